Source: an optimization exercise on an open RTL-to-GDS flow (aim: small area). Production flows keep margins and buffers that such runs may drop. RTL that was checked went through simulation tests only; none was proved equivalent to the original. Runs are listed by start time; runs that overlapped did not see each other's results, and the first one shown may already differ from the original design. Not every run is shown, and edits may drop behaviour that the tests do not exercise. For runs 1 and 2, only the layout was checked, not whether the RTL still works.

## design.v

```verilog
package register_bank_pkg;
  localparam int DEF_WIDTH = 32;
  localparam int DEF_DEPTH = 16;
  typedef enum logic {DUMP_IDLE, DUMP_RUN} dump_state_t;
endpackage
module register_bank_read_port #(
  parameter int WIDTH = 32,
  parameter int DEPTH = 16
) (
  input  logic [DEPTH-1:0]            sel,
  input  logic [DEPTH-1:0][WIDTH-1:0] words,
  output logic [WIDTH-1:0]            data
);
  always_comb begin
    data = '0;
    for (int i = 0; i < DEPTH; i++)
      data = data | (words[i] & {WIDTH{sel[i]}});
  end
endmodule
module register_bank_mux #(
  parameter int WIDTH = register_bank_pkg::DEF_WIDTH,
  parameter int DEPTH = register_bank_pkg::DEF_DEPTH,
  parameter bit R0_ZERO = 1'b0,
  parameter int AW = $clog2(DEPTH)
) (
  input  logic             clk,
  input  logic             reset,
  input  logic             we,
  input  logic [AW-1:0]    waddr,
  input  logic [WIDTH-1:0] wdata,
  input  logic [AW-1:0]    raddr_a,
  output logic [WIDTH-1:0] rdata_a,
  input  logic [AW-1:0]    raddr_b,
  output logic [WIDTH-1:0] rdata_b,
  input  logic             dump_start,
  output logic             dump_busy,
  output logic             dump_valid,
  input  logic             dump_ready,
  output logic [AW-1:0]    dump_addr,
  output logic [WIDTH-1:0] dump_data,
  output logic             dump_last
);
  localparam logic [AW-1:0] LAST = AW'(DEPTH - 1);
  logic [DEPTH-1:0][WIDTH-1:0] regs;
  logic [DEPTH-1:0] wen, valid, sel_a, sel_b, sel_d;
  logic [AW-1:0] ra_q, rb_q;
  logic running, accept, hold, hit;
  logic [AW-1:0] ptr, ptr_nxt;
  logic [WIDTH-1:0] beat;
  always_comb
    for (int i = 0; i < DEPTH; i++)
      wen[i] = we && waddr == AW'(i) && !(R0_ZERO && i == 0);
  always_ff @(posedge clk)
    for (int i = 0; i < DEPTH; i++)
      if (wen[i]) regs[i] <= wdata;
  always_ff @(posedge clk)
    if (reset) valid <= '0;
    else valid <= valid | wen;
  always_ff @(posedge clk) begin
    ra_q <= raddr_a;
    rb_q <= raddr_b;
  end
  always_comb
    for (int i = 0; i < DEPTH; i++) begin
      sel_a[i] = valid[i] && ra_q == AW'(i);
      sel_b[i] = valid[i] && rb_q == AW'(i);
    end
  register_bank_read_port #(.WIDTH(WIDTH), .DEPTH(DEPTH)) u_port_a (
    .sel(sel_a), .words(regs), .data(rdata_a)
  );
  register_bank_read_port #(.WIDTH(WIDTH), .DEPTH(DEPTH)) u_port_b (
    .sel(sel_b), .words(regs), .data(rdata_b)
  );
  assign accept = running && dump_ready;
  assign hold = running && !dump_ready;
  always_ff @(posedge clk)
    if (reset) running <= 1'b0;
    else if (!running) running <= dump_start;
    else if (dump_ready && ptr == LAST) running <= 1'b0;
  assign ptr_nxt = (accept && ptr != LAST) ? ptr + AW'(1) : '0;
  always_ff @(posedge clk)
    if (reset) ptr <= '0;
    else if (!hold) ptr <= ptr_nxt;
  always_comb
    for (int i = 0; i < DEPTH; i++)
      sel_d[i] = valid[i] && !wen[i] && ptr_nxt == AW'(i);
  assign hit = we && waddr == ptr_nxt && !(R0_ZERO && waddr == '0);
  register_bank_read_port #(.WIDTH(WIDTH), .DEPTH(DEPTH)) u_beat (
    .sel(sel_d), .words(regs), .data(beat)
  );
  always_ff @(posedge clk)
    if (!hold) dump_data <= beat | (wdata & {WIDTH{hit}});
  assign dump_busy = running;
  assign dump_valid = running;
  assign dump_addr = ptr;
  assign dump_last = running && ptr == LAST;
endmodule
```

## run.sh

```bash
#!/bin/bash
# synth_recipe.tcl (not shown) runs the flow's synth.tcl, then flattens the netlist and writes it again
# the make line also repeats each setting of config.mk as NAME=value (left out here)
make -C /OpenROAD-flow-scripts/flow DESIGN_CONFIG=/design/flow/config.mk WORK_HOME=/design/flow/orfs CLKGATE_MAP_FILE= SYNTH_SCRIPT=/design/flow/synth_recipe.tcl finish
```

## config.mk

```make
export PLATFORM = sky130hd
export DESIGN_NAME = register_bank_mux
export DESIGN_NICKNAME = register_bank_mux
export VERILOG_FILES = /design/flow/design.v
export SDC_FILE = /design/flow/constraint.sdc
export NUM_CORES = 4
export LEC_CHECK = 0
export CAP_MARGIN = 20
export CORE_MARGIN = 2
export CORE_UTILIZATION = 40
export SLEW_MARGIN = 20
```

## constraint.sdc

```tcl
create_clock -name core_clock -period 5.0 [get_ports {clk}]
set_input_delay 1.0000 -clock core_clock [delete_from_list [all_inputs] [get_ports {clk}]]
set_output_delay 1.0000 -clock core_clock [all_outputs]
set_load 0.01 [all_outputs]
```

==> results of run 1 <==
## sequential cells by signal, summed over array words and instances, names as in the netlist
name,flops
regs,512
running,1
valid,16
dump_data,32
rb_q,4
ptr,4
ra_q,4
## layout by cell type, fill, tap and decap left out, types with 11 or more instances in the layout
master | netlist | routed
inv_1 | 17 | 14
buf_4 | 8 | 102
nor2b_1 | 11 | 11
a22o_1 | 301 | 301
nand2_1 | 60 | 60
edfxtp_1 | 544 | 544
a221oi_1 | 282 | 282
clkdlybuf4s50_1 | 0 | 151
and3_2 | 0 | 34
a22oi_1 | 48 | 48
nand3_1 | 92 | 92
nor2_4 | 0 | 15
and4_1 | 13 | 13
dfxtp_1 | 29 | 29
buf_12 | 0 | 21
clkinv_2 | 0 | 12
nand4_1 | 109 | 109
a222oi_1 | 24 | 24
and2_1 | 14 | 14
a21oi_1 | 48 | 46
a211oi_1 | 16 | 15
and3_1 | 54 | 20
o211ai_1 | 14 | 14
clkbuf_16 | 0 | 62
clkbuf_1 | 156 | 11
nor2_1 | 62 | 48
## critical path: cells and delay by family (launching register included)
family / cells / cell delay (ns)
buf+inv: 2 / 0.95
compound gates: 2 / 0.23
flops: 1 / 0.41
simple gates: 3 / 1.42
## per-layer routing
| layer | track usage | up-vias | share of wire |
|---|---|---|---|
| met5 | 0 | - | 0.00056 |
| met4 | 0.223 | 8 | 0.078 |
| met3 | 0.172 | 949 | 0.18 |
| met2 | 0.547 | 3255 | 0.40 |
| met1 | 0.497 | 12400 | 0.35 |
| li1 | - | 9274 | - |
## cells by family after synthesis
kind of cell | share of synthesized area
AOI/OAI and AO/OA | 0.249
DFF | 0.615
and+or+nand+nor | 0.0972
buffers and inverters | 0.0359
xor gates and xnor gates | 0.00196
adders and majority gates | 0.000455
## layout make-up
cell class,instances,area [um^2]
fill,5829,35700
sequential,573,16900
multi-input combinational,1277,9800
timing repair buffer,275,2730
clock buffer,77,1650
tap,882,1100
clock inverter,35,345
inverter,17,63.8
antenna,5,12.5
## synth_stat cells, drive strengths merged, types with 3 or more instances
library cell and number:
xor2 3, a32o 3, and4b 3, and3b 3, a221o 7, nand2b 7
o21a 4, a222oi 24, o2111a 3, o22a 3, clkbuf 157, inv 17
dfxtp 29, nand2 60, a21oi 50, o211ai 14, a22oi 48, nand4 109
a2111o 3, nand3b 4, o211a 3, nand3 92, and3 54, nor4 7
a211oi 16, a2111oi 10, o2111ai 7, or2 3, a21boi 7, edfxtp 544
buf 55, and2 14, nor4b 5, a221oi 282, nor3 6, nor3b 6
a22o 301, and4 14, nor2b 11, nor2 65, o21ai 5
## per-stage QoR
stage	util	area (um^2)	setup slack, ns
2_1_floorplan	-	27500	0.951
3_3_place_gp	0.447	30500	0.403
3_5_place_dp	0.447	30600	0.472
4_1_cts	0.476	32600	0.535
5_1_grt	0.477	32600	0.357
6_report	0.477	32600	0.322
## worst max path at each step
| stage | from | end | slack (ns) |
|---|---|---|---|
| floorplan | waddr[1] | dump_data[21]$_DFFE_PN_ | 0.95 |
| global placement | waddr[2] | dump_data[20]$_DFFE_PN_ | 0.40 |
| detailed placement | dump_ready | dump_data[22]$_DFFE_PN_ | 0.47 |
| CTS | ra_q[3]$_DFF_P_ | rdata_a[8] | 0.54 |
| global route | ra_q[3]$_DFF_P_ | rdata_a[8] | 0.36 |
| finish | ra_q[3]$_DFF_P_ | rdata_a[8] | 0.32 |
==> impl_metrics.csv, run 1 <==
group,metric,value,unit
critical_path,cp_slowest_cell,"and3_2",
critical_path,cp_max_fo,20,
global_routing,grt_pass1_wl,192,mm
critical_path,reg2reg_slack,0.98,ns
die,start_util,0.402,
cts,root_buffer,"clkbuf_16",
die,rows,96,
critical_path,worstPathCellList,"nor2b_1 > and3_2 > buf_4 > a22o_1 > a221oi_1 > nand4_1 > clkdlybuf4s50_1",
synthesis,synth_seq_area_share,0.615,
placement,port_buffers,151,
cells_and_area,drive_gt1_frac,0.135,
cells_and_area,syn2layout_area_growth,18.6,%
drt,wl_per_cell,45.2,um
die,core-area,68300,um^2
drt,firstDrtPassIters,10,
cts,tritoncts,"built",
critical_path,cp_data_required_time,4.00,ns
critical_path,r2r_cells,8,
global_routing,gr-total-overflow,0,
die,fp.dieW,266,um
synthesis,synth_ff_type,"edfxtp_1",
synthesis,synth_edf_count,544,
drt,ant_nets,0,
die,die_h,266,um
timing,relSlewSlack,0.240,
worst_hold_path,worstHoldEndpoint,"valid[8]$_SDFF_PP0_",
synthesis,syn_nets,2129,
timing,hold_viol_final,0,
synthesis,synth_area_per_cell,13.2,um^2
worst_hold_path,hold_class,"flop to flop",
synthesis,post-synth-top-area-cell,"edfxtp_1",
timing,tns,0,ns
drt,dr.first_iter.drc_count,6558,
drt,vias,25900,
die,dieArea,70800,um^2
die,ioPinCount,152,
cts,holdBufCountCts,0,
global_routing,grt_max_degree,34,
synthesis,synth_top_area_frac,0.594,
critical_path,rr_startpoint,"ptr[0]$_SDFFE_PP0N_",
critical_path,crit_type,"flop to output port",
cts,clkLatencyLatePin,0.67,ns
critical_path,cpPeakStageDelay,1.00,ns
timing,setup_viol,0,
cts,cts.path.max_buffers,3,
cts,numClockSinks,573,
drt,drcViolationCount,0,
timing,period_share,0.936,
synthesis,synth_area_leaders,"edfxtp_1 59%, a22o_1 9.6%, a221oi_1 9.0%",
worst_hold_path,hp-start,"valid[8]$_SDFF_PP0_",
timing,hold_slack,0.517,ns
placement,gp_congestion,0.996,
cts,path_clk_slew,0.06,ns
critical_path,r2r-end,"dump_data[22]$_DFFE_PN_",
placement,dpl.hpwl,80.8,mm
timing,fmax,214,MHz
placement,dp_cells,3023,
cts,h-tree-depth,2,
timing,rsz0062_at_grt,"no",
global_routing,grtUsageTotal,0.389,
synthesis,ys_warn_count,2,
global_routing,grt_pass1_vias,24100,
critical_path,arrival,3.68,ns
critical_path,end_kind,"output port",
worst_hold_path,min_delay_path_depth,2,
critical_path,start_kind,"flop",
cts,cts_setup_buffers,0,
cts,cts_buffers,61,
drt,vias_per_cell,8.24,
timing,period_needed,4.68,ns
timing,tightest_slew,1.14,ns
synthesis,synth_area,27500,um^2
cts,ctsResizeCount,0,
synthesis,synth_cells,2079,
synthesis,async_flop_share,0,
cells_and_area,fin_nets,2255,
synthesis,yosysUniqueCellTypes,76,
cells_and_area,final_cells,3141,
timing,fin_skew,0.0380,ns
synthesis,ys_ff_latch,573,
global_routing,antenna_found_initial,5,
drt,drt_wl_total,142,mm
run,max_cap_violations,0,
timing,slew_viol_final,0,
status,status,"no timing/DRC/antenna violations",
Power of run 1 is not shown: the default activity estimate is doubtful for this run.
==> inputs of run 2 (changes only) <==
--- a/design.v
+++ b/design.v
@@ -13,7 +13,8 @@
 );
   always_comb begin
-    data = '0;
+    data = '1;
     for (int i = 0; i < DEPTH; i++)
-      data = data | (words[i] & {WIDTH{sel[i]}});
+      data = data & (words[i] | {WIDTH{!sel[i]}});
+    data = data & {WIDTH{|sel}};
   end
 endmodule
@@ -43,7 +44,7 @@
   localparam logic [AW-1:0] LAST = AW'(DEPTH - 1);
   logic [DEPTH-1:0][WIDTH-1:0] regs;
-  logic [DEPTH-1:0] wen, valid, sel_a, sel_b, sel_d;
+  logic [DEPTH-1:0] wen, sel_a, sel_b, sel_d;
   logic [AW-1:0] ra_q, rb_q;
-  logic running, accept, hold, hit;
+  logic running, start, advance, hit;
   logic [AW-1:0] ptr, ptr_nxt;
   logic [WIDTH-1:0] beat;
@@ -51,10 +52,9 @@
     for (int i = 0; i < DEPTH; i++)
       wen[i] = we && waddr == AW'(i) && !(R0_ZERO && i == 0);
+  logic [WIDTH-1:0] wd;
+  assign wd = wdata & {WIDTH{!reset}};
   always_ff @(posedge clk)
     for (int i = 0; i < DEPTH; i++)
-      if (wen[i]) regs[i] <= wdata;
-  always_ff @(posedge clk)
-    if (reset) valid <= '0;
-    else valid <= valid | wen;
+      if (reset || wen[i]) regs[i] <= wd;
   always_ff @(posedge clk) begin
     ra_q <= raddr_a;
@@ -63,6 +63,6 @@
   always_comb
     for (int i = 0; i < DEPTH; i++) begin
-      sel_a[i] = valid[i] && ra_q == AW'(i);
-      sel_b[i] = valid[i] && rb_q == AW'(i);
+      sel_a[i] = ra_q == AW'(i);
+      sel_b[i] = rb_q == AW'(i);
     end
   register_bank_read_port #(.WIDTH(WIDTH), .DEPTH(DEPTH)) u_port_a (
@@ -72,23 +72,22 @@
     .sel(sel_b), .words(regs), .data(rdata_b)
   );
-  assign accept = running && dump_ready;
-  assign hold = running && !dump_ready;
+  assign start = !running && dump_start;
+  assign advance = running && dump_ready && ptr != LAST;
   always_ff @(posedge clk)
     if (reset) running <= 1'b0;
     else if (!running) running <= dump_start;
     else if (dump_ready && ptr == LAST) running <= 1'b0;
-  assign ptr_nxt = (accept && ptr != LAST) ? ptr + AW'(1) : '0;
+  assign ptr_nxt = advance ? ptr + AW'(1) : '0;
   always_ff @(posedge clk)
-    if (reset) ptr <= '0;
-    else if (!hold) ptr <= ptr_nxt;
+    if (reset || !running || dump_ready) ptr <= reset ? '0 : ptr_nxt;
   always_comb
     for (int i = 0; i < DEPTH; i++)
-      sel_d[i] = valid[i] && !wen[i] && ptr_nxt == AW'(i);
-  assign hit = we && waddr == ptr_nxt && !(R0_ZERO && waddr == '0);
+      sel_d[i] = !reset && !wen[i] && ptr_nxt == AW'(i);
+  assign hit = !reset && we && waddr == ptr_nxt && !(R0_ZERO && waddr == '0);
   register_bank_read_port #(.WIDTH(WIDTH), .DEPTH(DEPTH)) u_beat (
     .sel(sel_d), .words(regs), .data(beat)
   );
   always_ff @(posedge clk)
-    if (!hold) dump_data <= beat | (wdata & {WIDTH{hit}});
+    if (reset || start || advance) dump_data <= beat | (wdata & {WIDTH{hit}});
   assign dump_busy = running;
   assign dump_valid = running;
==> run 2 against run 1 <==
The layout now fails its checks (setup timing). Die area fell by 5.7%. Critical path depth rose by 1. Non-clock buffer count rose by 2. Register-to-register slack got worse by 0.08 ns. Largest cell class unchanged. Synthesized cell count fell by 1.5%. Fmax fell by 8.9%. Critical path type unchanged. Highest routed layer unchanged. Via count fell by 5.1%.
==> impl_metrics.csv, run 2 <==
group,metric,value,unit
drt,firstDrtPassIters,9,
synthesis,synth_cells,2048,
critical_path,start_kind,"flop",
cts,path_clk_slew,0.07,ns
die,dieArea,66800,um^2
drt,drt_wl_total,131,mm
critical_path,cp_slowest_cell,"nor4_1",
die,ioPinCount,152,
timing,period_needed,5.14,ns
timing,hold_viol_final,0,
synthesis,synth_top_area_frac,0.636,
cells_and_area,reg.largest.list,"regs x512, dump_data x32",
timing,fin_skew,0.0305,ns
cells_and_area,drive_gt1_frac,0.127,
critical_path,arrival,4.14,ns
drt,drcViolationCount,0,
drt,vias,24600,
cells_and_area,largest_reg_flops,512,
timing,setup_slack,-0.137,ns
global_routing,gr-total-overflow,0,
worst_hold_path,hold_class,"flop to flop",
timing,relSlewSlack,0.253,
drt,vias_per_cell,7.88,
synthesis,synth_area_per_cell,12.6,um^2
timing,setup_viol,5,
synthesis,async_flop_share,0,
cts,holdBufCountCts,0,
global_routing,grt_pass1_wl,179,mm
cells_and_area,layout_commonest_cell,"edfxtp_1",
global_routing,grt_max_degree,37,
synthesis,syn_nets,2098,
timing,rsz0062_at_grt,"yes",
synthesis,synth_edf_count,548,
die,rows,93,
cells_and_area,largest-register,"regs",
critical_path,crit_type,"flop to output port",
synthesis,ys_warn_count,2,
synthesis,synth_area,25900,um^2
critical_path,cpPeakStageDelay,0.57,ns
cts,clkLatencyLatePin,0.64,ns
drt,ant_nets,0,
cts,ctsResizeCount,0,
cells_and_area,syn2layout_area_growth,20.2,%
placement,dpl.hpwl,71.6,mm
cts,numClockSinks,557,
cts,cts_buffers,58,
synthesis,synth_area_leaders,"edfxtp_1 64%, o22ai_1 13%, o22a_1 4.7%",
critical_path,worstPathCellList,"nor2b_1 > nand2_2 > buf_4 > o22ai_1 > or4_1 > nor4_1 > buf_4 > clkdlybuf4s50_1",
die,core-area,64200,um^2
synthesis,ys_ff_latch,557,
placement,port_buffers,151,
cts,h-tree-depth,2,
die,fp.dieW,258,um
drt,dr.first_iter.drc_count,5925,
global_routing,antenna_found_initial,2,
synthesis,post-synth-top-area-cell,"edfxtp_1",
die,start_util,0.403,
placement,gp_congestion,1.00,
status,status,"finished with violations",
cts,cts.path.max_buffers,3,
cells_and_area,final_cell_mix,"548 x edfxtp_1, 519 x o22ai_1, 150 x clkdlybuf4s50_1",
cts,cts_setup_buffers,0,
critical_path,critPathMostFrequentCell,"buf_4",
critical_path,cp_max_fo,11,
synthesis,yosysUniqueCellTypes,57,
synthesis,synth.most_common_cell,"edfxtp_1",
timing,slew_viol_final,0,
run,max_cap_violations,0,
synthesis,synth_ff_type,"edfxtp_1",
die,die_h,258,um
global_routing,grt_pass1_vias,23200,
critical_path,cp_data_required_time,4.00,ns
critical_path,end_kind,"output port",
cts,root_buffer,"clkbuf_16",
timing,fmax,195,MHz
cts,tritoncts,"built",
synthesis,synth_seq_area_share,0.643,
timing,tightest_slew,1.12,ns
status,so_faults,"setup timing",
critical_path,critPathTopFamily,"simple AND/OR/NAND/NOR gates",
synthesis,synth_common_cells,"548 x edfxtp_1, 519 x o22ai_1, 141 x nor2_1",
timing,tns,-0.185,ns
critical_path,critPathBufInv,3,
timing,period_share,1.03,
cells_and_area,fin_nets,2263,
global_routing,grtUsageTotal,0.380,
drt,wl_per_cell,42.0,um
-- run 2: changes by cell type after synthesis, moves of 46 or more --
cell / delta
nand4_1: -101
a221oi_1: -282
nand3_1: -67
o221ai_1: +100
a22oi_1: -46
a22o_1: -301
and3_1: -49
clkbuf_1: -49
nor2_1: +79
nor4_1: +84
o22a_1: +136
o22ai_1: +518
-- run 2: worst paths after layout --
kind / start / end / slack [ns] / depth (start not counted)
hold reg to reg: running$_SDFF_PP0_ / running$_SDFF_PP0_ / 0.69 / 2
setup reg to reg: ptr[0]$_SDFFCE_PP0P_ / dump_data[8]$_DFFE_PP_ / 0.90 / 9
setup / recovery: ra_q[1]$_DFF_P_ / rdata_a[11] / -0.14 / 8
hold / removal: running$_SDFF_PP0_ / running$_SDFF_PP0_ / 0.69 / 2
-- run 2: cells by family (layout without fill, tap and decap cells) --
family / Yosys count / count (layout) / synth area share
XOR/XNOR: 7 / 7 / 0.00266
other: 0 / 1 / 0
AND/OR/NAND/NOR: 467 / 467 / 0.0937
buffers and inverters: 177 / 392 / 0.0278
adder cells (fa/ha/maj): 1 / 1 / 0.000483
flip-flops: 557 / 557 / 0.643
AO/OA/AOI/OAI: 839 / 839 / 0.233
-- run 2: final cells by class --
class / count / area [um^2]
Multi-Input combinational cell: 1314 / 8800
Tap cell: 855 / 1070
Fill cell: 5651 / 33100
Sequential cell: 557 / 16600
Inverter: 5 / 18.8
Clock buffer: 71 / 1560
Clock inverter: 39 / 368
Timing Repair Buffer: 277 / 2650
Antenna cell: 1 / 2.50
-- run 2: per-layer routing --
| metal | up-vias | global-route usage | part of all wire |
|---|---|---|---|
| li1 | 9081 | - | - |
| met1 | 11600 | 0.499 | 0.35 |
| met2 | 3054 | 0.528 | 0.40 |
| met3 | 820 | 0.160 | 0.18 |
| met4 | 4 | 0.213 | 0.074 |
| met5 | - | 0.00427 | 0.00040 |
-- run 2: worst min-delay path, cell delays in order, from the launching register on --
cell and delay [ns]:
dfxtp_1 0.40, o22ai_1 0.20, nor2_1 0.05
-- run 2: per-stage QoR --
| stage | hold WS, ns | setup slack [ns] | cells | instance area, um^2 | util |
|---|---|---|---|---|---|
| floorplan | 0.717 | 1.16 | 2048 | 25900 | - |
| global placement | 0.665 | 0.617 | 3007 | 29100 | 0.453 |
| detailed placement | 0.677 | 0.511 | 3007 | 29100 | 0.453 |
| CTS | 0.687 | 0.0547 | 3117 | 31000 | 0.483 |
| global route | 0.767 | -0.0341 | 3118 | 31100 | 0.484 |
| finish | 0.691 | -0.137 | 3119 | 31100 | 0.484 |
Power of run 2 is not shown: the default activity estimate is doubtful for this run.
==> inputs of run 3 (changes only) <==
--- a/design.v
+++ b/design.v
@@ -8,14 +8,34 @@
   parameter int DEPTH = 16
 ) (
-  input  logic [DEPTH-1:0]            sel,
+  input  logic [DEPTH-1:0]            sel_n,
   input  logic [DEPTH-1:0][WIDTH-1:0] words,
   output logic [WIDTH-1:0]            data
 );
-  always_comb begin
-    data = '1;
-    for (int i = 0; i < DEPTH; i++)
-      data = data & (words[i] | {WIDTH{!sel[i]}});
-    data = data & {WIDTH{|sel}};
+  localparam int NP = (DEPTH + 1) / 2;
+  logic [DEPTH-1:0] sel_n_ext;
+  logic [2*NP-1:0][WIDTH-1:0] words_ext;
+  logic [2*NP-1:0] seln_ext;
+  assign words_ext = {{(2*NP-DEPTH)*WIDTH{1'b1}}, words};
+  assign seln_ext = {{(2*NP-DEPTH){1'b1}}, sel_n};
+  for (genvar b = 0; b < WIDTH; b++) begin : g_bit
+    logic [NP-1:0] t;
+    for (genvar k = 0; k < NP; k++) begin : g_pair
+      register_bank_pair_pos u_pair (
+        .d0(words_ext[2*k][b]), .s0_n(seln_ext[2*k]),
+        .d1(words_ext[2*k+1][b]), .s1_n(seln_ext[2*k+1]),
+        .y_n(t[k])
+      );
+    end
+    assign data[b] = ~|t;
   end
+endmodule
+module register_bank_pair_pos (
+  input  logic d0,
+  input  logic s0_n,
+  input  logic d1,
+  input  logic s1_n,
+  output logic y_n
+);
+  assign y_n = ~((d0 | s0_n) & (d1 | s1_n));
 endmodule
 module register_bank_mux #(
@@ -44,13 +64,12 @@
   localparam logic [AW-1:0] LAST = AW'(DEPTH - 1);
   logic [DEPTH-1:0][WIDTH-1:0] regs;
-  logic [DEPTH-1:0] wen, sel_a, sel_b, sel_d;
+  logic [DEPTH-1:0] wen, seln_a, seln_b, seln_d;
   logic [AW-1:0] ra_q, rb_q;
-  logic running, start, advance, hit;
+  logic [WIDTH-1:0] wd, sel_data_a, sel_data_b, beat;
+  logic running, start, advance, hit, hit_or_reset;
   logic [AW-1:0] ptr, ptr_nxt;
-  logic [WIDTH-1:0] beat;
   always_comb
     for (int i = 0; i < DEPTH; i++)
       wen[i] = we && waddr == AW'(i) && !(R0_ZERO && i == 0);
-  logic [WIDTH-1:0] wd;
   assign wd = wdata & {WIDTH{!reset}};
   always_ff @(posedge clk)
@@ -63,13 +82,20 @@
   always_comb
     for (int i = 0; i < DEPTH; i++) begin
-      sel_a[i] = ra_q == AW'(i);
-      sel_b[i] = rb_q == AW'(i);
+      seln_a[i] = ra_q != AW'(i);
+      seln_b[i] = rb_q != AW'(i);
     end
   register_bank_read_port #(.WIDTH(WIDTH), .DEPTH(DEPTH)) u_port_a (
-    .sel(sel_a), .words(regs), .data(rdata_a)
+    .sel_n(seln_a), .words(regs), .data(sel_data_a)
   );
   register_bank_read_port #(.WIDTH(WIDTH), .DEPTH(DEPTH)) u_port_b (
-    .sel(sel_b), .words(regs), .data(rdata_b)
+    .sel_n(seln_b), .words(regs), .data(sel_data_b)
   );
+  if (DEPTH == 2**AW) begin : g_full
+    assign rdata_a = sel_data_a;
+    assign rdata_b = sel_data_b;
+  end else begin : g_part
+    assign rdata_a = sel_data_a & {WIDTH{!(&seln_a)}};
+    assign rdata_b = sel_data_b & {WIDTH{!(&seln_b)}};
+  end
   assign start = !running && dump_start;
   assign advance = running && dump_ready && ptr != LAST;
@@ -81,13 +107,14 @@
   always_ff @(posedge clk)
     if (reset || !running || dump_ready) ptr <= reset ? '0 : ptr_nxt;
+  assign hit = we && waddr == ptr_nxt && !(R0_ZERO && waddr == '0);
+  assign hit_or_reset = hit || reset;
   always_comb
     for (int i = 0; i < DEPTH; i++)
-      sel_d[i] = !reset && !wen[i] && ptr_nxt == AW'(i);
-  assign hit = !reset && we && waddr == ptr_nxt && !(R0_ZERO && waddr == '0);
+      seln_d[i] = hit_or_reset || ptr_nxt != AW'(i);
   register_bank_read_port #(.WIDTH(WIDTH), .DEPTH(DEPTH)) u_beat (
-    .sel(sel_d), .words(regs), .data(beat)
+    .sel_n(seln_d), .words(regs), .data(beat)
   );
   always_ff @(posedge clk)
-    if (reset || start || advance) dump_data <= beat | (wdata & {WIDTH{hit}});
+    if (reset || start || advance) dump_data <= beat & (wd | {WIDTH{!hit_or_reset}});
   assign dump_busy = running;
   assign dump_valid = running;
==> flow/run.sh (new file) <==
#!/bin/bash
# The standard layout, with every port buffered by a sky130_fd_sc_hd__buf_1 instead of the
# delay buffer buffer_ports picks by default. Make's full output goes to flow_make.log here;
# each ORFS step keeps its own log under orfs/logs/.
set -euo pipefail
bash standard.sh "BUFFER_PORTS_ARGS=-buffer_cell sky130_fd_sc_hd__buf_1" finish > flow_make.log 2>&1
==> standard.sh (new file) <==
#!/bin/bash
# synth_recipe.tcl (not shown) runs the flow's synth.tcl, then flattens the netlist and writes it again
# the make line also repeats each setting of config.mk as NAME=value (left out here)
make -C /OpenROAD-flow-scripts/flow DESIGN_CONFIG=/design/flow/config.mk WORK_HOME=/design/flow/orfs CLKGATE_MAP_FILE= SYNTH_SCRIPT=/design/flow/synth_recipe.tcl "${@:-finish}"
--- a/config.mk
+++ b/config.mk
@@ -9,3 +9,7 @@
 export CORE_MARGIN = 2
 export CORE_UTILIZATION = 40
+export CTS_CLUSTER_DIAMETER = 60
+export CTS_CLUSTER_SIZE = 25
 export SLEW_MARGIN = 20
+export SYNTH_HIERARCHICAL = 1
+export SYNTH_MINIMUM_KEEP_SIZE = 0
removed: run.sh
==> run 3 against run 2 <==
The run now finishes clean. Area after synthesis is 4.8% lower. Via count shrank 7.7%. Sequential cell count unchanged. Clock-buffer cell count is 30 lower. Core utilization down 1.7 points. First-iteration DRC count is 22% lower. Non-clock buffer count shrank 37.
==> impl_metrics.csv, run 3 <==
group,metric,value,unit
critical_path,crit_path_end,"rdata_a[16]",
drt,drt_wl_total,108,mm
global_routing,grt_pass1_wl,150,mm
timing,slew_viol_final,0,
cells_and_area,fin_nets,2155,
critical_path,crit_start,"ra_q[2]$_DFF_P_",
synthesis,synth-compound-area-share,0.216,
synthesis,synth_ff_type,"edfxtp_1",
die,ioPinCount,152,
placement,port_buffers,151,
timing,period_needed,4.58,ns
synthesis,syn_nets,1897,
cells_and_area,drive_gt1_frac,0.0997,
global_routing,antenna_found_initial,0,
drt,ant_nets,0,
timing,rsz0062_at_grt,"no",
critical_path,start_kind,"flop",
synthesis,yosysUniqueCellTypes,36,
die,dieArea,63700,um^2
synthesis,synth_area_per_cell,13.4,um^2
cells_and_area,largest_reg_flops,512,
critical_path,reg2reg_slack,0.70,ns
critical_path,rr_startpoint,"ptr[0]$_SDFFCE_PP0P_",
synthesis,synth_cells,1847,
drt,dr.first_iter.drc_count,4595,
cts,cts.path.max_buffers,3,
synthesis,synth_seq_area_share,0.675,
synthesis,synth_top_area_frac,0.667,
global_routing,grtUsageTotal,0.328,
global_routing,grt_pass1_vias,21300,
critical_path,cp_max_fo,32,
cells_and_area,n_antenna_cell,0,
cts,ctsResizeCount,0,
cells_and_area,syn2layout_area_growth,16.4,%
timing,relSlewSlack,0.125,
die,die_h,252,um
synthesis,async_flop_share,0,
critical_path,r2r-end,"dump_data[9]$_DFFE_PP_",
critical_path,crit_type,"flop to output port",
cts,h-tree-depth,2,
worst_hold_path,hp-start,"raddr_b[2]",
synthesis,synthSimpleGateAreaFrac,0.101,
drt,vias,22700,
run,max_cap_violations,0,
cts,root_buffer,"clkbuf_16",
timing,tns,0,ns
cts,cts_buffers,40,
drt,vias_per_cell,7.75,
synthesis,ys_warn_count,7,
cells_and_area,reg.largest.list,"regs x512, dump_data x32",
die,core-area,61400,um^2
cts,numClockSinks,557,
synthesis,ys_ff_latch,557,
cells_and_area,final_cell_mix,"769 x o22ai_1, 548 x edfxtp_1, 192 x or4_1",
critical_path,arrival,3.58,ns
cts,path_clk_slew,0.08,ns
critical_path,r2r_cells,12,
cts,clkLatencyLatePin,0.62,ns
timing,fin_skew,0.0302,ns
drt,firstDrtPassIters,9,
cts,tritoncts,"built",
die,start_util,0.402,
synthesis,synth.mux.area_fraction,0,
global_routing,grt_max_degree,50,
drt,drcViolationCount,0,
synthesis,synth.most_common_cell,"o22ai_1",
cells_and_area,final_core_util,0.468,
critical_path,end_kind,"output port",
synthesis,synth_common_cells,"769 x o22ai_1, 548 x edfxtp_1, 192 x or4_1",
global_routing,gr-total-overflow,0,
status,status,"no timing/DRC/antenna violations",
timing,fmax,219,MHz
drt,wl_per_cell,36.7,um
cts,cts_setup_buffers,0,
cells_and_area,layout_commonest_cell,"o22ai_1",
cells_and_area,fill_cells,5377,
die,fp.dieW,252,um
cells_and_area,largest-register,"regs",
synthesis,post-synth-top-area-cell,"edfxtp_1",
placement,dpl.hpwl,61.2,mm
die,rows,91,
timing,hold_viol_final,0,
synthesis,synthXorXnorAreaFrac,0.00213,
synthesis,synth_adder_area_share,0.000507,
critical_path,cp_data_required_time,4.00,ns
worst_hold_path,hold_class,"input port to flop",
synthesis,synth_comb_area_leader,"compound AO/OA/AOI/OAI gates",
cts,holdBufCountCts,0,
timing,period_share,0.915,
synthesis,synth_area,24700,um^2
timing,setup_viol,0,
synthesis,synth_area_leaders,"edfxtp_1 67%, o22ai_1 20%, or4_1 5.8%",
placement,gp_congestion,0.933,
timing,tightest_slew,1.31,ns
synthesis,synth_edf_count,548,
[run 3: per-layer routing]
metal / up-vias / track usage / part of all wire
li1: 8819 / - / -
met1: 10800 / 0.413 / 0.34
met2: 2466 / 0.505 / 0.44
met3: 599 / 0.0927 / 0.15
met4: 0 / 0.194 / 0.071
met5: - / 0 / 0
[run 3: critical path: stages (launching register included)]
cell	delay, ns
dfxtp_1	0.51
nor2b_1	0.17
nand2_2	0.96
o22ai_1	0.21
or4_1	0.55
nor2_1	0.34
buf_1	0.21
[run 3: area by class of cell]
| type | count | area, um^2 | area share |
|---|---|---|---|
| clock buffer | 41 | 1030 | 0.0358 |
| clock inverter | 33 | 424 | 0.0148 |
| inverter | 2 | 8.76 | 0.000305 |
| multi-input combinational | 1264 | 8290 | 0.289 |
| sequential | 557 | 16600 | 0.580 |
| tap | 790 | 988 | 0.0344 |
| timing repair buffer | 240 | 1320 | 0.0460 |
[run 3: through the flow]
step / hold slack [ns] / instances / setup slack, ns / instance area [um^2]
after floorplan: 0.641 / 1847 / 0.301 / 24700
after global placement: 0.652 / 2849 / 0.751 / 27100
after detailed placement: 0.664 / 2852 / 0.654 / 27200
after CTS: 0.477 / 2926 / 0.643 / 28700
after global routing: 0.492 / 2927 / 0.473 / 28700
final: 0.489 / 2927 / 0.424 / 28700
[run 3: cell families (layout without fill, tap and decap cells)]
logic type               after synthesis  after routing
AO/OA/AOI/OAI                        834            834
flip-flops                           557            557
AND/OR/NAND/NOR                      423            423
buffers and inverters                 26            316
XOR/XNOR                               6              6
adder cells (fa/ha/maj)                1              1
[run 3: per-module statistics from Yosys (local to each module, per instance), excerpt]
| module | copies in the design | cell area, um^2 |
|---|---|---|
| register_bank_mux | 1 | 18100 |
| register_bank_pair_pos | 768 | 6.26 |
[run 3: worst min-delay path by stage]
stage	endpoint	slack, ns	depth (start not counted)
after floorplan	running$_SDFF_PP0_	0.64	2
after global placement	running$_SDFF_PP0_	0.65	2
after detailed placement	running$_SDFF_PP0_	0.66	2
after CTS	rb_q[2]$_DFF_P_	0.48	1
after global routing	ra_q[0]$_DFF_P_	0.49	1
final	rb_q[2]$_DFF_P_	0.49	1
Power of run 3 is not shown: the default activity estimate is doubtful for this run.
==> inputs of run 4 (changes only) <==
==> run.sh (new file) <==
#!/bin/bash
# synth_recipe.tcl (not shown) runs the flow's synth.tcl, then flattens the netlist and writes it again
# the make line also repeats each setting of config.mk as NAME=value (left out here)
make -C /OpenROAD-flow-scripts/flow DESIGN_CONFIG=/design/flow/config.mk WORK_HOME=/design/flow/orfs CLKGATE_MAP_FILE= SYNTH_SCRIPT=/design/flow/synth_recipe.tcl finish
removed: flow/run.sh
removed: standard.sh
==> run 4 against run 3 <==
Design area up 4.2%. Cell count is 0.68% higher. Core utilization grew 2.0 points. Clock-buffer cell count grew 5. Via count about the same. Global-route usage shrank 0.29 points. Critical path type unchanged.
==> impl_metrics.csv, run 4 <==
group,metric,value,unit
status,status,"no timing/DRC/antenna violations",
placement,place_area,28500,um^2
synthesis,synth_seq_area_share,0.675,
drt,vias,22700,
synthesis,yosysUniqueCellTypes,36,
cells_and_area,final_cell_area,29900,um^2
synthesis,synth.most_common_cell,"o22ai_1",
placement,port_buffers,151,
cells_and_area,largest_reg_flops,512,
die,die_h,252,um
timing,period_share,0.973,
worst_hold_path,worstHoldEndpoint,"running$_SDFF_PP0_",
timing,slew_viol_final,0,
timing,tightest_slew,1.09,ns
critical_path,r2r-end,"dump_data[8]$_DFFE_PP_",
cells_and_area,layout_commonest_cell,"o22ai_1",
cells_and_area,syn2layout_area_growth,21.2,%
cells_and_area,drive_gt1_frac,0.104,
synthesis,synth_ff_type,"edfxtp_1",
synthesis,synth_edf_count,548,
die,dieArea,63700,um^2
global_routing,grt_util_met2,0.501,
critical_path,cp_data_required_time,4.00,ns
cts,clkLatencyLatePin,0.60,ns
synthesis,synth_common_cells,"769 x o22ai_1, 548 x edfxtp_1, 192 x or4_1",
cts,holdBufCountCts,0,
timing,setup_slack,0.134,ns
timing,tns,0,ns
worst_hold_path,hp-start,"running$_SDFF_PP0_",
global_routing,antenna_found_initial,2,
synthesis,async_flop_share,0,
global_routing,grtUsageTotal,0.325,
cts,numClockSinks,557,
synthesis,synth_area,24700,um^2
drt,firstDrtPassIters,10,
global_routing,grt_use_met3,0.0874,
global_routing,grt_pass1_vias,21700,
placement,dpl.hpwl,60.3,mm
cells_and_area,final_cell_mix,"769 x o22ai_1, 548 x edfxtp_1, 192 x or4_1",
cts,cts_setup_buffers,0,
run,max_cap_violations,0,
cells_and_area,final_core_util,0.487,
drt,vias_per_cell,7.70,
worst_hold_path,min_delay_path_depth,2,
critical_path,arrival,3.87,ns
synthesis,syn_nets,1897,
drt,ant_nets,0,
critical_path,rr_startpoint,"ptr[0]$_SDFFCE_PP0P_",
critical_path,crit_type,"flop to output port",
drt,wl_per_cell,36.2,um
die,rows,91,
cts,ctsResizeCount,0,
synthesis,synth_cells,1847,
timing,hold_viol_final,0,
critical_path,end_kind,"output port",
timing,fin_skew,0.0207,ns
synthesis,ys_warn_count,7,
placement,preCtsSetupSlack,0.601,ns
placement,gp_congestion,0.908,
synthesis,post-synth-top-area-cell,"edfxtp_1",
die,core-area,61400,um^2
synthesis,ys_ff_latch,557,
synthesis,synth_area_per_cell,13.4,um^2
cts,root_buffer,"clkbuf_16",
global_routing,grt_max_degree,50,
drt,drt_wl_total,107,mm
cts,cts.path.max_buffers,3,
cells_and_area,largest-register,"regs",
drt,dr.first_iter.drc_count,4563,
global_routing,grt_pass1_wl,149,mm
timing,relSlewSlack,0.271,
cells_and_area,reg.largest.list,"regs x512, dump_data x32",
critical_path,reg2reg_slack,1.13,ns
worst_hold_path,hold_class,"flop to flop",
synthesis,synth_top_area_frac,0.667,
critical_path,r2r_cells,11,
critical_path,cp_max_fo,12,
cells_and_area,fin_nets,2175,
die,fp.dieW,252,um
die,ioPinCount,152,
drt,drcViolationCount,0,
timing,setup_viol,0,
global_routing,grt_util_met1,0.404,
timing,period_needed,4.87,ns
global_routing,grt_busiest_layer,"met2",
cts,tritoncts,"built",
global_routing,gr-total-overflow,0,
synthesis,synth_area_leaders,"edfxtp_1 67%, o22ai_1 20%, or4_1 5.8%",
critical_path,start_kind,"flop",
timing,rsz0062_at_grt,"no",
die,start_util,0.402,
timing,fmax,206,MHz
cts,path_clk_slew,0.08,ns
cts,h-tree-depth,2,
cts,cts_buffers,41,
==> run 4: cell count changes in the layout (fill, tap and decap cells not counted), sizes merged <==
cell / delta
buf: -131
bufinv: -1
clkbuf: +5
clkdlybuf4s50: +150
clkinv: -3
clkinvlp: -1
diode: +2
inv: -1
==> run 4: area by class of cell <==
type	instances	area, um^2
fillers	5155	31500
inverters	2	7.51
flip-flops and latches	557	16600
multi-input cells	1264	8280
diodes	2	5.00
repair buffers	259	2580
well taps	790	988
clock buffers	46	1040
clock inverters	27	353
==> run 4: worst max path at each step <==
stage | cells after the start | end | from | slack [ns]
CTS | 7 | rdata_b[7] | rb_q[2]$_DFF_P_ | 0.25
finish | 7 | rdata_b[7] | rb_q[2]$_DFF_P_ | 0.13
detailed placement | 11 | dump_data[2]$_DFFE_PP_ | dump_ready | 0.60
floorplan | 10 | dump_data[14]$_DFFE_PP_ | dump_ready | 0.30
global route | 7 | rdata_a[17] | ra_q[2]$_DFF_P_ | 0.10
global placement | 11 | dump_data[2]$_DFFE_PP_ | dump_ready | 0.60
==> run 4: critical path, stage by stage (launching register included) <==
cell             delay, ns
dfxtp_1               0.52
nor2_1                0.16
nand2_1               0.68
buf_4                 0.38
o22ai_1               0.12
or4_1                 0.54
nor2_1                0.25
clkdlybuf4s50_1       0.59
==> run 4: cell families after synthesis <==
| group | after synthesis | synth area share |
|---|---|---|
| AO/OA/AOI/OAI | 834 | 0.216 |
| flip-flops | 557 | 0.675 |
| AND/OR/NAND/NOR | 423 | 0.101 |
| buffers and inverters | 26 | 0.00553 |
| XOR/XNOR | 6 | 0.00213 |
| adder cells (fa/ha/maj) | 1 | 0.000507 |
==> run 4: per-layer routing <==
metal,up-vias,wire length [um]
li1,8851,-
met3,648,15500
met2,2400,47000
met1,10800,36200
met5,-,0
met4,0,8100
==> run 4: modules after synthesis, one instance, submodules excluded, a selection <==
module,area (um^2),times used,cells,flops+latches
register_bank_mux,18100,1,791,557
register_bank_pair_pos,6.26,768,1,0
==> run 4: through the flow <==
stage               hold WS (ns)  cells
floorplan                  0.641   1847
global placement           0.662   2871
detailed placement         0.684   2871
CTS                        0.697   2944
global route               0.729   2945
finish                     0.691   2947
Power of run 4 is not shown: the default activity estimate is doubtful for this run.
==> inputs of run 5 (changes only) <==
==> flow/run.sh (new file) <==
#!/bin/bash
# The standard layout, with every port buffered by a sky130_fd_sc_hd__buf_1 instead of the
# delay buffer buffer_ports picks by default. Make's full output goes to flow_make.log here;
# each ORFS step keeps its own log under orfs/logs/.
set -euo pipefail
bash standard.sh "BUFFER_PORTS_ARGS=-buffer_cell sky130_fd_sc_hd__buf_1" finish > flow_make.log 2>&1
==> standard.sh (new file) <==
#!/bin/bash
# synth_recipe.tcl (not shown) runs the flow's synth.tcl, then flattens the netlist and writes it again
# the make line also repeats each setting of config.mk as NAME=value (left out here)
make -C /OpenROAD-flow-scripts/flow DESIGN_CONFIG=/design/flow/config.mk WORK_HOME=/design/flow/orfs CLKGATE_MAP_FILE= SYNTH_SCRIPT=/design/flow/synth_recipe.tcl "${@:-finish}"
--- a/config.mk
+++ b/config.mk
@@ -8,7 +8,8 @@
 export CAP_MARGIN = 20
 export CORE_MARGIN = 2
-export CORE_UTILIZATION = 40
+export CORE_UTILIZATION = 60
 export CTS_CLUSTER_DIAMETER = 60
 export CTS_CLUSTER_SIZE = 25
+export PLACE_DENSITY = 0.8
 export SLEW_MARGIN = 20
 export SYNTH_HIERARCHICAL = 1
removed: run.sh
==> run 5 against run 4 <==
Die area is 33% lower. Clock-buffer cell count is 9 lower. Global-route usage is 15 points higher. Non-clock buffer count is 13 lower. Routed wire length is 4.8% lower. Cell count is 9.7% lower. Sequential cell count stayed put. Area after synthesis stayed put. Core utilization is 20 points higher. Synthesized cell count stayed put. Via count is 4.7% higher. Highest routed layer is now met5.
==> impl_metrics.csv, run 5 <==
group,metric,value,unit
cells_and_area,largest_reg_flops,512,
critical_path,critPathMostFrequentCell,"nor2_1",
die,core-area,40700,um^2
synthesis,yosysUniqueCellTypes,36,
cts,holdBufCountCts,0,
cells_and_area,drive_gt1_frac,0.0939,
synthesis,synth_area,24700,um^2
timing,hold_viol_final,0,
worst_hold_path,hold_class,"input port to flop",
timing,fin_skew,0.0243,ns
die,fp.dieW,207,um
critical_path,cpPeakStageDelay,0.68,ns
synthesis,synth-compound-area-share,0.216,
synthesis,syn_nets,1897,
critical_path,worstPathCellList,"nor2_1 > nand3_2 > buf_4 > o22ai_1 > or4_1 > nor2_1 > buf_1",
drt,drcViolationCount,0,
critical_path,arrival,3.53,ns
drt,vias_per_cell,8.93,
cts,cts_buffers,36,
placement,port_buffers,151,
synthesis,synth_edf_count,548,
die,rows,74,
global_routing,gr-total-overflow,0,
cells_and_area,fin_nets,2157,
cts,path_clk_slew,0.08,ns
critical_path,start_kind,"flop",
drt,wl_per_cell,38.2,um
synthesis,async_flop_share,0,
synthesis,synthXorXnorAreaFrac,0.00213,
synthesis,synth_cells,1847,
synthesis,synth_top_area_frac,0.667,
global_routing,grtUsageTotal,0.472,
cells_and_area,final_cell_mix,"769 x o22ai_1, 548 x edfxtp_1, 192 x or4_1",
global_routing,grt_pass1_wl,144,mm
timing,tns,0,ns
timing,setup_slack,0.472,ns
placement,gp_congestion,0.958,
timing,period_share,0.906,
critical_path,cp_max_fo,21,
global_routing,grt_pass1_vias,22300,
synthesis,synth_adder_area_share,0.000507,
synthesis,synth.most_common_cell,"o22ai_1",
cells_and_area,syn2layout_area_growth,14.1,%
placement,dpl.hpwl,56.5,mm
synthesis,synth_common_cells,"769 x o22ai_1, 548 x edfxtp_1, 192 x or4_1",
cells_and_area,final_core_util,0.691,
drt,firstDrtPassIters,12,
cells_and_area,largest-register,"regs",
placement,preCtsSetupSlack,0.720,ns
cts,clkLatencyLatePin,0.61,ns
drt,vias,23800,
synthesis,synth.mux.area_fraction,0,
cells_and_area,layout_commonest_cell,"o22ai_1",
timing,relSlewSlack,0.174,
synthesis,ys_warn_count,7,
drt,drt_wl_total,102,mm
synthesis,synth_ff_type,"edfxtp_1",
synthesis,synth_area_per_cell,13.4,um^2
run,max_cap_violations,0,
die,die_h,207,um
cells_and_area,fill_cells,2714,
cts,root_buffer,"clkbuf_16",
cts,h-tree-depth,2,
timing,setup_viol,0,
cells_and_area,reg.largest.list,"regs x512, dump_data x32",
status,status,"no timing/DRC/antenna violations",
timing,period_needed,4.53,ns
critical_path,crit_type,"flop to output port",
timing,slew_viol_final,0,
global_routing,grt_max_degree,50,
die,start_util,0.605,
cells_and_area,n_antenna_cell,0,
die,dieArea,42700,um^2
synthesis,synthSimpleGateAreaFrac,0.101,
timing,fmax,221,MHz
cts,cts.path.max_buffers,3,
synthesis,post-synth-top-area-cell,"edfxtp_1",
synthesis,synth_area_leaders,"edfxtp_1 67%, o22ai_1 20%, or4_1 5.8%",
synthesis,synth_comb_area_leader,"compound AO/OA/AOI/OAI gates",
cts,ctsResizeCount,0,
synthesis,synth_seq_area_share,0.675,
critical_path,cp_data_required_time,4.00,ns
global_routing,antenna_found_initial,2,
drt,dr.first_iter.drc_count,7054,
cts,numClockSinks,557,
timing,hold_slack,0.490,ns
critical_path,end_kind,"output port",
timing,tightest_slew,1.24,ns
synthesis,ys_ff_latch,557,
cts,cts_setup_buffers,0,
drt,ant_nets,0,
die,ioPinCount,152,
timing,rsz0062_at_grt,"no",
critical_path,cp_slowest_cell,"nand3_2",
cts,tritoncts,"built",
[run 5: cell families (layout without fill, tap and decap cells)]
group / after synthesis / in the layout
AOI/OAI and AO/OA: 834 / 834
adders and majority gates: 1 / 1
DFF: 557 / 557
and+or+nand+nor: 423 / 423
buffers and inverters: 26 / 308
xor gates and xnor gates: 6 / 6
[run 5: worst max-delay path, delay by kind of cell, from the launching register on]
kind / cells / cell delay, ns
flops: 1 / 0.53
simple gates: 4 / 1.58
compound gates: 1 / 0.14
buf+inv: 2 / 0.68
[run 5: path summary, 6_finish.rpt]
path / startpoint / endpoint / slack [ns] / cells after the start
worst max-delay path: ra_q[3]$_DFF_P_ / rdata_a[2] / 0.47 / 7
worst max register to register: ptr[0]$_SDFFCE_PP0P_ / dump_data[29]$_DFFE_PP_ / 0.68 / 11
worst min-delay path: raddr_a[1] / ra_q[1]$_DFF_P_ / 0.49 / 1
worst min register to register: running$_SDFF_PP0_ / running$_SDFF_PP0_ / 0.67 / 2
[run 5: cell type report]
| cell class | count | area [um^2] | area share |
|---|---|---|---|
| clock buffer | 37 | 926 | 0.0329 |
| tap | 532 | 666 | 0.0237 |
| multi-input combinational | 1264 | 8280 | 0.294 |
| timing repair buffer | 246 | 1400 | 0.0499 |
| clock inverter | 23 | 218 | 0.00774 |
| inverter | 2 | 7.51 | 0.000267 |
| sequential | 557 | 16600 | 0.591 |
[run 5: per-module statistics from Yosys, one instance, submodules excluded, a selection]
| module | area (um^2) | cells | copies in the design | flip-flops and latches |
|---|---|---|---|---|
| register_bank_pair_pos | 6.26 | 1 | 768 | 0 |
| register_bank_mux | 18100 | 791 | 1 | 557 |
[run 5: metrics by stage]
| step | cells | area [um^2] |
|---|---|---|
| 5_1_grt | 2661 | 28100 |
| 6_report | 2661 | 28100 |
| 3_5_place_dp | 2596 | 26900 |
| 4_1_cts | 2656 | 28000 |
| 3_3_place_gp | 2594 | 26800 |
| 2_1_floorplan | 1847 | 24700 |
[run 5: per-layer routing]
metal	up-vias	share of wire	GRT usage
met5	-	0.0013	0.0196
met3	1017	0.21	0.241
li1	8795	-	-
met1	10600	0.29	0.574
met4	8	0.093	0.302
met2	3325	0.41	0.665
Power of run 5 is not shown: the default activity estimate is doubtful for this run.
==> inputs of run 6 (changes only) <==
--- a/config.mk
+++ b/config.mk
@@ -9,6 +9,6 @@
 export CORE_MARGIN = 2
 export CORE_UTILIZATION = 60
-export CTS_CLUSTER_DIAMETER = 60
-export CTS_CLUSTER_SIZE = 25
+export CTS_CLUSTER_DIAMETER = 80
+export CTS_CLUSTER_SIZE = 30
 export PLACE_DENSITY = 0.8
 export SLEW_MARGIN = 20
==> run 6 against run 5 <==
Still clean. Routed wire length is 0.69% higher. Die area stayed put. Core utilization is 0.37 points lower. Global-route usage is 0.25 points lower. Setup slack worse by 0.096 ns. Area after synthesis stayed put. Sequential share of layout area is 0.31 points higher. Critical path type unchanged. Critical endpoint is now rdata_b[22].
==> impl_metrics.csv, run 6 <==
group,metric,value,unit
status,status,"no timing/DRC/antenna violations",
synthesis,async_flop_share,0,
cells_and_area,reg.largest.list,"regs x512, dump_data x32",
timing,fin_skew,0.0210,ns
cts,cts_setup_buffers,0,
synthesis,synth_common_cells,"769 x o22ai_1, 548 x edfxtp_1, 192 x or4_1",
synthesis,synth-compound-area-share,0.216,
cts,cts_buffers,28,
global_routing,grt_max_degree,50,
worst_hold_path,hp-start,"raddr_a[1]",
synthesis,synth_cells,1847,
timing,setup_slack,0.375,ns
critical_path,crit_type,"flop to output port",
cells_and_area,largest_reg_flops,512,
cts,root_buffer,"clkbuf_16",
synthesis,synth_edf_count,548,
drt,drt_wl_total,102,mm
drt,ant_nets,0,
cells_and_area,fin_nets,2147,
timing,period_share,0.925,
timing,relSlewSlack,0.108,
synthesis,synth_adder_area_share,0.000507,
cells_and_area,drive_gt1_frac,0.0901,
placement,dpl.hpwl,56.5,mm
timing,setup_viol,0,
drt,dr.first_iter.drc_count,6902,
cells_and_area,final_cell_area,28000,um^2
timing,tightest_slew,1.34,ns
drt,vias,23900,
cells_and_area,final_cell_mix,"769 x o22ai_1, 548 x edfxtp_1, 192 x or4_1",
global_routing,grt_pass1_vias,22300,
timing,hold_viol_final,0,
cts,cts.path.max_buffers,3,
synthesis,synth.mux.area_fraction,0,
worst_hold_path,worstHoldEndpoint,"ra_q[1]$_DFF_P_",
drt,vias_per_cell,9.02,
synthesis,synth_area,24700,um^2
cells_and_area,syn2layout_area_growth,13.5,%
synthesis,synth_seq_area_share,0.675,
timing,fmax,216,MHz
critical_path,cp_data_required_time,4.00,ns
synthesis,synth_area_leaders,"edfxtp_1 67%, o22ai_1 20%, or4_1 5.8%",
cts,path_clk_slew,0.11,ns
timing,period_needed,4.62,ns
synthesis,synth_area_per_cell,13.4,um^2
critical_path,reg2reg_slack,0.68,ns
global_routing,antenna_found_initial,4,
die,core-area,40700,um^2
cts,numClockSinks,557,
timing,rsz0062_at_grt,"no",
cts,h-tree-depth,1,
synthesis,synthXorXnorAreaFrac,0.00213,
drt,wl_per_cell,38.5,um
placement,preCtsSetupSlack,0.720,ns
placement,port_buffers,151,
critical_path,r2r_cells,11,
cts,ctsResizeCount,0,
critical_path,cp_max_fo,32,
cells_and_area,layout_commonest_cell,"o22ai_1",
global_routing,grtUsageTotal,0.470,
synthesis,syn_nets,1897,
critical_path,arrival,3.62,ns
placement,gp_congestion,0.958,
placement,place_area,26900,um^2
cts,tritoncts,"built",
synthesis,synth_top_area_frac,0.667,
cells_and_area,largest-register,"regs",
die,rows,74,
synthesis,post-synth-top-area-cell,"edfxtp_1",
drt,firstDrtPassIters,10,
global_routing,grt_pass1_wl,144,mm
timing,tns,0,ns
critical_path,r2r-end,"dump_data[29]$_DFFE_PP_",
die,die_h,207,um
synthesis,synth_ff_type,"edfxtp_1",
cts,clkLatencyLatePin,0.64,ns
synthesis,synth.most_common_cell,"o22ai_1",
global_routing,gr-total-overflow,0,
run,max_cap_violations,0,
die,dieArea,42700,um^2
worst_hold_path,hold_class,"input port to flop",
cts,holdBufCountCts,0,
drt,drcViolationCount,0,
synthesis,ys_warn_count,7,
synthesis,yosysUniqueCellTypes,36,
synthesis,synth_comb_area_leader,"compound AO/OA/AOI/OAI gates",
die,ioPinCount,152,
die,start_util,0.605,
critical_path,start_kind,"flop",
timing,slew_viol_final,0,
worst_hold_path,min_delay_path_depth,1,
die,fp.dieW,207,um
synthesis,ys_ff_latch,557,
cells_and_area,fill_cells,2724,
critical_path,end_kind,"output port",
synthesis,synthSimpleGateAreaFrac,0.101,
critical_path,rr_startpoint,"ptr[0]$_SDFFCE_PP0P_",
[run 6: cell counts after synthesis]
Identical to the previous run, type by type.
[run 6: routing by layer]
metal | global-route usage | wire [um]
met1 | 0.582 | 30300
met2 | 0.670 | 42200
met3 | 0.216 | 20500
met4 | 0.295 | 9140
met5 | 0.0115 | 117
[run 6: through the flow]
stage,instances,hold WS (ns),util
after floorplan,1847,0.641,-
after global placement,2594,0.657,0.658
after detailed placement,2596,0.657,0.660
after CTS,2648,0.455,0.685
after global routing,2651,0.454,0.687
final,2654,0.450,0.687
[run 6: how the worst max path moves through the flow]
| stage | endpoint | startpoint |
|---|---|---|
| finish | rdata_b[22] | rb_q[0]$_DFF_P_ |
| global route | rdata_b[2] | rb_q[3]$_DFF_P_ |
| CTS | rdata_a[17] | ra_q[2]$_DFF_P_ |
| detailed placement | dump_data[29]$_DFFE_PP_ | dump_ready |
| global placement | dump_data[29]$_DFFE_PP_ | dump_ready |
| floorplan | dump_data[14]$_DFFE_PP_ | dump_ready |
[run 6: cells by family after synthesis]
family / Yosys count
flip-flops: 557
AND/OR/NAND/NOR: 423
XOR/XNOR: 6
buffers and inverters: 26
adder cells (fa/ha/maj): 1
AO/OA/AOI/OAI: 834
[run 6: worst max-delay path, stage by stage (launching register included)]
cell     delay, ns
dfxtp_1       0.51
nor2b_1       0.40
nand3_2       1.07
o22ai_1       0.55
or4_1         0.22
nor2_1        0.08
buf_1         0.13
[run 6: cell type report]
class	instances	area [um^2]	area share
Timing Repair Buffer	244	1360	0.0487
Inverter	2	7.51	0.000268
Clock inverter	22	290	0.0104
Antenna cell	3	7.51	0.000268
Tap cell	532	666	0.0238
Sequential cell	557	16600	0.594
Multi-Input combinational cell	1264	8280	0.296
Clock buffer	30	729	0.0261
[run 6: Yosys stat by module, one instance, submodules excluded, excerpt]
module | area [um^2] | cells | times used | flip-flops and latches
register_bank_mux | 18100 | 791 | 1 | 557
register_bank_pair_pos | 6.26 | 1 | 768 | 0
Power of run 6 is not shown: the default activity estimate is doubtful for this run.
==> inputs of run 7 (changes only) <==
==> flow/run.sh (replaced) <==
#!/bin/bash
# The standard layout, with two changes: every port is buffered by a sky130_fd_sc_hd__buf_1
# instead of the delay buffer buffer_ports picks by default, and clock tree synthesis adds no
# dummy loads. Make's full output goes to flow_make.log here; each ORFS step keeps its own
# log under orfs/logs/.
set -euo pipefail
bash standard.sh \
  "BUFFER_PORTS_ARGS=-buffer_cell sky130_fd_sc_hd__buf_1" \
  "CTS_ARGS=-sink_clustering_enable -repair_clock_nets -sink_clustering_size 25 -sink_clustering_max_diameter 60 -dont_use_dummy_load" \
  finish > flow_make.log 2>&1
--- a/config.mk
+++ b/config.mk
@@ -9,6 +9,6 @@
 export CORE_MARGIN = 2
 export CORE_UTILIZATION = 60
-export CTS_CLUSTER_DIAMETER = 80
-export CTS_CLUSTER_SIZE = 30
+export CTS_CLUSTER_DIAMETER = 60
+export CTS_CLUSTER_SIZE = 25
 export PLACE_DENSITY = 0.8
 export SLEW_MARGIN = 20
==> run 7 against run 6 <==
Still clean. Clock-buffer cell count increased by 6. Critical path depth unchanged. Register-to-register slack about the same. Clock skew increased by 0.019 ns. Sequential cell count unchanged. Synthesized cell count unchanged. First-iteration DRC count decreased by 2.5%. Area after synthesis unchanged. Core utilization decreased by 0.37 points. Setup slack improved by 0.053 ns. Cell count decreased by 0.72%.
==> impl_metrics.csv, run 7 <==
group,metric,value,unit
timing,fin_skew,0.0404,ns
die,ioPinCount,152,
synthesis,synthSimpleGateAreaFrac,0.101,
synthesis,synth.most_common_cell,"o22ai_1",
placement,dp_cells,2596,
cells_and_area,syn2layout_area_growth,12.9,%
run,max_cap_violations,0,
timing,tightest_slew,1.37,ns
die,start_util,0.605,
synthesis,synth_common_cells,"769 x o22ai_1, 548 x edfxtp_1, 192 x or4_1",
synthesis,synth_edf_count,548,
cts,cts_buffers,36,
synthesis,synth_comb_area_leader,"compound AO/OA/AOI/OAI gates",
critical_path,crit_type,"flop to output port",
worst_hold_path,hold_class,"input port to flop",
synthesis,synth_area_per_cell,13.4,um^2
synthesis,synth_area_leaders,"edfxtp_1 67%, o22ai_1 20%, or4_1 5.8%",
global_routing,antenna_found_initial,2,
synthesis,synth_adder_area_share,0.000507,
critical_path,cp_data_required_time,4.00,ns
global_routing,grtUsageTotal,0.471,
placement,gp_congestion,0.958,
global_routing,gr-total-overflow,0,
critical_path,start_kind,"flop",
timing,tns,0,ns
timing,period_needed,4.57,ns
timing,slew_viol_final,0,
global_routing,grt_pass1_vias,22300,
die,fp.dieW,207,um
timing,relSlewSlack,0.0845,
global_routing,grt_pass1_wl,143,mm
cells_and_area,seqCellArea,16600,um^2
cts,tritoncts,"built",
critical_path,cp_max_fo,32,
synthesis,synthXorXnorAreaFrac,0.00213,
drt,dr.first_iter.drc_count,6730,
synthesis,syn_nets,1897,
cells_and_area,final_core_util,0.683,
drt,vias,23600,
cells_and_area,fin_nets,2154,
placement,dpl.hpwl,56.5,mm
cells_and_area,drive_gt1_frac,0.0837,
synthesis,synth.mux.area_fraction,0,
drt,drt_wl_total,102,mm
cts,root_buffer,"clkbuf_16",
cells_and_area,final_cell_mix,"769 x o22ai_1, 548 x edfxtp_1, 192 x or4_1",
die,rows,74,
global_routing,grt_max_degree,50,
cts,holdBufCountCts,0,
cts,h-tree-depth,2,
synthesis,ys_warn_count,7,
cells_and_area,final_cells,2635,
cells_and_area,fill_cells,2764,
timing,hold_viol_final,0,
cells_and_area,multi_input_area,8280,um^2
synthesis,async_flop_share,0,
die,die_h,207,um
synthesis,synth_seq_area_share,0.675,
cts,cts.path.max_buffers,3,
synthesis,yosysUniqueCellTypes,36,
cells_and_area,largest-register,"regs",
cts,numClockSinks,557,
cts,path_clk_slew,0.06,ns
synthesis,synth_area,24700,um^2
drt,drcViolationCount,0,
synthesis,ys_ff_latch,557,
synthesis,synth-compound-area-share,0.216,
synthesis,synth_cells,1847,
timing,setup_viol,0,
synthesis,synth_ff_type,"edfxtp_1",
cts,cts_setup_buffers,0,
cells_and_area,reg.largest.list,"regs x512, dump_data x32",
cts,ctsResizeCount,0,
synthesis,post-synth-top-area-cell,"edfxtp_1",
cells_and_area,layout_commonest_cell,"o22ai_1",
drt,firstDrtPassIters,13,
timing,rsz0062_at_grt,"no",
cts,clkLatencyLatePin,0.61,ns
status,status,"no timing/DRC/antenna violations",
timing,period_share,0.914,
critical_path,arrival,3.57,ns
cells_and_area,largest_reg_flops,512,
placement,port_buffers,151,
drt,vias_per_cell,8.94,
critical_path,end_kind,"output port",
die,dieArea,42700,um^2
drt,ant_nets,0,
timing,fmax,219,MHz
drt,wl_per_cell,38.6,um
synthesis,synth_top_area_frac,0.667,
die,core-area,40700,um^2
==> run 7: cell count changes in the layout (fill, tap and decap cells not counted), sizes merged <==
| cell | before | now |
|---|---|---|
| buf | 243 | 242 |
| bufinv | 2 | 0 |
| clkbuf | 31 | 37 |
| clkinv | 4 | 0 |
| clkinvlp | 3 | 0 |
| diode | 3 | 1 |
| inv | 15 | 2 |
==> run 7: per-stage QoR <==
step / area, um^2 / hold slack [ns] / setup WS (ns)
3_3_place_gp: 26800 / 0.657 / 0.732
4_1_cts: 27800 / 0.516 / 0.708
3_5_place_dp: 26900 / 0.657 / 0.720
2_1_floorplan: 24700 / 0.641 / 0.301
5_1_grt: 27800 / 0.525 / 0.559
6_report: 27800 / 0.501 / 0.428
==> run 7: final cells by class <==
cell class	count	area share
antenna	1	0.0000899
tap	532	0.0239
multi-input combinational	1264	0.298
clock buffer	36	0.0324
sequential	557	0.598
inverter	2	0.000270
timing repair buffer	243	0.0480
==> run 7: path summary, 6_finish.rpt <==
kind / from / end / slack [ns] / cells past startpoint
setup / recovery: ra_q[3]$_DFF_P_ / rdata_a[17] / 0.43 / 6
hold / removal: raddr_a[1] / ra_q[1]$_DFF_P_ / 0.50 / 1
setup reg to reg: ptr[0]$_SDFFCE_PP0P_ / dump_data[29]$_DFFE_PP_ / 0.67 / 11
hold reg to reg: running$_SDFF_PP0_ / running$_SDFF_PP0_ / 0.68 / 2
==> run 7: logic make-up after synthesis <==
group                    count (synthesis)
AO/OA/AOI/OAI                          834
flip-flops                             557
AND/OR/NAND/NOR                        423
buffers and inverters                   26
XOR/XNOR                                 6
adder cells (fa/ha/maj)                  1
==> run 7: worst max-delay path, stage by stage, from the launching register on <==
cell and delay, ns:
dfxtp_1 0.53, nor2b_1 0.35, nand3_2 1.08, o22ai_1 0.58
or4_1 0.19, nor2_1 0.09, buf_1 0.14
==> run 7: routing by layer <==
layer	global-route usage	vias to the layer above	wire [um]	share of wire
met5	0.0242	-	180	0.0018
met4	0.301	8	9680	0.095
met3	0.228	1014	20600	0.20
met2	0.665	3267	41200	0.41
met1	0.577	10500	29900	0.29
li1	-	8761	-	-
==> run 7: Yosys stat by module (local to each module, per instance), a selection <==
module / cells / times used
register_bank_mux: 791 / 1
register_bank_pair_pos: 1 / 768
Power of run 7 is not shown: the default activity estimate is doubtful for this run.
==> inputs of run 8 (changes only) <==
--- a/flow/run.sh
+++ b/flow/run.sh
@@ -7,4 +7,4 @@
 bash standard.sh \
   "BUFFER_PORTS_ARGS=-buffer_cell sky130_fd_sc_hd__buf_1" \
-  "CTS_ARGS=-sink_clustering_enable -repair_clock_nets -sink_clustering_size 25 -sink_clustering_max_diameter 60 -dont_use_dummy_load" \
+  "CTS_ARGS=-sink_clustering_enable -repair_clock_nets -sink_clustering_size 30 -sink_clustering_max_diameter 80 -dont_use_dummy_load" \
   finish > flow_make.log 2>&1
==> run 8 against run 7 <==
Global-route usage down 0.55 points. Via count increased by 0.23%. Design area fell by 0.62%. Still clean.
==> impl_metrics.csv, run 8 <==
group,metric,value,unit
status,status,"no timing/DRC/antenna violations",
cts,holdBufCountCts,0,
drt,ant_nets,0,
synthesis,syn_nets,1897,
critical_path,cp_data_required_time,4.00,ns
synthesis,ys_warn_count,7,
cts,h-tree-depth,1,
timing,setup_viol,0,
drt,drcViolationCount,0,
critical_path,cpPeakStageDelay,1.04,ns
timing,slew_viol_final,0,
die,fp.dieW,207,um
drt,firstDrtPassIters,12,
cells_and_area,fill_cells,2774,
synthesis,async_flop_share,0,
critical_path,r2r-end,"dump_data[29]$_DFFE_PP_",
critical_path,worstPathCellList,"nor2b_1 > nand3_2 > o22ai_1 > or4_1 > nor2_1 > buf_1",
die,start_util,0.605,
synthesis,synth_seq_area_share,0.675,
cells_and_area,reg.largest.list,"regs x512, dump_data x32",
critical_path,critPathBufInv,1,
critical_path,cp_max_fo,32,
cts,clkLatencyLatePin,0.63,ns
synthesis,synth_common_cells,"769 x o22ai_1, 548 x edfxtp_1, 192 x or4_1",
worst_hold_path,hold_class,"input port to flop",
cts,cts.path.max_buffers,3,
critical_path,reg2reg_slack,0.76,ns
placement,gp_congestion,0.958,
global_routing,grt_pass1_wl,142,mm
critical_path,r2r_cells,11,
synthesis,synth_area,24700,um^2
cts,cts_buffers,28,
placement,dpl.hpwl,56.5,mm
worst_hold_path,worstHoldEndpoint,"ra_q[0]$_DFF_P_",
timing,relSlewSlack,0.130,
synthesis,post-synth-top-area-cell,"edfxtp_1",
die,ioPinCount,152,
critical_path,crit_type,"flop to output port",
cells_and_area,layout_commonest_cell,"o22ai_1",
critical_path,end_kind,"output port",
drt,wl_per_cell,38.7,um
critical_path,arrival,3.54,ns
timing,rsz0062_at_grt,"no",
timing,tightest_slew,1.31,ns
cts,tritoncts,"built",
synthesis,synth_top_area_frac,0.667,
synthesis,synth_cells,1847,
timing,tns,0,ns
critical_path,start_kind,"flop",
cts,cts_setup_buffers,0,
placement,port_buffers,151,
cts,path_clk_slew,0.10,ns
cts,numClockSinks,557,
synthesis,synth_edf_count,548,
cells_and_area,drive_gt1_frac,0.0811,
cells_and_area,largest-register,"regs",
global_routing,grtUsageTotal,0.465,
cts,root_buffer,"clkbuf_16",
cells_and_area,fin_nets,2148,
cells_and_area,multi_input_area,8280,um^2
global_routing,antenna_found_initial,0,
die,core-area,40700,um^2
cells_and_area,final_cell_mix,"769 x o22ai_1, 548 x edfxtp_1, 192 x or4_1",
drt,vias_per_cell,8.98,
synthesis,synth_area_leaders,"edfxtp_1 67%, o22ai_1 20%, or4_1 5.8%",
drt,drt_wl_total,102,mm
die,dieArea,42700,um^2
critical_path,cp_slowest_cell,"nand3_2",
global_routing,grt_max_degree,50,
synthesis,yosysUniqueCellTypes,36,
drt,vias,23600,
cts,ctsResizeCount,0,
die,die_h,207,um
critical_path,rr_startpoint,"ptr[0]$_SDFFCE_PP0P_",
run,max_cap_violations,0,
timing,hold_viol_final,0,
cells_and_area,seqCellArea,16600,um^2
worst_hold_path,hp-start,"raddr_a[0]",
worst_hold_path,min_delay_path_depth,1,
synthesis,synth_area_per_cell,13.4,um^2
timing,period_share,0.908,
critical_path,critPathTopFamily,"simple AND/OR/NAND/NOR gates",
synthesis,synth.most_common_cell,"o22ai_1",
timing,fmax,220,MHz
die,rows,74,
drt,dr.first_iter.drc_count,6870,
global_routing,gr-total-overflow,0,
timing,fin_skew,0.0451,ns
cells_and_area,largest_reg_flops,512,
cells_and_area,syn2layout_area_growth,12.2,%
global_routing,grt_pass1_vias,22300,
synthesis,synth_ff_type,"edfxtp_1",
timing,period_needed,4.54,ns
synthesis,ys_ff_latch,557,
[run 8: changes by cell type in the layout (fill, tap and decap cells not counted)]
cell | before | now
buf_12 | 3 | 6
buf_16 | 2 | 1
clkbuf_16 | 36 | 28
diode_2 | 1 | 2
nand3_2 | 13 | 14
nand3_4 | 2 | 1
[run 8: worst max-delay path by stage]
stage / startpoint / endpoint / slack (ns) / cells after the start
CTS: ra_q[2]$_DFF_P_ / rdata_a[2] / 0.67 / 7
global route: ra_q[2]$_DFF_P_ / rdata_a[2] / 0.51 / 7
floorplan: dump_ready / dump_data[14]$_DFFE_PP_ / 0.30 / 10
global placement: dump_ready / dump_data[29]$_DFFE_PP_ / 0.73 / 11
detailed placement: dump_ready / dump_data[29]$_DFFE_PP_ / 0.72 / 11
finish: rb_q[0]$_DFF_P_ / rdata_b[22] / 0.46 / 6
[run 8: modules after synthesis (local to each module, per instance), a selection]
| module | area [um^2] | copies in the design | cells |
|---|---|---|---|
| register_bank_mux | 18100 | 1 | 791 |
| register_bank_pair_pos | 6.26 | 768 | 1 |
[run 8: through the flow]
| step | instances | cell area, um^2 | utilization | hold WS [ns] | setup WS, ns |
|---|---|---|---|---|---|
| floorplan | 1847 | 24700 | - | 0.641 | 0.301 |
| global placement | 2594 | 26800 | 0.658 | 0.657 | 0.732 |
| detailed placement | 2596 | 26900 | 0.660 | 0.657 | 0.720 |
| CTS | 2624 | 27600 | 0.677 | 0.476 | 0.673 |
| global route | 2628 | 27700 | 0.679 | 0.477 | 0.512 |
| finish | 2630 | 27700 | 0.679 | 0.475 | 0.458 |
[run 8: layout make-up]
type | count | area share
Timing Repair Buffer | 245 | 0.0495
Multi-Input combinational cell | 1264 | 0.299
Inverter | 2 | 0.000271
Clock buffer | 28 | 0.0253
Sequential cell | 557 | 0.601
Tap cell | 532 | 0.0241
Antenna cell | 2 | 0.000181
[run 8: metal layers]
metal  wire length, um  global-route usage  vias up
met4              9650               0.295        0
met2             41500               0.665     3343
met5                 0             0.00806        -
met3             20900               0.216      972
met1             29600               0.572    10600
li1                  -                   -     8741
[run 8: cells by family (layout without fill, tap and decap cells)]
family / after synthesis / in the layout / share of synthesized area
buf+inv: 26 / 275 / 0.00553
flops: 557 / 557 / 0.675
compound gates: 834 / 834 / 0.216
simple gates: 423 / 423 / 0.101
other cells: 0 / 2 / 0
xor+xnor: 6 / 6 / 0.00213
fa+ha+maj: 1 / 1 / 0.000507
Power of run 8 is not shown: the default activity estimate is doubtful for this run.
==> inputs of run 9 (changes only) <==
--- a/design.v
+++ b/design.v
@@ -39,4 +39,15 @@
   assign y_n = ~((d0 | s0_n) & (d1 | s1_n));
 endmodule
+module register_bank_hold #(
+  parameter int WIDTH = 32
+) (
+  input  logic             en,
+  input  logic             en_n,
+  input  logic [WIDTH-1:0] w,
+  input  logic [WIDTH-1:0] q,
+  output logic [WIDTH-1:0] d
+);
+  assign d = (w & {WIDTH{en}}) | (q & {WIDTH{en_n}});
+endmodule
 module register_bank_mux #(
   parameter int WIDTH = register_bank_pkg::DEF_WIDTH,
@@ -63,17 +74,21 @@
 );
   localparam logic [AW-1:0] LAST = AW'(DEPTH - 1);
-  logic [DEPTH-1:0][WIDTH-1:0] regs;
-  logic [DEPTH-1:0] wen, seln_a, seln_b, seln_d;
+  logic [DEPTH-1:0][WIDTH-1:0] regs, regs_nxt;
+  logic [DEPTH-1:0] wen, ld, keep, seln_a, seln_b, seln_d;
   logic [AW-1:0] ra_q, rb_q;
-  logic [WIDTH-1:0] wd, sel_data_a, sel_data_b, beat;
-  logic running, start, advance, hit, hit_or_reset;
+  logic [WIDTH-1:0] sel_data_a, sel_data_b, beat, dump_nxt;
+  logic running, start, advance, beat_ld;
   logic [AW-1:0] ptr, ptr_nxt;
   always_comb
     for (int i = 0; i < DEPTH; i++)
       wen[i] = we && waddr == AW'(i) && !(R0_ZERO && i == 0);
-  assign wd = wdata & {WIDTH{!reset}};
-  always_ff @(posedge clk)
-    for (int i = 0; i < DEPTH; i++)
-      if (reset || wen[i]) regs[i] <= wd;
+  assign ld = wen & {DEPTH{!reset}};
+  assign keep = ~(wen | {DEPTH{reset}});
+  for (genvar i = 0; i < DEPTH; i++) begin : g_reg
+    register_bank_hold #(.WIDTH(WIDTH)) u_hold (
+      .en(ld[i]), .en_n(keep[i]), .w(wdata), .q(regs[i]), .d(regs_nxt[i])
+    );
+  end
+  always_ff @(posedge clk) regs <= regs_nxt;
   always_ff @(posedge clk) begin
     ra_q <= raddr_a;
@@ -107,14 +122,15 @@
   always_ff @(posedge clk)
     if (reset || !running || dump_ready) ptr <= reset ? '0 : ptr_nxt;
-  assign hit = we && waddr == ptr_nxt && !(R0_ZERO && waddr == '0);
-  assign hit_or_reset = hit || reset;
   always_comb
     for (int i = 0; i < DEPTH; i++)
-      seln_d[i] = hit_or_reset || ptr_nxt != AW'(i);
+      seln_d[i] = ptr_nxt != AW'(i);
   register_bank_read_port #(.WIDTH(WIDTH), .DEPTH(DEPTH)) u_beat (
-    .sel_n(seln_d), .words(regs), .data(beat)
+    .sel_n(seln_d), .words(regs_nxt), .data(beat)
   );
-  always_ff @(posedge clk)
-    if (reset || start || advance) dump_data <= beat & (wd | {WIDTH{!hit_or_reset}});
+  assign beat_ld = reset || start || advance;
+  register_bank_hold #(.WIDTH(WIDTH)) u_beat_hold (
+    .en(beat_ld), .en_n(!beat_ld), .w(beat), .q(dump_data), .d(dump_nxt)
+  );
+  always_ff @(posedge clk) dump_data <= dump_nxt;
   assign dump_busy = running;
   assign dump_valid = running;
--- a/flow/run.sh
+++ b/flow/run.sh
@@ -7,4 +7,4 @@
 bash standard.sh \
   "BUFFER_PORTS_ARGS=-buffer_cell sky130_fd_sc_hd__buf_1" \
-  "CTS_ARGS=-sink_clustering_enable -repair_clock_nets -sink_clustering_size 30 -sink_clustering_max_diameter 80 -dont_use_dummy_load" \
+  "CTS_ARGS=-sink_clustering_enable -repair_clock_nets -sink_clustering_size 25 -sink_clustering_max_diameter 60 -dont_use_dummy_load" \
   finish > flow_make.log 2>&1
==> run 9 against run 8 <==
First-iteration DRC count rose by 13%. Still clean on timing, DRC and antenna. Worst hold slack improved by 0.0074 ns. Register-to-register slack improved by 0.22 ns. Non-clock buffer count increased by 7. Design area shrank 2.5%. Area after synthesis decreased by 0.61%. Synthesized cell count up 30%. Die area shrank 0.60%. Global-route usage up 6.6 points. Critical endpoint is now rdata_b[25].
==> impl_metrics.csv, run 9 <==
group,metric,value,unit
cells_and_area,largest-register,"regs",
synthesis,synth_area_per_cell,10.2,um^2
critical_path,cp_data_required_time,4.00,ns
die,start_util,0.604,
synthesis,synth_ff_type,"dfxtp_1",
cts,ctsResizeCount,0,
die,die_h,206,um
cts,numClockSinks,557,
global_routing,grt_pass1_vias,27100,
synthesis,synth_common_cells,"768 x o22ai_1, 553 x dfxtp_1, 510 x a22o_1",
drt,drcViolationCount,0,
synthesis,synth_area_leaders,"dfxtp_1 45%, o22ai_1 20%, a22o_1 18%",
critical_path,start_kind,"flop",
synthesis,ys_ff_latch,557,
critical_path,reg2reg_slack,0.98,ns
worst_hold_path,hp-start,"dump_data[30]$_DFF_P_",
global_routing,grtUsageTotal,0.531,
timing,rsz0062_at_grt,"no",
critical_path,crit_type,"flop to output port",
synthesis,synth-compound-area-share,0.398,
critical_path,arrival,3.50,ns
critical_path,end_kind,"output port",
critical_path,cpPeakStageDelay,0.83,ns
synthesis,synth_edf_count,4,
cts,tritoncts,"built",
drt,dr.first_iter.drc_count,7743,
timing,fin_skew,0.0527,ns
critical_path,critPathTopFamily,"simple AND/OR/NAND/NOR gates",
timing,tightest_slew,1.29,ns
cells_and_area,final_cells,3120,
drt,vias,28400,
critical_path,worstPathCellList,"nor2b_1 > nand3_2 > o22ai_1 > or4_1 > nor2_1 > buf_1",
run,max_cap_violations,0,
synthesis,synth_seq_area_share,0.457,
die,dieArea,42500,um^2
cells_and_area,syn2layout_area_growth,10.0,%
status,status,"no timing/DRC/antenna violations",
die,ioPinCount,152,
synthesis,synthXorXnorAreaFrac,0.00138,
timing,slew_viol_final,0,
timing,relSlewSlack,0.142,
cells_and_area,reg.largest.list,"regs x512, dump_data x32",
timing,hold_viol_final,0,
cts,h-tree-depth,2,
die,core-area,40600,um^2
synthesis,synth.mux.area_fraction,0,
timing,period_share,0.899,
global_routing,grt_pass1_wl,168,mm
critical_path,cp_max_fo,32,
synthesis,yosysUniqueCellTypes,33,
cells_and_area,final_cell_mix,"768 x o22ai_1, 553 x dfxtp_1, 510 x a22o_1",
cells_and_area,largest_reg_flops,512,
timing,fmax,222,MHz
critical_path,r2r-end,"dump_data[17]$_DFF_P_",
cts,cts_buffers,39,
timing,setup_viol,0,
worst_hold_path,hold_class,"flop to flop",
placement,dpl.hpwl,65.1,mm
cts,cts.path.max_buffers,3,
critical_path,critPathBufInv,1,
drt,wl_per_cell,37.5,um
critical_path,rr_startpoint,"ptr[0]$_SDFFCE_PP0P_",
drt,vias_per_cell,9.10,
synthesis,syn_nets,2453,
synthesis,synth.most_common_cell,"o22ai_1",
cells_and_area,layout_commonest_cell,"o22ai_1",
global_routing,antenna_found_initial,1,
timing,tns,0,ns
die,rows,74,
synthesis,ys_warn_count,7,
synthesis,synthSimpleGateAreaFrac,0.0949,
die,fp.dieW,206,um
cells_and_area,drive_gt1_frac,0.0897,
synthesis,async_flop_share,0,
placement,gp_congestion,0.996,
placement,port_buffers,151,
global_routing,grt_max_degree,33,
worst_hold_path,worstHoldEndpoint,"dump_data[30]$_DFF_P_",
critical_path,cp_slowest_cell,"nand3_2",
worst_hold_path,min_delay_path_depth,1,
synthesis,post-synth-top-area-cell,"dfxtp_1",
global_routing,gr-total-overflow,0,
drt,drt_wl_total,117,mm
cts,holdBufCountCts,0,
synthesis,synth_comb_area_leader,"compound AO/OA/AOI/OAI gates",
cells_and_area,fin_nets,2639,
placement,dp_cells,3077,
cts,path_clk_slew,0.06,ns
synthesis,synth_adder_area_share,0.000510,
cts,clkLatencyLatePin,0.62,ns
drt,firstDrtPassIters,14,
synthesis,synth_cells,2403,
cts,root_buffer,"clkbuf_16",
synthesis,synth_top_area_frac,0.452,
synthesis,synth_area,24500,um^2
drt,ant_nets,0,
timing,period_needed,4.50,ns
critical_path,r2r_cells,9,
cts,cts_setup_buffers,0,
run 9: changes by cell type after synthesis, moves of 4 or more:
| cell | before | now |
|---|---|---|
| clkbuf_1 | 13 | 3 |
| o311a_1 | 32 | 0 |
| a22o_2 | 0 | 34 |
| buf_6 | 4 | 102 |
| dfxtp_1 | 9 | 553 |
| a21oi_1 | 2 | 12 |
| nor2_1 | 119 | 123 |
| nand3b_1 | 4 | 0 |
| a22o_1 | 0 | 510 |
| o211ai_1 | 4 | 0 |
| edfxtp_1 | 548 | 4 |
| nor2b_1 | 40 | 13 |
| o21ai_0 | 19 | 0 |
run 9: cells by family after synthesis:
group,count (synthesis)
flip-flops,557
AND/OR/NAND/NOR,399
buffers and inverters,110
adder cells (fa/ha/maj),1
AO/OA/AOI/OAI,1333
XOR/XNOR,3
run 9: Yosys stat by module, one instance, submodules excluded, excerpt:
module	cell area, um^2	flops+latches	times used
register_bank_pair_pos	6.26	0	768
register_bank_mux	11900	557	1
run 9: worst max-delay path by stage:
stage	start	endpoint	slack [ns]	cells after the start
6_report	rb_q[2]$_DFF_P_	rdata_b[25]	0.50	6
5_1_grt	rb_q[2]$_DFF_P_	rdata_b[25]	0.63	6
4_1_cts	rb_q[0]$_DFF_P_	rdata_b[21]	0.79	6
3_5_place_dp	waddr[1]	dump_data[22]$_DFF_P_	0.77	9
3_3_place_gp	waddr[1]	dump_data[25]$_DFF_P_	0.88	9
2_1_floorplan	ptr[0]$_SDFFCE_PP0P_	dump_data[0]$_DFF_P_	1.66	8
run 9: through the flow:
step                utilization  cell area (um^2)  hold slack (ns)  worst slack (ns)
finish                    0.665             27000            0.482             0.505
floorplan                     -             24500            0.486              1.66
CTS                       0.663             26900            0.482             0.786
global route              0.665             27000            0.494             0.633
global placement          0.637             25800            0.467             0.878
detailed placement        0.639             25900            0.460             0.774
run 9: final cells by class:
cell class / count / area, um^2
Antenna cell: 1 / 2.50
Clock buffer: 39 / 976
Fill cell: 3208 / 13600
Inverter: 3 / 11.3
Multi-Input combinational cell: 1736 / 12600
Sequential cell: 557 / 11200
Tap cell: 532 / 666
Timing Repair Buffer: 252 / 1540
run 9: worst register-to-register path, delay by kind of cell (launching register included):
| kind | cells | cell delay (ns) |
|---|---|---|
| compound gates | 2 | 0.45 |
| fa+ha+maj | 1 | 0.34 |
| flops | 1 | 0.56 |
| simple gates | 5 | 2.01 |
| buf+inv | 1 | 0.55 |
run 9: layer usage:
layer  vias up  track usage  share of wire
met5         -      0.00238        0.00046
met4         4        0.368          0.097
met3      1198        0.275           0.20
met2      3645        0.712           0.38
met1     12900        0.650           0.32
li1      10700            -              -
Power of run 9 is not shown: the default activity estimate is doubtful for this run.
==> inputs of run 10 (changes only) <==
--- a/flow/run.sh
+++ b/flow/run.sh
@@ -7,4 +7,4 @@
 bash standard.sh \
   "BUFFER_PORTS_ARGS=-buffer_cell sky130_fd_sc_hd__buf_1" \
-  "CTS_ARGS=-sink_clustering_enable -repair_clock_nets -sink_clustering_size 25 -sink_clustering_max_diameter 60 -dont_use_dummy_load" \
+  "CTS_ARGS=-sink_clustering_enable -repair_clock_nets -sink_clustering_size 30 -sink_clustering_max_diameter 80 -dont_use_dummy_load" \
   finish > flow_make.log 2>&1
==> run 10 against run 9 <==
Sequential cell count stayed put. Clock-buffer cell count is 12 lower. Critical path depth is 1 higher. Routed wire length is 0.46% lower. Via count is 0.12% lower. Critical path type unchanged. Critical endpoint is now rdata_a[26]. Largest cell class unchanged. Highest routed layer unchanged.
==> impl_metrics.csv, run 10 <==
group,metric,value,unit
synthesis,async_flop_share,0,
timing,tns,0,ns
cells_and_area,largest-register,"regs",
timing,tightest_slew,1.32,ns
global_routing,grtUsageTotal,0.524,
cts,tritoncts,"built",
drt,vias,28400,
global_routing,grt_pass1_wl,167,mm
timing,relSlewSlack,0.121,
placement,dp_cells,3077,
cells_and_area,fin_nets,2627,
die,ioPinCount,152,
cts,cts.path.max_buffers,3,
global_routing,gr-total-overflow,0,
cts,path_clk_slew,0.11,ns
cells_and_area,n_antenna_cell,0,
cts,holdBufCountCts,0,
synthesis,ys_ff_latch,557,
placement,port_buffers,151,
timing,slew_viol_final,0,
die,die_h,206,um
drt,wl_per_cell,37.5,um
critical_path,start_kind,"flop",
synthesis,post-synth-top-area-cell,"dfxtp_1",
global_routing,grt_pass1_vias,27000,
synthesis,synth_edf_count,4,
synthesis,syn_nets,2453,
die,dieArea,42500,um^2
die,fp.dieW,206,um
placement,gp_congestion,0.996,
synthesis,synth_area_per_cell,10.2,um^2
timing,setup_viol,0,
critical_path,cp_slowest_cell,"nand3_2",
global_routing,grt_busiest_layer,"met2",
drt,dr.first_iter.drc_count,7276,
global_routing,grt_util_met2,0.706,
drt,drcViolationCount,0,
drt,vias_per_cell,9.13,
critical_path,cpPeakStageDelay,0.63,ns
die,core-area,40600,um^2
synthesis,synth_seq_area_share,0.457,
timing,period_share,0.908,
synthesis,yosysUniqueCellTypes,33,
cts,root_buffer,"clkbuf_16",
cells_and_area,largest_reg_flops,512,
timing,fmax,220,MHz
cells_and_area,drive_gt1_frac,0.0854,
drt,drt_wl_total,116,mm
worst_hold_path,min_delay_path_depth,1,
synthesis,synth_ff_type,"dfxtp_1",
timing,fin_skew,0.0463,ns
synthesis,synth.most_common_cell,"o22ai_1",
timing,rsz0062_at_grt,"no",
status,status,"no timing/DRC/antenna violations",
critical_path,crit_type,"flop to output port",
cts,cts_buffers,27,
cts,numClockSinks,557,
drt,ant_nets,0,
drt,firstDrtPassIters,13,
run,max_cap_violations,0,
global_routing,grt_use_met3,0.252,
cells_and_area,syn2layout_area_growth,8.75,%
die,rows,74,
timing,period_needed,4.54,ns
critical_path,end_kind,"output port",
cells_and_area,layout_commonest_cell,"o22ai_1",
timing,hold_viol_final,0,
synthesis,synth_area,24500,um^2
critical_path,arrival,3.54,ns
synthesis,ys_warn_count,7,
critical_path,worstPathCellList,"nor2_1 > nand3_2 > buf_4 > o22ai_1 > or4_1 > nor2_1 > buf_1",
critical_path,cp_max_fo,19,
cts,ctsResizeCount,0,
cells_and_area,final_cells,3107,
global_routing,grt_max_degree,33,
die,start_util,0.604,
cts,clkLatencyLatePin,0.64,ns
worst_hold_path,hold_class,"input port to flop",
global_routing,grt_util_met1,0.641,
critical_path,r2r_cells,9,
cells_and_area,final_cell_mix,"768 x o22ai_1, 553 x dfxtp_1, 510 x a22o_1",
cells_and_area,reg.largest.list,"regs x512, dump_data x32",
placement,dpl.hpwl,65.1,mm
cts,cts_setup_buffers,0,
global_routing,antenna_found_initial,0,
synthesis,synth_common_cells,"768 x o22ai_1, 553 x dfxtp_1, 510 x a22o_1",
critical_path,cp_data_required_time,4.00,ns
synthesis,synth_top_area_frac,0.452,
synthesis,synth_area_leaders,"dfxtp_1 45%, o22ai_1 20%, a22o_1 18%",
critical_path,critPathMostFrequentCell,"nor2_1",
synthesis,synth_cells,2403,
cts,h-tree-depth,1,
run 10: cell counts after synthesis:
Identical to the previous run, type by type.
run 10: logic make-up (layout without fill, tap and decap cells):
kind of cell               count (synthesis)  count (layout)  share of synthesized area
AOI/OAI and AO/OA                       1333            1333                      0.398
xor gates and xnor gates                   3               3                    0.00138
adders and majority gates                  1               1                   0.000510
buffers and inverters                    110             282                     0.0483
DFF                                      557             557                      0.457
and+or+nand+nor                          399             399                     0.0949
run 10: metal layers:
| metal | routed length [um] | up-vias |
|---|---|---|
| met3 | 23000 | 1144 |
| li1 | - | 10600 |
| met1 | 38100 | 12900 |
| met4 | 11000 | 4 |
| met2 | 44300 | 3658 |
| met5 | 121 | - |
run 10: worst paths after layout:
| path | startpoint | endpoint | slack (ns) |
|---|---|---|---|
| max reg2reg | ptr[0]$_SDFFCE_PP0P_ | dump_data[15]$_DFF_P_ | 0.99 |
| max | ra_q[0]$_DFF_P_ | rdata_a[26] | 0.46 |
| min reg2reg | dump_data[17]$_DFF_P_ | dump_data[17]$_DFF_P_ | 0.49 |
| min | raddr_a[3] | ra_q[3]$_DFF_P_ | 0.44 |
run 10: worst max-delay path: cells and delay by family, from the launching register on:
kind            cells  cell delay (ns)
flops               1             0.52
buf+inv             2             0.64
simple gates        4             1.56
compound gates      1             0.15
run 10: modules after synthesis (local to each module, per instance), a selection:
module	area, um^2	flops+latches	copies in the design
register_bank_pair_pos	6.26	0	768
register_bank_mux	11900	557	1
run 10: through the flow:
stage                util  hold slack, ns  area, um^2  worst slack (ns)
finish              0.657           0.444       26700             0.459
global route        0.657           0.452       26700             0.566
CTS                 0.655           0.456       26600             0.748
detailed placement  0.639           0.460       25900             0.774
global placement    0.637           0.467       25800             0.878
floorplan               -           0.486       24500              1.66
run 10: layout make-up:
cell class,instances,area (um^2)
well taps,532,666
multi-input cells,1736,12600
fillers,3258,13900
repair buffers,252,1540
flip-flops and latches,557,11200
inverters,3,11.3
clock buffers,27,676
Power of run 10 is not shown: the default activity estimate is doubtful for this run.
==> inputs of run 11 (changes only) <==
--- a/config.mk
+++ b/config.mk
@@ -8,8 +8,8 @@
 export CAP_MARGIN = 20
 export CORE_MARGIN = 2
-export CORE_UTILIZATION = 60
+export CORE_UTILIZATION = 65
 export CTS_CLUSTER_DIAMETER = 60
 export CTS_CLUSTER_SIZE = 25
-export PLACE_DENSITY = 0.8
+export PLACE_DENSITY = 0.9
 export SLEW_MARGIN = 20
 export SYNTH_HIERARCHICAL = 1
==> run 11 against run 10 <==
Core utilization up 4.9 points. Global-route usage is 2.1 points higher. Clock skew decreased by 0.0048 ns. Routed wire length fell by 4.1%. Sequential share of layout area rose by 0.36 points. Sequential cell count did not move. Clock-buffer cell count fell by 2. Critical endpoint is now rdata_b[27]. Design area is 0.85% lower. Highest routed layer unchanged.
==> impl_metrics.csv, run 11 <==
group,metric,value,unit
global_routing,gr-total-overflow,0,
cts,clkLatencyLatePin,0.62,ns
synthesis,ys_warn_count,7,
run,max_cap_violations,0,
critical_path,crit_start,"rb_q[1]$_DFF_P_",
synthesis,async_flop_share,0,
drt,drcViolationCount,0,
cells_and_area,final_cell_mix,"768 x o22ai_1, 553 x dfxtp_1, 510 x a22o_1",
timing,period_needed,4.53,ns
cts,root_buffer,"clkbuf_16",
placement,gp_congestion,1.03,
drt,vias_per_cell,9.28,
synthesis,synth_area_leaders,"dfxtp_1 45%, o22ai_1 20%, a22o_1 18%",
cells_and_area,layout_commonest_cell,"o22ai_1",
die,rows,71,
timing,tightest_slew,1.23,ns
cells_and_area,largest-register,"regs",
synthesis,synth_area_per_cell,10.2,um^2
timing,setup_viol,0,
cts,tritoncts,"built",
drt,vias,28700,
critical_path,critPathTopFamily,"simple AND/OR/NAND/NOR gates",
die,dieArea,39300,um^2
cts,cts_buffers,25,
synthesis,synth_top_area_frac,0.452,
synthesis,synth_cells,2403,
die,fp.dieW,198,um
cells_and_area,fin_nets,2625,
critical_path,cp_data_required_time,4.00,ns
cells_and_area,largest_reg_flops,512,
synthesis,yosysUniqueCellTypes,33,
cts,cts.path.max_buffers,3,
drt,ant_nets,0,
synthesis,synth_edf_count,4,
synthesis,synth.most_common_cell,"o22ai_1",
synthesis,syn_nets,2453,
critical_path,reg2reg_slack,1.09,ns
global_routing,antenna_found_initial,5,
critical_path,arrival,3.53,ns
cells_and_area,syn2layout_area_growth,7.83,%
global_routing,grt_pass1_vias,27500,
cts,cts_setup_buffers,0,
critical_path,start_kind,"flop",
critical_path,end_kind,"output port",
timing,tns,0,ns
synthesis,synth_ff_type,"dfxtp_1",
critical_path,cpPeakStageDelay,0.98,ns
cells_and_area,drive_gt1_frac,0.0812,
timing,fin_skew,0.0415,ns
cts,ctsResizeCount,0,
worst_hold_path,hold_class,"flop to flop",
placement,dpl.hpwl,64.1,mm
global_routing,grtUsageTotal,0.545,
worst_hold_path,hp-start,"dump_data[18]$_DFF_P_",
status,status,"no timing/DRC/antenna violations",
die,ioPinCount,152,
cts,h-tree-depth,1,
synthesis,ys_ff_latch,557,
die,die_h,198,um
drt,drt_wl_total,112,mm
global_routing,grt_max_degree,33,
cells_and_area,reg.largest.list,"regs x512, dump_data x32",
synthesis,synth_area,24500,um^2
timing,hold_viol_final,0,
timing,relSlewSlack,0.177,
die,core-area,37400,um^2
critical_path,crit_type,"flop to output port",
drt,firstDrtPassIters,13,
synthesis,post-synth-top-area-cell,"dfxtp_1",
critical_path,worstPathCellList,"nor2b_1 > nand3_2 > o22ai_1 > or4_1 > nor2_1 > buf_1",
cts,path_clk_slew,0.08,ns
timing,period_share,0.907,
drt,wl_per_cell,36.2,um
drt,dr.first_iter.drc_count,7792,
timing,fmax,221,MHz
critical_path,cp_max_fo,32,
timing,slew_viol_final,0,
synthesis,synth_common_cells,"768 x o22ai_1, 553 x dfxtp_1, 510 x a22o_1",
placement,port_buffers,151,
timing,rsz0062_at_grt,"no",
critical_path,critPathBufInv,1,
global_routing,grt_pass1_wl,162,mm
cts,numClockSinks,557,
critical_path,cp_slowest_cell,"nand3_2",
die,start_util,0.655,
cts,holdBufCountCts,0,
synthesis,synth_seq_area_share,0.457,
critical_path,rr_startpoint,"ptr[0]$_SDFFCE_PP0P_",
[run 11: kinds of logic after synthesis]
family	Yosys count	synth area share
AOI/OAI and AO/OA	1333	0.398
xor gates and xnor gates	3	0.00138
adders and majority gates	1	0.000510
buffers and inverters	110	0.0483
DFF	557	0.457
and+or+nand+nor	399	0.0949
[run 11: cell type report]
type / count / area (um^2)
multi-input cells: 1736 / 12500
flip-flops and latches: 557 / 11200
fillers: 2809 / 11000
repair buffers: 252 / 1450
well taps: 511 / 639
clock buffers: 25 / 626
inverters: 3 / 11.3
diodes: 2 / 5.00
[run 11: stage by stage]
step	std cells	hold WS, ns	instance area (um^2)	utilization	worst slack (ns)
6_report	3086	0.494	26400	0.707	0.467
5_1_grt	3084	0.499	26400	0.707	0.559
4_1_cts	3083	0.489	26400	0.705	0.508
3_5_place_dp	3058	0.465	25800	0.689	0.822
3_3_place_gp	3058	0.458	25800	0.689	0.863
2_1_floorplan	2403	0.486	24500	-	1.66
[run 11: Yosys stat by module (local to each module, per instance), excerpt]
module / flip-flops and latches / times used / area, um^2
register_bank_mux: 557 / 1 / 11900
register_bank_pair_pos: 0 / 768 / 6.26
[run 11: worst register-to-register path, stage by stage (launching register included)]
cell,delay (ns)
edfxtp_1,0.56
ha_1,0.34
and3_1,0.30
nor3b_2,0.42
nand3_1,0.80
buf_4,0.56
o22ai_1,0.22
or4_1,0.32
nor2_1,0.10
a22o_1,0.23
[run 11: worst paths after layout]
kind | depth (start not counted) | to
setup / recovery | 6 | rdata_b[27]
hold / removal | 1 | dump_data[18]$_DFF_P_
setup reg to reg | 9 | dump_data[27]$_DFF_P_
hold reg to reg | 1 | dump_data[18]$_DFF_P_
[run 11: metal layers]
layer	wire [um]	GRT usage
met4	12600	0.441
met1	35000	0.638
met5	100	0.0179
met2	41800	0.732
met3	22200	0.288
Power of run 11 is not shown: the default activity estimate is doubtful for this run.

-- separate check: timing with driven ports --
How much do the figures lean on ideal ports? The routed layouts below were timed once more, with nothing changed but the port constraints.
Step 1 sets driving cells, clkbuf_16 on the clock port and buf_2 on the other inputs (assumed; they add their load-dependent delay and slew).
Step 2 moves the port delays by t, midway between the first and last clock arrival at a register: inputs arrive t later, outputs are due t later. That takes back most of the time a late clock gives input paths.
Slacks: no drivers / after step 1 / after step 2; pairs: no drivers / after step 1.
run | shift t [ns] | setup WS [ns] | worst setup path after step 2 | worst register clock-pin slew, ns
run 1 | 0.718 | 0.322 / 0.261 / 0.225 | input to register | 0.07 / 0.07
run 2 | 0.695 | -0.137 / -0.204 / 0.393 | input to register | 0.07 / 0.07
run 3 | 0.663 | 0.424 / 0.362 / 0.480 | input to register | 0.10 / 0.10
run 4 | 0.655 | 0.134 / 0.073 / 0.551 | input to register | 0.10 / 0.10
run 5 | 0.659 | 0.472 / 0.412 / 0.470 | input to register | 0.10 / 0.10
run 6 | 0.679 | 0.375 / 0.321 / 0.487 | input to register | 0.12 / 0.12
run 7 | 0.645 | 0.428 / 0.374 / 0.440 | input to register | 0.10 / 0.10
run 8 | 0.661 | 0.458 / 0.402 / 0.535 | input to register | 0.11 / 0.11
run 9 | 0.654 | 0.505 / 0.444 / 0.535 | input to register | 0.10 / 0.10
run 10 | 0.671 | 0.459 / 0.399 / 0.525 | input to register | 0.12 / 0.12
run 11 | 0.651 | 0.467 / 0.410 / 0.618 | input to register | 0.12 / 0.12
For run 1, which loses most, drivers alone change the setup slack by -0.061 ns; drivers and shift together by -0.097 ns.
